What follows belongs to an exercise in optimizing a design on an open flow for small area; a production flow would make more cautious choices.
At most, simulation tests tie the RTL to the original design; equivalence was not proved.
Order is by start time. A run may have started before the one above it ended, and the first run may already hold edits.
Not every run is shown, and edits may drop behaviour that the tests do not exercise.
Function not checked in runs 3 and 4: the RTL went through the layout flow alone.

==> design.v <==
module timestamp_extract #(
   parameter logic [11:0] SYNC_VLAN_ID = 12'h05A,
   parameter int          FIFO_DEPTH   = 16,
   parameter int          NUM_SLOTS    = 3
) (
   input  logic                        axis_aclk,
   input  logic                        axis_areset,
   input  logic                        i_axis_tvalid,
   input  logic [511:0]                i_axis_tdata,
   input  logic [63:0]                 i_axis_tkeep,
   input  logic                        i_axis_tlast,
   input  logic                        i_axis_tready,
   input  logic [63:0]                 i_curr_tick,
   output logic                        o_rec_valid,
   input  logic                        i_rec_ready,
   output logic [161:0]                o_rec_data,
   output logic                        o_rec_last,
   output logic [$clog2(FIFO_DEPTH):0] o_fifo_level,
   output logic                        o_sync_seen,
   output logic [31:0]                 o_rec_count,
   output logic [31:0]                 o_drop_count
);
   localparam int AW       = $clog2(FIFO_DEPTH);
   localparam int LW       = AW + 1;
   localparam int RW       = 163;
   localparam int SLOT_END = 144 + 96 * NUM_SLOTS;
   localparam int KEEP_END = 18 + 12 * NUM_SLOTS;
   typedef enum logic {ST_SOF, ST_MID} frame_state_t;
   frame_state_t         state;
   logic                 beat_acc;
   logic                 sync_beat;
   logic                 busy;
   logic                 capture;
   logic                 drop_busy;
   logic [NUM_SLOTS-1:0] occ_mask;
   logic [NUM_SLOTS-1:0] pend_mask;
   logic [NUM_SLOTS-1:0] cur_bit;
   logic [NUM_SLOTS-1:0] rem_mask;
   logic [95:0]          slot_q [NUM_SLOTS];
   logic [95:0]          cur_slot;
   logic [1:0]           cur_idx;
   logic [63:0]          rx_tick_q;
   logic [RW-1:0]        push_rec;
   logic [RW-1:0]        mem [FIFO_DEPTH];
   logic [RW-1:0]        rd_word;
   logic [AW-1:0]        wr_ptr;
   logic [AW-1:0]        rd_ptr;
   logic [LW-1:0]        fifo_level;
   logic                 full;
   logic                 pop;
   logic                 wr_en;
   logic                 drop_full;
   logic [32:0]          drop_sum;
   logic                 unused_bits;
   assign beat_acc  = i_axis_tvalid & i_axis_tready;
   assign sync_beat = beat_acc && (state == ST_SOF)
                      && (i_axis_tdata[103:96] == 8'h81) && (i_axis_tdata[111:104] == 8'h00)
                      && ({i_axis_tdata[115:112], i_axis_tdata[127:120]} == SYNC_VLAN_ID);
   assign busy      = |pend_mask;
   assign capture   = sync_beat & ~busy;
   assign drop_busy = sync_beat & busy;
   always_comb begin
      occ_mask = '0;
      for (int k = 0; k < NUM_SLOTS; k++) begin
         occ_mask[k] = (i_axis_tdata[144+96*k +: 32] != 32'hDEADBEEF)
                       && (&i_axis_tkeep[18+12*k +: 12]);
      end
   end
   always_comb begin
      cur_idx  = '0;
      cur_slot = '0;
      for (int k = NUM_SLOTS - 1; k >= 0; k--) begin
         if (pend_mask[k]) begin
            cur_idx  = 2'(k);
            cur_slot = slot_q[k];
         end
      end
   end
   assign cur_bit  = pend_mask & (~pend_mask + NUM_SLOTS'(1));
   assign rem_mask = pend_mask & ~cur_bit;
   assign push_rec = {cur_idx, cur_slot, rx_tick_q, (rem_mask == '0)};
   assign full      = (fifo_level == LW'(FIFO_DEPTH));
   assign pop       = o_rec_valid & i_rec_ready;
   assign wr_en     = busy & (~full | pop);
   assign drop_full = busy & full & ~pop;
   assign drop_sum  = {1'b0, o_drop_count} + {32'd0, drop_full} + {32'd0, drop_busy};
   assign rd_word      = mem[rd_ptr];
   assign o_rec_valid  = (fifo_level != '0);
   assign o_rec_data   = o_rec_valid ? rd_word[RW-1:1] : '0;
   assign o_rec_last   = o_rec_valid & rd_word[0];
   assign o_fifo_level = fifo_level;
   assign unused_bits = ^{i_axis_tdata[511:SLOT_END], i_axis_tdata[143:128],
                          i_axis_tdata[119:116], i_axis_tdata[95:0],
                          i_axis_tkeep[63:KEEP_END], i_axis_tkeep[17:0]};
   always_ff @(posedge axis_aclk) begin
      if (wr_en) begin
         mem[wr_ptr] <= push_rec;
      end
   end
   always_ff @(posedge axis_aclk or posedge axis_areset) begin
      if (axis_areset) begin
         state        <= ST_SOF;
         pend_mask    <= '0;
         rx_tick_q    <= '0;
         o_sync_seen  <= 1'b0;
         for (int k = 0; k < NUM_SLOTS; k++) begin
            slot_q[k] <= '0;
         end
         wr_ptr       <= '0;
         rd_ptr       <= '0;
         fifo_level   <= '0;
         o_rec_count  <= '0;
         o_drop_count <= '0;
      end else begin
         if (beat_acc) begin
            case (state)
               ST_SOF:  state <= i_axis_tlast ? ST_SOF : ST_MID;
               ST_MID:  state <= i_axis_tlast ? ST_SOF : ST_MID;
               default: state <= ST_SOF;
            endcase
         end
         o_sync_seen <= capture;
         if (capture) begin
            pend_mask <= occ_mask;
            rx_tick_q <= i_curr_tick;
            for (int k = 0; k < NUM_SLOTS; k++) begin
               slot_q[k] <= i_axis_tdata[144+96*k +: 96];
            end
         end else if (busy) begin
            pend_mask <= rem_mask;
         end
         if (wr_en) begin
            wr_ptr <= wr_ptr + AW'(1);
         end
         if (pop) begin
            rd_ptr <= rd_ptr + AW'(1);
         end
         case ({wr_en, pop})
            2'b10:   fifo_level <= fifo_level + LW'(1);
            2'b01:   fifo_level <= fifo_level - LW'(1);
            default: fifo_level <= fifo_level;
         endcase
         if (wr_en && (o_rec_count != '1)) begin
            o_rec_count <= o_rec_count + 32'd1;
         end
         o_drop_count <= drop_sum[32] ? '1 : drop_sum[31:0];
      end
   end
endmodule
==> run.sh <==
#!/bin/bash
# synth_recipe.tcl (not shown) runs the flow's synth.tcl, then flattens the netlist and writes it again
# the make line also repeats each setting of config.mk as NAME=value (left out here)
make -C /OpenROAD-flow-scripts/flow DESIGN_CONFIG=/design/flow/config.mk WORK_HOME=/design/flow/orfs CLKGATE_MAP_FILE= SYNTH_SCRIPT=/design/flow/synth_recipe.tcl finish
==> config.mk <==
export PLATFORM = sky130hd
export DESIGN_NAME = timestamp_extract
export DESIGN_NICKNAME = timestamp_extract
export VERILOG_FILES = /design/flow/design.v
export SDC_FILE = /design/flow/constraint.sdc
export NUM_CORES = 4
export LEC_CHECK = 0
export CAP_MARGIN = 20
export CORE_MARGIN = 2
export CORE_UTILIZATION = 30
export SLEW_MARGIN = 20
==> constraint.sdc <==
create_clock -name core_clock -period 6.0 [get_ports {axis_aclk}]
set_input_delay 1.2000 -clock core_clock [delete_from_list [all_inputs] [get_ports {axis_aclk}]]
set_output_delay 1.2000 -clock core_clock [all_outputs]
set_load 0.01 [all_outputs]
==> summary.txt, run 1 <==
- First-pass GRT wire length: between 400000 and 500000 um
- Critical path cell sequence: buf_12 -> buf_4 -> mux4_2 -> mux4_2 -> and2_1 -> clkdlybuf4s50_1
- Register area share after synthesis: 0.755
- CP Launch Type: flop
- Worst Path Class, Setup: flop to output port
- CTS root buf: clkbuf_16
- DP Worst Slack: roughly 0.74 ns
- I/O Buffers: about 660
- Final Cycle Share: 0.942
- Critical path's top delay family: flip-flops
- Crit path required time: between 4 and 5 ns
- Setup ws final: roughly 0.35 ns
- Syn avg cell area: 21.7 um2
- Max_slew headroom: 0.239
- Detailed placement HPWL: roughly 170000 um
- RSZ-0062 raised after global routing: no
- Post-synth top area share: 0.663
- Final Critical Period: about 5.6 ns
- Antenna violations before repair: 26
- Ys flop type: edfxtp_1
- Most used cell, CP: mux4_2
- Worst-Skew Late Latency: approximately 0.91 ns
- Final Max Slew Viols: 0
- Vias in the first global route: slightly above 60k
- Drt total wl: around 310000 um
- Most common cell after layout, fill and taps aside: edfxtp_1
- Gpl congestion: about 0.8
- Gr usage total: 0.151
- Commonest cells after routing, fill and taps aside: 2608 x edfxtp_1, 815 x mux4_2, 655 x clkdlybuf4s50_1
- Delay of the slowest critical-path stage: around 1.1 ns
- Area Growth Syn to Fin: 22.0%
- Max-capacitance violation count: 0
- Via Count: approximately 58k
- CTS sink count: ~3.0k
- Largest net degree at the start of global routing: around 110
- Share of layout cells above drive strength 1: 0.288
- Yosys warns: 2
- Cell taking the most area after synthesis: edfxtp_1
- Worst-case clock buffer depth: 4
- Via-to-Cell Ratio: roughly 5
- CTS resizes: 0
- Starting Density: 0.301
- Die Ht: roughly 630 um
- Mapped cell area: 118000 um2
- IO Pins: 880
- Yosys cell types: 54
- Outcome: timing/DRC/antenna clean
- Per-cell routed wire length: about 26 um
- Grt ovf: 0
- Top cells by area, synth: edfxtp_1 66%, mux4_2 16%, dfrtp_1 9.2%
- Hold Buf Count CTS: 0
- Synthesis-stage register bit count: approximately 3k
- Mapped Cells: 5437
- Num CTS Buffers: 326
- Core ar.: between 300000 and 400000 um2
- Worst-path clk slew: approximately 0.060 ns
- Max FO, Critical Path: 29
- H-tree depth: 5
- Setup Fix Bufs, Post-CTS: 0
- Routed Antenna Nets: 0
- DR pass1 iterations: 7
- FMAX: approximately 0.18 GHz
- Element type at the critical path end: output port
- Worst EP arrival: 4.45 ns
- Skew final: around 0.073 ns
- Hold Path Class: flop to flop
- Final hold violations: 0
- DR iter-0 viols: ~5.1k
- Final #Nets: a little over 7k
- Setup Viol. Count Final: 0
- Die width: ~630 um
- Slowest-stage cell, CP: dfrtp_4
- Critical path buffers and inverters: 3
- DIE AREA: approximately 400000 um2
- EDFF count, synth: about 2.6k
- CTS tree: done
- Row count: 230
- Slew at the pin closest to its max-slew limit: ~1.1 ns
- Async set-reset flop share out of synthesis: 0.143
- Post-route DRC: 0
[synthesized netlist by cell type (3+ instances only)]
cell / count
edfxtp_1: 2608
mux4_2: 815
dfrtp_1: 434
mux2_2: 301
nand2_1: 197
clkbuf_1: 175
and2_1: 164
o21ai_0: 102
nor2_1: 74
mux2_1: 58
a22oi_1: 57
buf_1: 51
a21oi_1: 46
nand4_1: 40
buf_2: 36
nand3_1: 36
xnor2_1: 34
buf_4: 30
xor2_1: 28
nor3_1: 21
nor4_1: 19
inv_1: 17
ha_1: 10
nand4b_1: 10
and3_1: 9
buf_6: 7
nand2b_1: 7
and4_1: 6
or4_1: 4
a31oi_1: 3
nor2b_1: 3
nor4bb_1: 3
or2_2: 3
[logic make-up (layout without fill, tap and decap cells)]
group | after synthesis | count (layout) | share of synthesized area
compound gates | 222 | 222 | 0.0110
xor+xnor | 62 | 62 | 0.00460
fa+ha+maj | 12 | 12 | 0.00140
buf+inv | 316 | 1560 | 0.0118
flops | 3042 | 3042 | 0.755
mux | 1175 | 1175 | 0.190
other cells | 0 | 9 | 0
simple gates | 608 | 608 | 0.0266
[stage by stage]
stage / hold slack, ns / area [um2] / setup TNS, ns / util / cells
floorplan: 0.458 / 118000 / -555.89 / - / 5437
global placement: 0.468 / 133000 / 0 / 0.340 / 11299
detailed placement: 0.475 / 133000 / 0 / 0.340 / 11300
CTS: 0.488 / 144000 / 0 / 0.367 / 11901
global route: 0.501 / 144000 / 0 / 0.367 / 11905
finish: 0.483 / 144000 / 0 / 0.367 / 11910
[layout make-up]
cell class                      count  area, um2
Inverter                           17       67.6
Antenna cell                        9       22.5
Clock inverter                    195       1970
Clock buffer                      406       8620
Fill cell                       35496     248000
Timing Repair Buffer              942       9870
Multi-Input combinational cell   2079      27800
Sequential cell                  3042      89200
Tap cell                         5220       6530
[path summary, 6_finish.rpt]
path                                from          endpoint  slack [ns]  cells past startpoint
setup / recovery               rd_ptr[0]     o_rec_data[9]        0.35                      6
hold / removal             slot_q[0][60]     slot_q[0][60]        0.48                      1
setup reg to reg            pend_mask[0]  o_drop_count[31]        2.17                      9
hold reg to reg            slot_q[0][60]     slot_q[0][60]        0.48                      1
max in group asynchronous    axis_areset      rx_tick_q[2]        4.05                      4
min in group asynchronous    axis_areset     slot_q[2][36]        0.61                      2
[flip-flops by register name, summed over array words and instances, names as in the netlist]
| register | cells |
|---|---|
| fifo_level | 5 |
| mem | 2608 |
| o_drop_count | 32 |
| o_rec_count | 32 |
| o_sync_seen | 1 |
| pend_mask | 3 |
| rd_ptr | 4 |
| rx_tick_q | 64 |
| slot_q | 288 |
| state | 1 |
| wr_ptr | 4 |
[routing by layer]
| metal | track usage | routed length, um |
|---|---|---|
| met1 | 0.199 | 126000 |
| met2 | 0.254 | 153000 |
| met3 | 0.0239 | 17900 |
| met4 | 0.0545 | 11100 |
| met5 | 0 | 11 |
Power of run 1 is not shown: the default activity estimate is doubtful for this run.
==> run 2: changes to the inputs <==
--- a/design.v
+++ b/design.v
@@ -25,6 +25,3 @@
    localparam int RW       = 163;
-   localparam int SLOT_END = 144 + 96 * NUM_SLOTS;
-   localparam int KEEP_END = 18 + 12 * NUM_SLOTS;
-   typedef enum logic {ST_SOF, ST_MID} frame_state_t;
-   frame_state_t         state;
+   logic                 state_mid;
    logic                 beat_acc;
@@ -36,3 +33,2 @@
    logic [NUM_SLOTS-1:0] pend_mask;
-   logic [NUM_SLOTS-1:0] cur_bit;
    logic [NUM_SLOTS-1:0] rem_mask;
@@ -52,6 +48,4 @@
    logic                 drop_full;
-   logic [32:0]          drop_sum;
-   logic                 unused_bits;
    assign beat_acc  = i_axis_tvalid & i_axis_tready;
-   assign sync_beat = beat_acc && (state == ST_SOF)
+   assign sync_beat = beat_acc && !state_mid
                       && (i_axis_tdata[103:96] == 8'h81) && (i_axis_tdata[111:104] == 8'h00)
@@ -68,9 +62,29 @@
    end
+   logic sel0, sel1, sel2;
+   assign sel0     = pend_mask[0];
+   assign sel1     = ~pend_mask[0] & pend_mask[1];
+   assign sel2     = ~pend_mask[0] & ~pend_mask[1];
+   assign cur_slot = ({96{sel0}} & slot_q[0]) | ({96{sel1}} & slot_q[1])
+                   | ({96{sel2}} & slot_q[2]);
+   assign cur_idx  = {sel2, sel1};
+   assign rem_mask = {pend_mask[2] & ~sel2, pend_mask[1] & ~sel1, 1'b0};
+   assign push_rec = {cur_idx, cur_slot, rx_tick_q, (rem_mask == '0)};
+   assign full      = fifo_level[AW];
+   assign pop       = o_rec_valid & i_rec_ready;
+   assign wr_en     = busy & (~full | pop);
+   assign drop_full = busy & full & ~pop;
    always_comb begin
-      cur_idx  = '0;
-      cur_slot = '0;
-      for (int k = NUM_SLOTS - 1; k >= 0; k--) begin
-         if (pend_mask[k]) begin
-            cur_idx  = 2'(k);
-            cur_slot = slot_q[k];
+      rd_word = '0;
+      for (int i = 0; i < FIFO_DEPTH; i++) begin
+         rd_word = rd_word | ({RW{o_rec_valid && (rd_ptr == AW'(i))}} & mem[i]);
+      end
+   end
+   assign o_rec_valid  = (fifo_level != '0);
+   assign o_rec_data   = rd_word[RW-1:1];
+   assign o_rec_last   = rd_word[0];
+   assign o_fifo_level = fifo_level;
+   always_ff @(posedge axis_aclk) begin
+      for (int i = 0; i < FIFO_DEPTH; i++) begin
+         if (wr_en && (wr_ptr == AW'(i))) begin
+            mem[i] <= push_rec;
          end
@@ -78,21 +92,8 @@
    end
-   assign cur_bit  = pend_mask & (~pend_mask + NUM_SLOTS'(1));
-   assign rem_mask = pend_mask & ~cur_bit;
-   assign push_rec = {cur_idx, cur_slot, rx_tick_q, (rem_mask == '0)};
-   assign full      = (fifo_level == LW'(FIFO_DEPTH));
-   assign pop       = o_rec_valid & i_rec_ready;
-   assign wr_en     = busy & (~full | pop);
-   assign drop_full = busy & full & ~pop;
-   assign drop_sum  = {1'b0, o_drop_count} + {32'd0, drop_full} + {32'd0, drop_busy};
-   assign rd_word      = mem[rd_ptr];
-   assign o_rec_valid  = (fifo_level != '0);
-   assign o_rec_data   = o_rec_valid ? rd_word[RW-1:1] : '0;
-   assign o_rec_last   = o_rec_valid & rd_word[0];
-   assign o_fifo_level = fifo_level;
-   assign unused_bits = ^{i_axis_tdata[511:SLOT_END], i_axis_tdata[143:128],
-                          i_axis_tdata[119:116], i_axis_tdata[95:0],
-                          i_axis_tkeep[63:KEEP_END], i_axis_tkeep[17:0]};
    always_ff @(posedge axis_aclk) begin
-      if (wr_en) begin
-         mem[wr_ptr] <= push_rec;
+      if (capture) begin
+         rx_tick_q <= i_curr_tick;
+         for (int k = 0; k < NUM_SLOTS; k++) begin
+            slot_q[k] <= i_axis_tdata[144+96*k +: 96];
+         end
       end
@@ -101,9 +102,5 @@
       if (axis_areset) begin
-         state        <= ST_SOF;
+         state_mid    <= 1'b0;
          pend_mask    <= '0;
-         rx_tick_q    <= '0;
          o_sync_seen  <= 1'b0;
-         for (int k = 0; k < NUM_SLOTS; k++) begin
-            slot_q[k] <= '0;
-         end
          wr_ptr       <= '0;
@@ -115,7 +112,3 @@
          if (beat_acc) begin
-            case (state)
-               ST_SOF:  state <= i_axis_tlast ? ST_SOF : ST_MID;
-               ST_MID:  state <= i_axis_tlast ? ST_SOF : ST_MID;
-               default: state <= ST_SOF;
-            endcase
+            state_mid <= ~i_axis_tlast;
          end
@@ -124,6 +117,2 @@
             pend_mask <= occ_mask;
-            rx_tick_q <= i_curr_tick;
-            for (int k = 0; k < NUM_SLOTS; k++) begin
-               slot_q[k] <= i_axis_tdata[144+96*k +: 96];
-            end
          end else if (busy) begin
@@ -145,3 +134,9 @@
          end
-         o_drop_count <= drop_sum[32] ? '1 : drop_sum[31:0];
+         if (drop_busy | drop_full) begin
+            if (o_drop_count[31:1] == '1) begin
+               o_drop_count <= '1;
+            end else begin
+               o_drop_count <= o_drop_count + {30'd0, drop_busy & drop_full, drop_busy ^ drop_full};
+            end
+         end
       end
==> flow/run.sh (new file) <==
#!/bin/bash
set -euo pipefail
export BUFFER_PORTS_ARGS="-buffer_cell sky130_fd_sc_hd__buf_1"
export CTS_ARGS="-sink_clustering_enable -repair_clock_nets -dont_use_dummy_load -buf_list {sky130_fd_sc_hd__clkbuf_4 sky130_fd_sc_hd__clkbuf_8} -sink_clustering_size 30"
bash standard.sh > standard_flow.log 2>&1
==> standard.sh (new file) <==
#!/bin/bash
# synth_recipe.tcl (not shown) runs the flow's synth.tcl, then flattens the netlist and writes it again
# the make line also repeats each setting of config.mk as NAME=value (left out here)
make -C /OpenROAD-flow-scripts/flow DESIGN_CONFIG=/design/flow/config.mk WORK_HOME=/design/flow/orfs CLKGATE_MAP_FILE= SYNTH_SCRIPT=/design/flow/synth_recipe.tcl "${@:-finish}"
--- a/config.mk
+++ b/config.mk
@@ -9,3 +9,3 @@
 export CORE_MARGIN = 2
-export CORE_UTILIZATION = 30
+export CORE_UTILIZATION = 50
 export SLEW_MARGIN = 20
removed: run.sh
==> summary.txt, run 2 <==
- Worst EP arrival: 4.76 ns (+0.31 ns)
- Mapped Cells: 6383 (+17%)
- Crit path launch: rd_ptr[2]
- DP Cell Count: 9874 (-13%)
- Starting Density: 0.504 (+0.203)
- Critical path buffers and inverters: 2 (-1)
- CTS sink count: 3042 (unchanged)
- CTS root buf: clkbuf_8
- Worst-case clock buffer depth: 4 (unchanged)
- Final Max Slew Viols: 0 (unchanged)
- Share of layout cells above drive strength 1: 0.130 (-0.158)
- Yosys cell types: 73 (+35%)
- Max-capacitance violation count: 0 (unchanged)
- Per-cell routed wire length: 33.5 um (+29%)
- DR iter-0 viols: 8798 (+71%)
- Top Registers: mem x2608, slot_q x288, rx_tick_q x64
- First-pass GRT wire length: 487000 um (+11%)
- Critical path cell sequence: nand2b_4 -> nor2_4 -> buf_4 -> a221oi_1 -> o21ai_1 -> buf_1
- Row count: 174 (-24%)
- Die Ht: 480 um (-24%)
- Core ar.: 225000 um2 (-43%)
- Cell taking the most area after synthesis: edfxtp_1
- Mapped cell area: 113000 um2 (-3.9%)
- Area Growth Syn to Fin: 13.2%
- FILL cells: 17.4k (-51%)
- Grt ovf: 0 (unchanged)
- Outcome: timing/DRC/antenna clean
- Worst-path clk slew: 0.06 ns (about the same)
- CP Launch Type: flop
- Reg-to-reg critical path startpoint: fifo_level[0]
- Commonest cells after routing, fill and taps aside: 2960 x edfxtp_1, 655 x buf_1, 487 x clkbuf_8
- Final Critical Period: 5.96 ns (+0.306 ns)
- EDFF count, synth: 2960 (+13%)
- RSZ-0062 raised after global routing: no
- Post-synth top cells: 2960 x edfxtp_1, 419 x a22oi_1, 403 x nand2_1
- Worst Path Class, Setup: flop to output port
- H-tree depth: 5 (unchanged)
- Top cells by area, synth: edfxtp_1 78%, a22oi_1 2.8%, dfrtp_1 1.8%
- IO Pins: 880 (unchanged)
- Final hold violations: 0 (unchanged)
- Post-synth top area share: 0.783 (+0.120)
- Die width: 480 um (-24%)
- Element type at the critical path end: output port
- Register area share after synthesis: 0.801 (+0.0465)
- Max reg flops: 2608 (unchanged)
- Num CTS Buffers: 487 (+49%)
- Largest register by flop count: mem
- Via-to-Cell Ratio: 6.56 (+35%)
- Gr usage total: 0.296 (+0.145)
- Final #Nets: 8052 (+14%)
- Antenna violations before repair: 36 (+38%)
- Synthesis-stage register bit count: 3042 (unchanged)
- Reg area: 91000 um2 (+2.0%)
- Largest net degree at the start of global routing: 138 (+28%)
- Worst Hold Depth: 1 (unchanged)
- Critical path's top delay family: buffers and inverters
- Slowest-stage cell, CP: dfrtp_4
- Flop2flop setup slack: 1.78 ns (-0.39 ns)
- Via Count: 68.3k (+18%)
- Routed Antenna Nets: 0 (unchanged)
- DIE AREA: 231000 um2 (-42%)
- Yosys warns: 3 (+1)
- Gpl congestion: 0.938 (+16%)
- Setup Viol. Count Final: 0 (unchanged)
- Final Cycle Share: 0.993 (+0.0511)
- Syn avg cell area: 17.8 um2 (-18%)
- CTS tree: done
- Delay of the slowest critical-path stage: 0.84 ns (-0.25 ns)
- Reg2Reg Depth: 13 (+4)
- Slew at the pin closest to its max-slew limit: 1.18 ns (+0.0411 ns)
- Critical path depth: 6 (unchanged)
- FMAX: 0.168 GHz (-5.1%)
- Crit path required time: 4.80 ns (about the same)
- Area of the multi-input gates: 21400 um2 (-23%)
- Async set-reset flop share out of synthesis: 0.0270 (-0.116)
- Post-route DRC: 0 (unchanged)
- Drt total wl: 348000 um (+13%)
- Max_slew headroom: 0.212 (-0.0274)
- Max FO, Critical Path: 43 (+48%)
- I/O Buffers: 655 (unchanged)
- Detailed placement HPWL: 199000 um (+14%)
- Most common cell after layout, fill and taps aside: edfxtp_1
- Hold Path Class: input pin to flop
- Finished Layout Cells: 10.4k (-13%)
- Worst-Skew Late Latency: 1.14 ns (+0.23 ns)
- Vias in the first global route: 66.6k (+8.8%)
- TNS Setup: 0 ns (unchanged)
- Ys flop type: edfxtp_1
- Skew final: 0.115 ns (+0.0417 ns)
- DR pass1 iterations: 9 (+2)
- Hold_sp: i_axis_tdata[326]
- Count leader, synth: edfxtp_1
==> run 2: changes by cell type after synthesis, sizes merged, moves of 190 or more <==
cell    before   now
mux4       815    23
a22oi       57   419
dfrtp      434    82
edfxtp    2608  2960
mux2       359    23
nand2      197   403
a222oi       0   200
mux2i        1   191
==> run 2: layout make-up <==
cell class                 instances  area share
tap                             2992      0.0291
timing repair buffer             950      0.0425
sequential                      3042       0.708
clock buffer                     487      0.0522
antenna                           32    0.000623
multi-input combinational       2881       0.167
inverter                          25    0.000799
==> run 2: through the flow <==
stage | setup slack [ns] | cell area (um2) | hold slack (ns) | util
final | 0.0438 | 128000 | 0.223 | 0.571
after global routing | 0.000404 | 128000 | 0.163 | 0.571
after CTS | -0.00504 | 128000 | 0.138 | 0.570
after detailed placement | 1.05 | 121000 | 0.486 | 0.539
after global placement | 1.06 | 121000 | 0.484 | 0.539
after floorplan | -4.76 | 114000 | 0.510 | -
==> run 2: cell families after synthesis <==
group                      Yosys count  share of synthesized area
and+or+nand+nor                    815                     0.0333
buffers and inverters              462                     0.0159
AOI/OAI and AO/OA                 1744                      0.119
DFF                               3042                      0.801
muxes                              237                     0.0237
xor gates and xnor gates            64                    0.00494
adders and majority gates           19                    0.00223
==> run 2: final timing paths <==
kind	to
min reg2reg	o_rec_count[6]
min	slot_q[1][86]
max	o_rec_data[68]
max in group asynchronous	pend_mask[0]
min in group asynchronous	o_drop_count[15]
max reg2reg	fifo_level[4]
==> run 2: what timing repair did <==
item,4_1_cts,5_1_grt
gates resized for setup,9,3
hold buffers,1,0
gates cloned,0,2
pin swaps,3,2
hold endpoints to repair,7,0
setup buffers,10,1
setup endpoints to repair,9,9
==> run 2: per-layer routing <==
layer	track usage	vias to the layer above	part of all wire
met2	0.465	4132	0.47
met5	0	-	0.000034
met1	0.424	35314	0.40
met4	0.0943	2	0.031
li1	-	28271	-
met3	0.0530	599	0.10
Power of run 2 is not shown: the default activity estimate is doubtful for this run.
==> run 3: changes to the inputs <==
--- a/design.v
+++ b/design.v
@@ -1 +1,48 @@
+module te_aoi222 (
+   input  logic a0, b0, a1, b1, a2, b2,
+   output logic y
+);
+   assign y = ~((a0 & b0) | (a1 & b1) | (a2 & b2));
+endmodule
+module te_nand2 (
+   input  logic a, b,
+   output logic y
+);
+   assign y = ~(a & b);
+endmodule
+module te_and7 (
+   input  logic [6:0] a,
+   output logic       y
+);
+   assign y = &a;
+endmodule
+module te_rdbit (
+   input  logic [15:0] mn,
+   input  logic [15:0] sel,
+   input  logic        v,
+   output logic        y
+);
+   logic [5:0] g;
+   for (genvar j = 0; j < 5; j++) begin : g_aoi
+      te_aoi222 u_aoi (
+         .a0(sel[3*j]),   .b0(mn[3*j]),
+         .a1(sel[3*j+1]), .b1(mn[3*j+1]),
+         .a2(sel[3*j+2]), .b2(mn[3*j+2]),
+         .y (g[j])
+      );
+   end
+   te_nand2 u_nand (.a(sel[15]), .b(mn[15]), .y(g[5]));
+   te_and7 u_and (.a({v, g}), .y(y));
+endmodule
+module te_dec16 (
+   input  logic        en,
+   input  logic [3:0]  a,
+   output logic [15:0] y
+);
+   always_comb begin
+      for (int i = 0; i < 16; i++) begin
+         y[i] = en && (a == 4'(i));
+      end
+   end
+endmodule
 module timestamp_extract #(
@@ -22,28 +69,31 @@
 );
-   localparam int AW       = $clog2(FIFO_DEPTH);
-   localparam int LW       = AW + 1;
-   localparam int RW       = 163;
-   logic                 state_mid;
-   logic                 beat_acc;
-   logic                 sync_beat;
-   logic                 busy;
-   logic                 capture;
-   logic                 drop_busy;
-   logic [NUM_SLOTS-1:0] occ_mask;
-   logic [NUM_SLOTS-1:0] pend_mask;
-   logic [NUM_SLOTS-1:0] rem_mask;
-   logic [95:0]          slot_q [NUM_SLOTS];
-   logic [95:0]          cur_slot;
-   logic [1:0]           cur_idx;
-   logic [63:0]          rx_tick_q;
-   logic [RW-1:0]        push_rec;
-   logic [RW-1:0]        mem [FIFO_DEPTH];
-   logic [RW-1:0]        rd_word;
-   logic [AW-1:0]        wr_ptr;
-   logic [AW-1:0]        rd_ptr;
-   logic [LW-1:0]        fifo_level;
-   logic                 full;
-   logic                 pop;
-   logic                 wr_en;
-   logic                 drop_full;
+   localparam int AW = 4;
+   localparam int LW = 5;
+   localparam int RW = 163;
+   logic          state_mid;
+   logic          beat_acc;
+   logic          sync_beat;
+   logic          busy;
+   logic          capture;
+   logic          drop_busy;
+   logic [2:0]    occ_mask;
+   logic [2:0]    pend_mask;
+   logic [2:0]    rem_mask;
+   logic [95:0]   slot_q [3];
+   logic [95:0]   cur_slot_n;
+   logic [1:0]    cur_idx;
+   logic [63:0]   rx_tick_q;
+   logic [RW-1:0] push_n;
+   logic [RW-1:0] mem_n [16];
+   logic [RW-1:0] rd_word;
+   logic [15:0]   wr_sel;
+   logic [15:0]   rd_sel;
+   logic [AW-1:0] wr_ptr;
+   logic [AW-1:0] rd_ptr;
+   logic [LW-1:0] fifo_level;
+   logic          full;
+   logic          pop;
+   logic          wr_en;
+   logic          drop_full;
+   logic          sel0, sel1, sel2;
    assign beat_acc  = i_axis_tvalid & i_axis_tready;
@@ -56,4 +106,3 @@
    always_comb begin
-      occ_mask = '0;
-      for (int k = 0; k < NUM_SLOTS; k++) begin
+      for (int k = 0; k < 3; k++) begin
          occ_mask[k] = (i_axis_tdata[144+96*k +: 32] != 32'hDEADBEEF)
@@ -62,11 +111,16 @@
    end
-   logic sel0, sel1, sel2;
-   assign sel0     = pend_mask[0];
-   assign sel1     = ~pend_mask[0] & pend_mask[1];
-   assign sel2     = ~pend_mask[0] & ~pend_mask[1];
-   assign cur_slot = ({96{sel0}} & slot_q[0]) | ({96{sel1}} & slot_q[1])
-                   | ({96{sel2}} & slot_q[2]);
+   assign sel0 = pend_mask[0];
+   assign sel1 = ~pend_mask[0] & pend_mask[1];
+   assign sel2 = ~pend_mask[0] & ~pend_mask[1];
+   for (genvar b = 0; b < 96; b++) begin : g_cur
+      te_aoi222 u_cur (
+         .a0(sel0), .b0(slot_q[0][b]),
+         .a1(sel1), .b1(slot_q[1][b]),
+         .a2(sel2), .b2(slot_q[2][b]),
+         .y (cur_slot_n[b])
+      );
+   end
    assign cur_idx  = {sel2, sel1};
    assign rem_mask = {pend_mask[2] & ~sel2, pend_mask[1] & ~sel1, 1'b0};
-   assign push_rec = {cur_idx, cur_slot, rx_tick_q, (rem_mask == '0)};
+   assign push_n   = {~cur_idx, cur_slot_n, ~rx_tick_q, (rem_mask != 3'b000)};
    assign full      = fifo_level[AW];
@@ -75,7 +129,10 @@
    assign drop_full = busy & full & ~pop;
-   always_comb begin
-      rd_word = '0;
-      for (int i = 0; i < FIFO_DEPTH; i++) begin
-         rd_word = rd_word | ({RW{o_rec_valid && (rd_ptr == AW'(i))}} & mem[i]);
-      end
+   te_dec16 u_wdec (.en(wr_en), .a(wr_ptr), .y(wr_sel));
+   te_dec16 u_rdec (.en(1'b1),  .a(rd_ptr), .y(rd_sel));
+   for (genvar b = 0; b < RW; b++) begin : g_rd
+      logic [15:0] col;
+      for (genvar i = 0; i < 16; i++) begin : g_col
+         assign col[i] = mem_n[i][b];
+      end
+      te_rdbit u_rd (.mn(col), .sel(rd_sel), .v(o_rec_valid), .y(rd_word[b]));
    end
@@ -86,5 +143,5 @@
    always_ff @(posedge axis_aclk) begin
-      for (int i = 0; i < FIFO_DEPTH; i++) begin
-         if (wr_en && (wr_ptr == AW'(i))) begin
-            mem[i] <= push_rec;
+      for (int i = 0; i < 16; i++) begin
+         if (wr_sel[i]) begin
+            mem_n[i] <= push_n;
          end
@@ -95,3 +152,3 @@
          rx_tick_q <= i_curr_tick;
-         for (int k = 0; k < NUM_SLOTS; k++) begin
+         for (int k = 0; k < 3; k++) begin
             slot_q[k] <= i_axis_tdata[144+96*k +: 96];
==> flow/run.sh (replaced) <==
#!/bin/bash
# The standard layout, with single-drive port buffers and a clock tree of clkbuf_8
# clusters of up to 16 flops (no dummy loads). ORFS output goes to standard_flow.log here,
# and each step's full log to orfs/logs/.
set -euo pipefail
export BUFFER_PORTS_ARGS="-buffer_cell sky130_fd_sc_hd__buf_1"
export CTS_ARGS="-sink_clustering_enable -repair_clock_nets -dont_use_dummy_load -buf_list {sky130_fd_sc_hd__clkbuf_8} -sink_clustering_size 16 -sink_clustering_max_diameter 60"
bash standard.sh > standard_flow.log 2>&1
--- a/config.mk
+++ b/config.mk
@@ -11 +11,3 @@
 export SLEW_MARGIN = 20
+export SYNTH_HIERARCHICAL = 1
+export SYNTH_MINIMUM_KEEP_SIZE = 0
==> summary.txt, run 3 <==
- Outcome: timing/DRC/antenna clean
- Final hold violations: 0 (unchanged)
- Die Ht: 465 um (-3.2%)
- Gpl congestion: 0.865 (-7.8%)
- DIE AREA: 216000 um2 (-6.4%)
- Hold_ws: 0.156 ns (-0.0666 ns)
- Share of layout cells above drive strength 1: 0.0879 (-0.0421)
- Final Cycle Share: 0.945 (-0.0475)
- Reg-to-Reg End: o_drop_count[28]
- Final #Nets: 6906 (-14%)
- Area Growth Syn to Fin: 11.6%
- Routed Antenna Nets: 0 (unchanged)
- Ys flop type: edfxtp_1
- Detailed placement HPWL: 161000 um (-19%)
- Reg2Reg Depth: 16 (+3)
- Register area share after synthesis: 0.856 (+0.0549)
- Setup Fix Bufs, Post-CTS: 0 (-10)
- Async set-reset flop share out of synthesis: 0.0270 (unchanged)
- CTS root buf: clkbuf_8
- Starting Density: 0.502 (-0.00235)
- Final Critical Period: 5.67 ns (-0.285 ns)
- Post-synth top area share: 0.837 (+0.0537)
- DR pass1 iterations: 9 (unchanged)
- Top cells by area, synth: edfxtp_1 84%, a222oi_1 8.6%, dfrtp_1 1.9%
- Max_slew headroom: 0.261 (+0.0488)
- Antenna violations before repair: 32 (-11%)
- Mapped Cells: 5109 (-20%)
- Syn avg cell area: 20.8 um2 (+17%)
- Gr usage total: 0.278 (-0.0185)
- Worst Path Class, Setup: flop to output port
- CTS resizes: 0 (-9)
- Hold Path Class: input pin to asynchronous set/reset pin
- EDFF count, synth: 2960 (unchanged)
- IO Pins: 880 (unchanged)
- H-tree depth: 4 (-1)
- DR iter-0 viols: 10.2k (+16%)
- Drt total wl: 306000 um (-12%)
- First-pass GRT wire length: 431000 um (-12%)
- Worst EP arrival: 4.47 ns (-0.29 ns)
- Setup Viol. Count Final: 0 (unchanged)
- Yosys cell types: 54 (-26%)
- Post-route DRC: 0 (unchanged)
- Per-cell routed wire length: 33.6 um (+0.52%)
- Via-to-Cell Ratio: 6.65 (+1.4%)
- Via Count: 60.5k (-11%)
- DP Cell Count: 8844 (-10%)
- Synthesis-stage register bit count: 3042 (unchanged)
- Max-capacitance violation count: 0 (unchanged)
- Largest net degree at the start of global routing: 132 (-4.3%)
- Mapped cell area: 106000 um2 (-6.4%)
- Largest register by flop count: mem_n
- FMAX: 0.176 GHz (+5.0%)
- CTS sink count: 3042 (unchanged)
- Post-synth top cells: 2960 x edfxtp_1, 911 x a222oi_1, 228 x nand2_1
- I/O Buffers: 655 (unchanged)
- Max FO, Critical Path: 32 (-26%)
- Die width: 465 um (-3.2%)
- Vias in the first global route: 60.0k (-9.9%)
- CTS tree: done
- Reg-to-reg critical path startpoint: state_mid
- Max reg flops: 2608 (unchanged)
- Commonest cells after routing, fill and taps aside: 2960 x edfxtp_1, 911 x a222oi_1, 655 x buf_1
- Row count: 169 (-2.9%)
- Worst-case clock buffer depth: 3 (-1)
- Worst-Skew Late Latency: 1.06 ns (-0.08 ns)
- RSZ-0062 raised after global routing: no
- Crit path required time: 4.80 ns (about the same)
- Count leader, synth: edfxtp_1
- Top Registers: mem_n x2608, slot_q x288, rx_tick_q x64
- Worst-path clk slew: 0.10 ns (+0.04 ns)
- Most common cell after layout, fill and taps aside: edfxtp_1
- Hold Buf Count CTS: 0 (-1)
- Finished Layout Cells: 9087 (-13%)
- Grt ovf: 0 (unchanged)
- Flop2flop setup slack: 1.51 ns (-0.27 ns)
- Crit path launch: rd_ptr[1]
- CP Launch Type: flop
- Slew at the pin closest to its max-slew limit: 1.11 ns (-0.0732 ns)
- Core ar.: 212000 um2 (-6.0%)
- Cell taking the most area after synthesis: edfxtp_1
- FILL cells: 16.1k (-7.7%)
- Element type at the critical path end: output port
- Num CTS Buffers: 222 (-54%)
- Skew final: 0.136 ns (+0.0210 ns)
- Final Max Slew Viols: 0 (unchanged)
- Yosys warns: 12 (+9)
[run 3: cell count changes after synthesis, sizes merged, moves of 72 or more]
cell	previous run	this run
a222oi	200	911
nor2	130	202
o211ai	80	2
mux2i	191	2
nand3	56	190
a21oi	112	5
clkbuf	306	10
a22o	168	0
o21ai	239	8
a22oi	419	0
nand2	403	229
a221oi	145	0
buf	131	5
nand4	44	199
[run 3: worst max-delay path, cell delays in order, from the launching register on]
cell      delay, ns
dfrtp_1        0.66
nand2b_1       0.35
nor2_4         0.81
buf_12         0.34
buf_4          0.59
a222oi_1       0.25
nand4_1        0.14
nor2_1         0.06
buf_1          0.23
[run 3: cell families after synthesis]
family,Yosys count,synth area share
multiplexers,6,0.000613
adder cells (fa/ha/maj),14,0.00177
other,1,0.0000353
AND/OR/NAND/NOR,946,0.0449
XOR/XNOR,68,0.00561
buffers and inverters,97,0.00351
AO/OA/AOI/OAI,935,0.0873
flip-flops,3042,0.856
[run 3: area by class of cell]
class	instances	area, um2	share of cell area
Multi-Input combinational cell	1973	15200	0.129
Inverter	82	319	0.00269
Clock buffer	222	3060	0.0258
Sequential cell	3042	90900	0.767
Tap cell	2821	3530	0.0298
Antenna cell	21	52.6	0.000443
Timing Repair Buffer	926	5380	0.0454
[run 3: Yosys stat by module (local to each module, per instance), excerpt]
module	cells	flops+latches
timestamp_extract	3500	3042
te_dec16	23	0
te_and7	3	0
te_aoi222	1	0
te_nand2	1	0
[run 3: through the flow]
| stage | setup TNS, ns | setup slack, ns | util | instance area [um2] |
|---|---|---|---|---|
| after floorplan | -1816.42 | -4.76 | - | 106000 |
| after global placement | 0 | 0.578 | 0.545 | 115000 |
| after detailed placement | 0 | 0.619 | 0.545 | 115000 |
| after CTS | 0 | 0.267 | 0.560 | 118000 |
| after global routing | 0 | 0.201 | 0.560 | 118000 |
| final | 0 | 0.329 | 0.560 | 119000 |
[run 3: layer usage]
layer	global-route usage	wire length (um)	vias up
met5	0	26	-
met4	0.0805	8490	4
met3	0.0513	33400	455
met2	0.447	146000	3628
met1	0.390	118000	31354
li1	-	-	25024
[run 3: worst max-delay path by stage]
stage	depth (start not counted)	slack, ns	end
4_1_cts	8	0.27	o_rec_data[14]
5_1_grt	8	0.20	o_rec_data[115]
3_3_place_gp	17	0.58	o_drop_count[30]
2_1_floorplan	3	-4.76	o_sync_seen
6_report	8	0.33	o_rec_data[43]
3_5_place_dp	17	0.62	o_drop_count[28]
Power of run 3 is not shown: the default activity estimate is doubtful for this run.
==> run 4: changes to the inputs <==
--- a/config.mk
+++ b/config.mk
@@ -9,3 +9,3 @@
 export CORE_MARGIN = 2
-export CORE_UTILIZATION = 50
+export CORE_UTILIZATION = 65
 export SLEW_MARGIN = 20
==> summary.txt, run 4 <==
- Post-synth top cells: 2960 x edfxtp_1, 911 x a222oi_1, 228 x nand2_1
- Share of layout cells above drive strength 1: 0.0824 (-0.00554)
- Placed inst area: 114000 um2 (-1.1%)
- Met3 wire length: 35300 um (+5.5%)
- Core ar.: 163000 um2 (-23%)
- Worst EP arrival: 4.52 ns (+0.05 ns)
- Post-route DRC: 0 (unchanged)
- Final Cycle Share: 0.953 (+0.00776)
- Syn avg cell area: 20.8 um2 (unchanged)
- Crit path required time: 4.80 ns (about the same)
- Top Registers: mem_n x2608, slot_q x288, rx_tick_q x64
- I/O Buffers: 655 (unchanged)
- Worst-case clock buffer depth: 3 (unchanged)
- Via-to-Cell Ratio: 7.20 (+8.2%)
- Yosys cell types: 54 (unchanged)
- Mapped Cells: 5109 (unchanged)
- Max-capacitance violation count: 0 (unchanged)
- CTS sink count: 3042 (unchanged)
- Final Critical Period: 5.72 ns (+0.0466 ns)
- Routed Antenna Nets: 0 (unchanged)
- Die Ht: 408 um (-12%)
- Antenna violations before repair: 9 (-72%)
- Num CTS Buffers: 211 (-5.0%)
- Per-cell routed wire length: 33.8 um (+0.63%)
- DIE AREA: 167000 um2 (-23%)
- Async set-reset flop share out of synthesis: 0.0270 (unchanged)
- CTS root buf: clkbuf_8
- IO Pins: 880 (unchanged)
- Outcome: timing/DRC/antenna clean
- Vias in the first global route: 59.9k (-0.25%)
- Setup ws final: 0.283 ns (-0.0466 ns)
- Via Count: 60.3k (-0.19%)
- FMAX: 0.175 GHz (-0.81%)
- CTS resizes: 0 (unchanged)
- Commonest cells after routing, fill and taps aside: 2960 x edfxtp_1, 911 x a222oi_1, 655 x buf_1
- Cell taking the most area after synthesis: edfxtp_1
- RSZ-0062 raised after global routing: no
- Max_slew headroom: 0.219 (-0.0418)
- Yosys warns: 12 (unchanged)
- Met1 WL: 103000 um (-12%)
- Max FO, Critical Path: 46 (+44%)
- Largest register by flop count: mem_n
- Setup Fix Bufs, Post-CTS: 0 (unchanged)
- Row count: 148 (-12%)
- Starting Density: 0.653 (+0.151)
- Max reg flops: 2608 (unchanged)
- Hold Buf Count CTS: 0 (unchanged)
- CTS tree: done
- Mapped cell area: 106000 um2 (unchanged)
- Worst-path clk slew: 0.10 ns (about the same)
- Gr usage total: 0.338 (+0.0600)
- Finished Cell Area: 117000 um2 (-1.2%)
- Most common cell after layout, fill and taps aside: edfxtp_1
- Hold_ws: 0.355 ns (+0.199 ns)
- Die width: 408 um (-12%)
- EDFF count, synth: 2960 (unchanged)
- Post-synth top area share: 0.837 (unchanged)
- Final hold violations: 0 (unchanged)
- Worst Path Class, Setup: flop to output port
- Grt ovf: 0 (unchanged)
- Slew at the pin closest to its max-slew limit: 1.17 ns (+0.0599 ns)
- Count leader, synth: edfxtp_1
- DR iter-0 viols: 11.6k (+13%)
- Detailed placement HPWL: 149000 um (-7.6%)
- Element type at the critical path end: output port
- Top cells by area, synth: edfxtp_1 84%, a222oi_1 8.6%, dfrtp_1 1.9%
- DR pass1 iterations: 7 (-2)
- Ys flop type: edfxtp_1
- Register area share after synthesis: 0.856 (unchanged)
- DP Worst Slack: 1.06 ns (+0.441 ns)
- Hold Path Class: input pin to asynchronous set/reset pin
- Synthesis-stage register bit count: 3042 (unchanged)
- H-tree depth: 4 (unchanged)
- Final Max Slew Viols: 0 (unchanged)
- First-pass GRT wire length: 405000 um (-5.9%)
- Drt total wl: 284000 um (-7.2%)
- Routed wl met2: 136000 um (-6.4%)
- Largest net degree at the start of global routing: 133 (+0.76%)
- Final #Nets: 6865 (-0.59%)
- Worst-Skew Late Latency: 1.01 ns (-0.05 ns)
- CP Launch Type: flop
- Skew final: 0.0766 ns (-0.0592 ns)
- Max Used Layer: met5
- Gpl congestion: 0.810 (-6.4%)
- Setup Viol. Count Final: 0 (unchanged)
- Area Growth Syn to Fin: 10.2%
## run 4: cell count changes in the layout (fill, tap and decap cells not counted), sizes merged
cell and delta:
buf -30, diode -19, clkbuf -11
## run 4: metal layers
metal  vias to the layer above  global-route usage
li1                      24925                   -
met1                     30785               0.476
met2                      4161               0.547
met3                       473              0.0671
met4                         4              0.0965
met5                         -                   0
## run 4: worst max-delay path, stage by stage (launching register included)
cell and delay [ns]:
dfrtp_1 0.69, nand2b_1 0.35, nor2_4 0.94, buf_4 0.80, a222oi_1 0.21, nand3_1 0.15
nor2_1 0.15, buf_1 0.18
## run 4: cells by family after synthesis
| logic type | count (synthesis) | share of synthesized area |
|---|---|---|
| xor gates and xnor gates | 68 | 0.00561 |
| and+or+nand+nor | 946 | 0.0449 |
| other | 1 | 0.0000353 |
| DFF | 3042 | 0.856 |
| buffers and inverters | 97 | 0.00351 |
| AOI/OAI and AO/OA | 935 | 0.0873 |
| adders and majority gates | 14 | 0.00177 |
| muxes | 6 | 0.000613 |
## run 4: layout make-up
| type | count | area, um2 |
|---|---|---|
| fillers | 10068 | 45500 |
| flip-flops and latches | 3042 | 90900 |
| diodes | 2 | 5.00 |
| clock buffers | 211 | 2900 |
| multi-input cells | 1973 | 15300 |
| well taps | 2175 | 2720 |
| repair buffers | 896 | 4890 |
| inverters | 82 | 319 |
## run 4: path summary, 6_finish.rpt
path / startpoint / end / slack (ns) / cells after the start
min in group core_clock: i_axis_tdata[198] / slot_q[0][54] / 0.37 / 1
max reg2reg: state_mid / o_drop_count[28] / 1.99 / 13
min: axis_areset / o_drop_count[30] / 0.36 / 2
max: rd_ptr[1] / o_rec_data[89] / 0.28 / 7
min reg2reg: o_rec_count[19] / o_rec_count[19] / 0.51 / 1
max in group asynchronous: axis_areset / o_rec_count[21] / 4.51 / 3
## run 4: per-module statistics from Yosys, one instance, submodules excluded, excerpt
| module | copies in the design | flip-flops and latches | cells | cell area [um2] |
|---|---|---|---|---|
| timestamp_extract | 1 | 3042 | 3500 | 93800 |
| te_dec16 | 2 | 0 | 23 | 118 |
| te_aoi222 | 911 | 0 | 1 | 10.0 |
| te_nand2 | 163 | 0 | 1 | 3.75 |
| te_and7 | 163 | 0 | 3 | 15.0 |
## run 4: through the flow
step                       util  instances  setup TNS, ns
after floorplan               -       5112       -1816.42
after global placement    0.702       8168              0
after detailed placement  0.702       8168              0
after CTS                 0.720       8379              0
after global routing      0.720       8380              0
final                     0.720       8381              0
Power of run 4 is not shown: the default activity estimate is doubtful for this run.
==> run 5: changes to the inputs <==
--- a/design.v
+++ b/design.v
@@ -150,5 +150,6 @@
    always_ff @(posedge axis_aclk) begin
+      slot_q[0] <= i_axis_tdata[144 +: 96];
       if (capture) begin
          rx_tick_q <= i_curr_tick;
-         for (int k = 0; k < 3; k++) begin
+         for (int k = 1; k < 3; k++) begin
             slot_q[k] <= i_axis_tdata[144+96*k +: 96];
==> summary.txt, run 5 <==
- Outcome: timing/DRC/antenna clean
- Final #Nets: 6871 (+0.087%)
- Grt ovf: 0 (unchanged)
- First-pass GRT wire length: 406000 um (+0.19%)
- Post-synth top area share: 0.817 (-0.0198)
- Register area share after synthesis: 0.855 (-0.00131)
- Setup Fix Bufs, Post-CTS: 0 (unchanged)
- Skew final: 0.0780 ns (+0.00143 ns)
- Commonest cells after routing, fill and taps aside: 2864 x edfxtp_1, 911 x a222oi_1, 655 x buf_1
- CTS tree: done
- DR iter-0 viols: 11.6k (-0.095%)
- FMAX: 0.180 GHz (+3.0%)
- Antenna violations before repair: 20 (+11)
- Finished Layout Cells: 8381 (unchanged)
- Top Registers: mem_n x2608, slot_q x288, rx_tick_q x64
- H-tree depth: 4 (unchanged)
- Mapped cell area: 105000 um2 (-0.90%)
- Final Cycle Share: 0.925 (-0.0277)
- Via-to-Cell Ratio: 7.22 (+0.28%)
- Setup Viol. Count Final: 0 (unchanged)
- Placed inst area: 113000 um2 (-0.60%)
- Count leader, synth: edfxtp_1
- Final Max Slew Viols: 0 (unchanged)
- Most common cell after layout, fill and taps aside: edfxtp_1
- Max-capacitance violation count: 0 (unchanged)
- Worst-case clock buffer depth: 3 (unchanged)
- Critical path cell sequence: nand2_1 -> nor2_4 -> buf_4 -> a222oi_1 -> nand3_1 -> nor2_1 -> buf_1
- Post-synth top cells: 2864 x edfxtp_1, 911 x a222oi_1, 228 x nand2_1
- Yosys warns: 12 (unchanged)
- Util after Layout: 0.724 (+0.00396)
- Yosys cell types: 55 (+1.9%)
- DP Cell Count: 8160 (-0.098%)
- Post-route DRC: 0 (unchanged)
- Delay of the slowest critical-path stage: 0.85 ns (-0.09 ns)
- Die width: 406 um (-0.45%)
- Routed Antenna Nets: 0 (unchanged)
- EDFF count, synth: 2864 (-3.2%)
- Top cells by area, synth: edfxtp_1 82%, a222oi_1 8.7%, dfrtp_1 1.9%
- Starting Density: 0.655 (+0.00148)
- Final hold violations: 0 (unchanged)
- Max_slew headroom: 0.220 (+0.000677)
- Slew at the pin closest to its max-slew limit: 1.16 ns (-0.00894 ns)
- Async set-reset flop share out of synthesis: 0.0270 (unchanged)
- TNS Setup: 0 ns (unchanged)
- Worst-path clk slew: 0.09 ns (about the same)
- Largest net degree at the start of global routing: 119 (-11%)
- RSZ-0062 raised after global routing: no
- Final Critical Period: 5.55 ns (-0.166 ns)
- Worst EP arrival: 4.35 ns (-0.17 ns)
- I/O Buffers: 655 (unchanged)
- Slowest-stage cell, CP: nor2_4
- Crit path required time: 4.80 ns (about the same)
- Via Count: 60.5k (+0.28%)
- Area Growth Syn to Fin: 10.6%
- Finished Cell Area: 116000 um2 (-0.59%)
- Num CTS Buffers: 210 (-0.47%)
- Max reg flops: 2608 (unchanged)
- Syn avg cell area: 20.6 um2 (-0.90%)
- Largest register by flop count: mem_n
- Hold Path Class: input pin to flop
- DIE AREA: 165000 um2 (-0.90%)
- Drt total wl: 288000 um (+1.7%)
- Worst-Skew Late Latency: 0.99 ns (-0.02 ns)
- Hold Buf Count CTS: 0 (unchanged)
- Gr usage total: 0.348 (+0.00986)
- FILL cells: 9992 (-0.75%)
- Max FO, Critical Path: 39 (-15%)
- Ys flop type: edfxtp_1
- Die Ht: 406 um (-0.45%)
- IO Pins: 880 (unchanged)
- Worst Path Class, Setup: flop to output port
- Mapped Cells: 5109 (unchanged)
- Share of layout cells above drive strength 1: 0.0829 (+0.000565)
- Detailed placement HPWL: 153000 um (+2.9%)
- Core ar.: 161000 um2 (-1.1%)
- Element type at the critical path end: output port
- Synthesis-stage register bit count: 3042 (unchanged)
- CTS sink count: 3042 (unchanged)
- Cell taking the most area after synthesis: edfxtp_1
- Per-cell routed wire length: 34.4 um (+1.7%)
- DR pass1 iterations: 13 (+6)
- Row count: 147 (-0.68%)
- CTS resizes: 0 (unchanged)
- Gpl congestion: 0.840 (+3.8%)
- Vias in the first global route: 58.9k (-1.6%)
- CP Launch Type: flop
- CTS root buf: clkbuf_8
==> run 5: cell count changes after synthesis <==
cell      delta
edfxtp_1    -96
dfxtp_1     +96
==> run 5: modules after synthesis (local to each module, per instance), excerpt <==
module	flops+latches	times used	cells	cell area (um2)
te_aoi222	0	911	1	10.0
te_nand2	0	163	1	3.75
te_dec16	0	2	23	118
te_and7	0	163	3	15.0
timestamp_extract	3042	1	3500	92800
==> run 5: final timing paths <==
check | end | slack (ns) | cells after the start | from
setup / recovery | o_rec_data[157] | 0.45 | 7 | rd_ptr[0]
hold / removal | slot_q[0][64] | 0.29 | 1 | i_axis_tdata[208]
setup reg to reg | o_drop_count[28] | 1.53 | 13 | state_mid
hold reg to reg | o_rec_count[31] | 0.52 | 1 | o_rec_count[31]
max in group asynchronous | o_drop_count[5] | 4.62 | 3 | axis_areset
min in group asynchronous | o_rec_count[13] | 0.36 | 2 | axis_areset
==> run 5: worst max-delay path, delay by kind of cell (launching register included) <==
| family | cells | cell delay [ns] |
|---|---|---|
| flops | 1 | 0.73 |
| simple gates | 4 | 1.48 |
| buf+inv | 2 | 0.89 |
| compound gates | 1 | 0.25 |
==> run 5: cell families (layout without fill, tap and decap cells) <==
kind of cell | after synthesis | count (layout) | share of synthesized area
flops | 3042 | 3042 | 0.855
mux | 6 | 6 | 0.000618
buf+inv | 97 | 1195 | 0.00354
simple gates | 946 | 946 | 0.0453
fa+ha+maj | 14 | 14 | 0.00178
other cells | 1 | 15 | 0.0000356
compound gates | 935 | 935 | 0.0881
xor+xnor | 68 | 68 | 0.00566
==> run 5: cell type report <==
type                            count  area, um2  share of cell area
Clock buffer                      210       2890              0.0248
Inverter                           82        319             0.00274
Timing Repair Buffer              903       5210              0.0447
Tap cell                         2160       2700              0.0232
Multi-Input combinational cell   1973      15200               0.131
Sequential cell                  3042      90000               0.773
Antenna cell                       11       27.5            0.000237
==> run 5: routing by layer <==
metal  global-route usage  part of all wire  vias to the layer above
met5                    0           0.00032                        -
met4                0.117             0.034                       14
met3               0.0730              0.13                      475
met2                0.557              0.48                     4247
met1                0.485              0.36                    30936
li1                     -                 -                    24845
==> run 5: stage by stage <==
| stage | setup WS [ns] | hold slack (ns) |
|---|---|---|
| after floorplan | -2.36 | 0.497 |
| after global placement | 0.679 | 0.506 |
| after detailed placement | 0.571 | 0.509 |
| after CTS | 0.459 | 0.183 |
| after global routing | 0.325 | 0.235 |
| final | 0.448 | 0.294 |
Power of run 5 is not shown: the default activity estimate is doubtful for this run.
==> run 6: changes to the inputs <==
--- a/config.mk
+++ b/config.mk
@@ -7,6 +7,6 @@
 export LEC_CHECK = 0
-export CAP_MARGIN = 20
+export CAP_MARGIN = 5
 export CORE_MARGIN = 2
-export CORE_UTILIZATION = 65
-export SLEW_MARGIN = 20
+export CORE_UTILIZATION = 75
+export SLEW_MARGIN = 5
 export SYNTH_HIERARCHICAL = 1
==> summary.txt, run 6 <==
- Hold_sp: i_axis_tdata[187]
- Max reg flops: 2608 (unchanged)
- Largest net degree at the start of global routing: 123 (+3.4%)
- TNS Setup: 0 ns (unchanged)
- Setup Fix Bufs, Post-CTS: 0 (unchanged)
- Slowest-stage cell, CP: buf_4
- Critical path buffers and inverters: 3 (+1)
- Async set-reset flop share out of synthesis: 0.0270 (unchanged)
- Reg-to-reg critical path startpoint: state_mid
- IO Pins: 880 (unchanged)
- Reg area: 90000 um2 (unchanged)
- Starting Density: 0.755 (+0.100)
- Synthesis-stage register bit count: 3042 (unchanged)
- Post-synth top cells: 2864 x edfxtp_1, 911 x a222oi_1, 228 x nand2_1
- Area of the multi-input gates: 15200 um2 (about the same)
- Mapped cell area: 105000 um2 (unchanged)
- H-tree depth: 4 (unchanged)
- Worst-Skew Late Latency: 0.98 ns (about the same)
- Die width: 379 um (-6.8%)
- Drt total wl: 280000 um (-2.8%)
- FILL cells: 6550 (-34%)
- Top Registers: mem_n x2608, slot_q x288, rx_tick_q x64
- Final Critical Period: 5.73 ns (+0.179 ns)
- RSZ-0062 raised after global routing: no
- Vias in the first global route: 61.3k (+4.0%)
- First-pass GRT wire length: 398000 um (-1.9%)
- Hold Path Class: input pin to flop
- Per-cell routed wire length: 34.7 um (+0.76%)
- Worst Hold Path EP: slot_q[0][43]
- Slew at the pin closest to its max-slew limit: 1.33 ns (+0.174 ns)
- Final Cycle Share: 0.955 (+0.0298)
- Largest register by flop count: mem_n
- Gpl congestion: 0.846 (+0.70%)
- CTS root buf: clkbuf_8
- Final Max Slew Viols: 0 (unchanged)
- Register area share after synthesis: 0.855 (unchanged)
- Syn avg cell area: 20.6 um2 (unchanged)
- Reg-to-Reg End: o_drop_count[28]
- Routed Antenna Nets: 0 (unchanged)
- Cell taking the most area after synthesis: edfxtp_1
- DP Cell Count: 7867 (-3.6%)
- Hold Buf Count CTS: 0 (unchanged)
- EDFF count, synth: 2864 (unchanged)
- Finished Layout Cells: 8088 (-3.5%)
- I/O Buffers: 655 (unchanged)
- Mapped Cells: 5109 (unchanged)
- Worst-case clock buffer depth: 3 (unchanged)
- Grt ovf: 0 (unchanged)
- DR pass1 iterations: 13 (unchanged)
- Post-synth top area share: 0.817 (unchanged)
- DR iter-0 viols: 12.2k (+5.2%)
- Via-to-Cell Ratio: 7.58 (+5.0%)
- Yosys warns: 12 (unchanged)
- DIE AREA: 143000 um2 (-13%)
- Critical path's top delay family: buffers and inverters
- Worst Path Class, Setup: flop to output port
- Delay of the slowest critical-path stage: 0.83 ns (-0.02 ns)
- Critical path cell sequence: nand2b_1 -> nor2_4 -> buf_4 -> buf_4 -> a222oi_1 -> nand4_1 -> nor2_1 -> buf_1
- Commonest cells after routing, fill and taps aside: 2864 x edfxtp_1, 911 x a222oi_1, 655 x buf_1
- Final hold violations: 0 (unchanged)
- Row count: 137 (-6.8%)
- Count leader, synth: edfxtp_1
- Most used cell, CP: buf_4
- Finished Cell Area: 116000 um2 (-0.45%)
- CTS resizes: 0 (unchanged)
- Share of layout cells above drive strength 1: 0.0813 (-0.00164)
- Outcome: timing/DRC/antenna clean
- Yosys cell types: 55 (unchanged)
- Final #Nets: 6861 (-0.15%)
- Gr usage total: 0.393 (+0.0455)
- Ys flop type: edfxtp_1
- Setup Viol. Count Final: 0 (unchanged)
- Skew final: 0.0721 ns (-0.00589 ns)
- Post-route DRC: 0 (unchanged)
- Crit path required time: 4.80 ns (about the same)
- CP Launch Type: flop
- FMAX: 0.175 GHz (-3.1%)
- Worst-path clk slew: 0.10 ns (about the same)
- Max-capacitance violation count: 0 (unchanged)
- Detailed placement HPWL: 150000 um (-2.1%)
- Antenna violations before repair: 16 (-20%)
- Worst EP arrival: 4.53 ns (+0.18 ns)
- Core ar.: 139000 um2 (-13%)
- Flop2flop setup slack: 1.67 ns (+0.14 ns)
- Most common cell after layout, fill and taps aside: edfxtp_1
- CTS sink count: 3042 (unchanged)
- Worst Hold Depth: 1 (unchanged)
- Via Count: 61.3k (+1.3%)
- Top cells by area, synth: edfxtp_1 82%, a222oi_1 8.7%, dfrtp_1 1.9%
- Area Growth Syn to Fin: 10.1%
- Num CTS Buffers: 209 (-0.48%)
- Max FO, Critical Path: 57 (+46%)
- Placed inst area: 113000 um2 (-0.45%)
- Max_slew headroom: 0.108 (-0.112)
- Element type at the critical path end: output port
- CTS tree: done
- Reg2Reg Depth: 13 (unchanged)
- Die Ht: 379 um (-6.8%)
==> run 6: cell counts after synthesis <==
No cell type changed its count.
==> run 6: cell families after synthesis <==
kind of cell    Yosys count  share of synthesized area
compound gates          935                     0.0881
xor+xnor                 68                    0.00566
other cells               1                  0.0000356
simple gates            946                     0.0453
flops                  3042                      0.855
fa+ha+maj                14                    0.00178
buf+inv                  97                    0.00354
mux                       6                   0.000618
==> run 6: cell type report <==
class | instances | share of cell area
Antenna cell | 12 | 0.000259
Clock buffer | 209 | 0.0248
Inverter | 82 | 0.00275
Multi-Input combinational cell | 1973 | 0.132
Sequential cell | 3042 | 0.777
Tap cell | 1876 | 0.0203
Timing Repair Buffer | 894 | 0.0436
==> run 6: per-module statistics from Yosys, one instance, submodules excluded, a selection <==
module | flip-flops and latches | times used | area [um2] | cells inside
te_and7 | 0 | 163 | 15.0 | 3
te_dec16 | 0 | 2 | 118 | 23
te_nand2 | 0 | 163 | 3.75 | 1
timestamp_extract | 3042 | 1 | 92800 | 3500
te_aoi222 | 0 | 911 | 10.0 | 1
==> run 6: metal layers <==
layer	share of wire	track usage
met5	0.00040	0
met3	0.15	0.102
met1	0.32	0.522
met2	0.48	0.624
met4	0.048	0.180
==> run 6: worst max path at each step <==
| stage | depth (start not counted) | to | slack (ns) | start |
|---|---|---|---|---|
| 6_report | 8 | o_rec_data[131] | 0.27 | rd_ptr[1] |
| 5_1_grt | 8 | o_rec_data[131] | 0.16 | rd_ptr[1] |
| 4_1_cts | 8 | o_rec_data[131] | 0.25 | rd_ptr[1] |
| 3_5_place_dp | 14 | o_drop_count[28] | 0.78 | i_axis_tdata[115] |
| 3_3_place_gp | 14 | o_drop_count[28] | 0.84 | i_axis_tdata[115] |
| 2_1_floorplan | 3 | o_sync_seen | -2.36 | i_axis_tdata[102] |
==> run 6: through the flow <==
| step | util | setup WS, ns | hold slack, ns |
|---|---|---|---|
| 2_1_floorplan | - | -2.36 | 0.497 |
| 3_3_place_gp | 0.810 | 0.841 | 0.501 |
| 3_5_place_dp | 0.810 | 0.784 | 0.507 |
| 4_1_cts | 0.831 | 0.245 | 0.226 |
| 5_1_grt | 0.831 | 0.160 | 0.265 |
| 6_report | 0.831 | 0.269 | 0.305 |
==> run 6: worst register-to-register path: cells and delay by family, from the launching register on <==
family,cells,cell delay [ns]
adders and majority gates,3,0.90
and+or+nand+nor,8,2.61
buffers and inverters,1,0.05
xor gates and xnor gates,1,0.15
DFF,1,0.47
Power of run 6 is not shown: the default activity estimate is doubtful for this run.
==> run 7: changes to the inputs <==
--- a/design.v
+++ b/design.v
@@ -11,2 +11,8 @@
    assign y = ~(a & b);
+endmodule
+module te_o21a (
+   input  logic a1, a2, b,
+   output logic y
+);
+   assign y = (a1 | a2) & b;
 endmodule
@@ -81,3 +87,3 @@
    logic [2:0]    rem_mask;
-   logic [95:0]   slot_q [3];
+   logic [95:0]   slot_q [3];    
    logic [95:0]   cur_slot_n;
@@ -114,9 +120,29 @@
    assign sel2 = ~pend_mask[0] & ~pend_mask[1];
-   for (genvar b = 0; b < 96; b++) begin : g_cur
-      te_aoi222 u_cur (
-         .a0(sel0), .b0(slot_q[0][b]),
-         .a1(sel1), .b1(slot_q[1][b]),
-         .a2(sel2), .b2(slot_q[2][b]),
-         .y (cur_slot_n[b])
+   logic f0, f1, f2, s1, s2;
+   assign f0 = ~busy & occ_mask[0];
+   assign f1 = ~busy & ~occ_mask[0] & occ_mask[1];
+   assign f2 = ~busy & ~occ_mask[0] & ~occ_mask[1];
+   assign s1 = ~busy & occ_mask[0] & occ_mask[1];
+   assign s2 = ~busy & ~(occ_mask[0] & occ_mask[1]);
+   for (genvar b = 0; b < 96; b++) begin : g_stage
+      logic first_n, rec1_d, rec2_d;
+      te_aoi222 u_first (
+         .a0(f0), .b0(i_axis_tdata[144+b]),
+         .a1(f1), .b1(i_axis_tdata[240+b]),
+         .a2(f2), .b2(i_axis_tdata[336+b]),
+         .y (first_n)
       );
+      te_o21a u_rec1 (.a1(~busy), .a2(slot_q[1][b]), .b(first_n), .y(rec1_d));
+      te_aoi222 u_rec2 (
+         .a0(busy), .b0(slot_q[2][b]),
+         .a1(s1),   .b1(i_axis_tdata[240+b]),
+         .a2(s2),   .b2(i_axis_tdata[336+b]),
+         .y (rec2_d)
+      );
+      always_ff @(posedge axis_aclk) begin
+         slot_q[0][b] <= rec1_d;
+         slot_q[1][b] <= rec2_d;
+         slot_q[2][b] <= i_axis_tdata[336+b];
+      end
+      assign cur_slot_n[b] = slot_q[0][b];
    end
@@ -150,8 +176,4 @@
    always_ff @(posedge axis_aclk) begin
-      slot_q[0] <= i_axis_tdata[144 +: 96];
       if (capture) begin
          rx_tick_q <= i_curr_tick;
-         for (int k = 1; k < 3; k++) begin
-            slot_q[k] <= i_axis_tdata[144+96*k +: 96];
-         end
       end
==> summary.txt, run 7 <==
- Synthesis-stage register bit count: 3042 (unchanged)
- Gpl congestion: 0.928 (+9.7%)
- Max-capacitance violation count: 0 (unchanged)
- EDFF count, synth: 2672 (-6.7%)
- FILL cells: 6778 (+3.5%)
- Final #Nets: 6917 (+0.82%)
- Outcome: timing/DRC/antenna clean
- Reg2Reg Depth: 14 (+1)
- Setup Viol. Count Final: 0 (unchanged)
- Finished Cell Area: 115000 um2 (-1.1%)
- Critical path depth: 8 (unchanged)
- Post-synth top cells: 2672 x edfxtp_1, 1007 x a222oi_1, 288 x dfxtp_1
- Largest net degree at the start of global routing: 105 (-15%)
- H-tree depth: 4 (unchanged)
- Setup ws final: 0.425 ns (+0.155 ns)
- Share of layout cells above drive strength 1: 0.0631 (-0.0182)
- Most used cell, CP: buf_4
- Most common cell after layout, fill and taps aside: edfxtp_1
- Num CTS Buffers: 209 (unchanged)
- Top Registers: mem_n x2608, slot_q x288, rx_tick_q x64
- Die Ht: 378 um (-0.16%)
- Starting Density: 0.754 (-0.00151)
- Async set-reset flop share out of synthesis: 0.0270 (unchanged)
- CP Launch Type: flop
- Final Critical Period: 5.58 ns (-0.155 ns)
- Slew at the pin closest to its max-slew limit: 1.24 ns (-0.0976 ns)
- DP Worst Slack: 1.14 ns (+0.352 ns)
- Via Count: 62.9k (+2.7%)
- CTS root buf: clkbuf_8
- CTS sink count: 3042 (unchanged)
- Yosys cell types: 54 (-1.8%)
- CTS resizes: 0 (unchanged)
- Detailed placement HPWL: 146000 um (-2.5%)
- Die width: 378 um (-0.16%)
- Drt total wl: 283000 um (+1.0%)
- I/O Buffers: 655 (unchanged)
- Post-route DRC: 0 (unchanged)
- Yosys warns: 12 (unchanged)
- Crit path required time: 4.80 ns (about the same)
- Via-to-Cell Ratio: 7.73 (+2.0%)
- Setup Fix Bufs, Post-CTS: 0 (unchanged)
- RSZ-0062 raised after global routing: no
- Largest register by flop count: mem_n
- Register area share after synthesis: 0.839 (-0.0156)
- Cell taking the most area after synthesis: edfxtp_1
- Placed inst area: 112000 um2 (-1.1%)
- Core ar.: 139000 um2 (-0.12%)
- Grt ovf: 0 (unchanged)
- Vias in the first global route: 61.7k (+0.72%)
- Critical path buffers and inverters: 3 (unchanged)
- Final Max Slew Viols: 0 (unchanged)
- Commonest cells after routing, fill and taps aside: 2672 x edfxtp_1, 1007 x a222oi_1, 655 x buf_1
- CTS tree: done
- Final Cycle Share: 0.929 (-0.0259)
- Worst-case clock buffer depth: 3 (unchanged)
- Slowest-stage cell, CP: dfrtp_1
- Mapped cell area: 105000 um2 (-0.32%)
- Element type at the critical path end: output port
- Antenna violations before repair: 10 (-6)
- Syn avg cell area: 19.9 um2 (-3.5%)
- Worst-path clk slew: 0.11 ns (about the same)
- First-pass GRT wire length: 402000 um (+0.88%)
- Top cells by area, synth: edfxtp_1 76%, a222oi_1 9.6%, dfxtp_1 5.5%
- Worst-Skew Late Latency: 0.97 ns (about the same)
- Routed Antenna Nets: 0 (unchanged)
- Max reg flops: 2608 (unchanged)
- Count leader, synth: edfxtp_1
- Per-cell routed wire length: 34.8 um (+0.39%)
- Post-synth top area share: 0.765 (-0.0523)
- Critical path's top delay family: simple AND/OR/NAND/NOR gates
- Gr usage total: 0.394 (+0.00120)
- TNS Setup: 0 ns (unchanged)
- Area Growth Syn to Fin: 9.23%
- Delay of the slowest critical-path stage: 0.73 ns (-0.10 ns)
- Critical path cell sequence: nand2b_1 -> nor2_4 -> buf_4 -> buf_4 -> a222oi_1 -> nand4_1 -> nor2_1 -> buf_1
- Hold Buf Count CTS: 0 (unchanged)
- Mapped Cells: 5276 (+3.3%)
- Reg area: 88100 um2 (-2.1%)
- IO Pins: 880 (unchanged)
- DR iter-0 viols: 13.2k (+8.8%)
- Hold_ws: 0.311 ns (+0.00556 ns)
- Skew final: 0.0585 ns (-0.0136 ns)
- DR pass1 iterations: 13 (unchanged)
- Max FO, Critical Path: 42 (-26%)
- Area of the multi-input gates: 16900 um2 (+11%)
- Row count: 137 (unchanged)
- Hold Path Class: input pin to asynchronous set/reset pin
- Ys flop type: edfxtp_1
- DIE AREA: 143000 um2 (-0.32%)
- Final hold violations: 0 (unchanged)
- Worst EP arrival: 4.38 ns (-0.15 ns)
- FMAX: 0.179 GHz (+2.8%)
- Worst Path Class, Setup: flop to output port
- Max_slew headroom: 0.176 (+0.0679)
-- run 7: cell types whose count changed in the layout (fill, tap and decap cells not counted), sizes merged, moves of 10 or more --
cell and change:
buf -117, xor2 +18, xnor2 -18, o21a +95
a222oi +96, edfxtp -192, dfxtp +192, nor3 -10
-- run 7: layout make-up --
| cell class | instances | share of cell area |
|---|---|---|
| Sequential cell | 3042 | 0.768 |
| Clock buffer | 209 | 0.0251 |
| Multi-Input combinational cell | 2151 | 0.147 |
| Timing Repair Buffer | 777 | 0.0360 |
| Antenna cell | 8 | 0.000175 |
| Inverter | 77 | 0.00256 |
| Tap cell | 1876 | 0.0205 |
-- run 7: worst paths after layout --
check	startpoint	endpoint	slack, ns
worst min-delay path	axis_areset	o_rec_count[17]	0.31
worst max-delay path	rd_ptr[0]	o_rec_data[161]	0.42
worst max register to register	pend_mask[0]	o_drop_count[26]	2.27
max in group asynchronous	axis_areset	wr_ptr[1]	4.53
min in group core_clock	i_axis_tdata[406]	slot_q[2][70]	0.37
worst min register to register	slot_q[1][22]	slot_q[0][22]	0.44
-- run 7: routing by layer --
| metal | GRT usage | vias to the layer above | part of all wire | wire [um] |
|---|---|---|---|---|
| met1 | 0.536 | 30777 | 0.32 | 90500 |
| met4 | 0.175 | 2 | 0.049 | 14000 |
| li1 | - | 25409 | - | - |
| met3 | 0.0945 | 804 | 0.16 | 45300 |
| met5 | 0 | - | 0.000046 | 13 |
| met2 | 0.621 | 5957 | 0.47 | 134000 |
-- run 7: Yosys stat by module (local to each module, per instance), a selection --
module,copies in the design,area [um2]
te_and7,163,15.0
te_aoi222,1007,10.0
te_dec16,2,118
te_nand2,163,3.75
te_o21a,96,7.51
timestamp_extract,1,90800
-- run 7: cell families after synthesis --
family,share of synthesized area
multiplexers,0.000632
AO/OA/AOI/OAI,0.105
XOR/XNOR,0.00568
flip-flops,0.839
other,0.0000357
adder cells (fa/ha/maj),0.00179
buffers and inverters,0.00328
AND/OR/NAND/NOR,0.0446
-- run 7: worst register-to-register path: cells and delay by family, from the launching register on --
kind                       cells  cell delay, ns
buffers and inverters          4            1.15
and+or+nand+nor                6            1.13
adders and majority gates      3            0.73
DFF                            1            0.45
xor gates and xnor gates       1            0.13
-- run 7: metrics by stage --
step,util,std cells
after detailed placement,0.802,7923
after global routing,0.823,8140
after CTS,0.823,8132
after floorplan,-,5279
final,0.823,8140
after global placement,0.802,7923
Power of run 7 is not shown: the default activity estimate is doubtful for this run.
==> run 8: changes to the inputs <==
--- a/config.mk
+++ b/config.mk
@@ -9,3 +9,3 @@
 export CORE_MARGIN = 2
-export CORE_UTILIZATION = 75
+export CORE_UTILIZATION = 80
 export SLEW_MARGIN = 5
==> summary.txt, run 8 <==
- Slew at the pin closest to its max-slew limit: 1.19 ns (-0.0482 ns)
- Largest net degree at the start of global routing: 139 (+32%)
- Final hold violations: 0 (unchanged)
- Worst EP arrival: 4.60 ns (+0.22 ns)
- Worst-case clock buffer depth: 3 (unchanged)
- Ys flop type: edfxtp_1
- Critical path cell sequence: nand2b_1 -> nor2_4 -> buf_12 -> a222oi_1 -> nand4_1 -> nor2_1 -> buf_1
- DIE AREA: 134000 um2 (-6.2%)
- Die width: 366 um (-3.1%)
- IO Pins: 880 (unchanged)
- First-pass GRT wire length: 414000 um (+3.2%)
- Area of the multi-input gates: 16900 um2 (-0.11%)
- Reg area: 88100 um2 (unchanged)
- Area Growth Syn to Fin: 9.21% (about the same)
- Post-route DRC: 0 (unchanged)
- Final #Nets: 6931 (+0.20%)
- Num CTS Buffers: 208 (-0.48%)
- CP Launch Type: flop
- Max_slew headroom: 0.208 (+0.0321)
- Mapped cell area: 105000 um2 (unchanged)
- EDFF count, synth: 2672 (unchanged)
- Share of layout cells above drive strength 1: 0.0648 (+0.00161)
- Yosys cell types: 54 (unchanged)
- Largest register by flop count: mem_n
- Final Max Slew Viols: 0 (unchanged)
- Worst Path Class, Setup: flop to output port
- Register area share after synthesis: 0.839 (unchanged)
- Mapped Cells: 5276 (unchanged)
- Max reg flops: 2608 (unchanged)
- Skew final: 0.0523 ns (-0.00624 ns)
- Final Cycle Share: 0.967 (+0.0379)
- Grt ovf: 0 (unchanged)
- Critical path's top delay family: simple AND/OR/NAND/NOR gates
- Outcome: timing/DRC/antenna clean
- Yosys warns: 12 (unchanged)
- Critical path buffers and inverters: 2 (-1)
- Final Critical Period: 5.80 ns (+0.228 ns)
- Top cells by area, synth: edfxtp_1 76%, a222oi_1 9.6%, dfxtp_1 5.5%
- Via-to-Cell Ratio: 8.01 (+3.6%)
- Slowest-stage cell, CP: nor2_4
- I/O Buffers: 655 (unchanged)
- Per-cell routed wire length: 35.9 um (+3.1%)
- Die Ht: 366 um (-3.1%)
- Max FO, Critical Path: 138 (+230%)
- Setup Viol. Count Final: 0 (unchanged)
- FMAX: 0.172 GHz (-3.9%)
- Top Registers: mem_n x2608, slot_q x288, rx_tick_q x64
- CTS resizes: 0 (unchanged)
- Worst-path clk slew: 0.10 ns (about the same)
- Cell taking the most area after synthesis: edfxtp_1
- Post-synth top cells: 2672 x edfxtp_1, 1007 x a222oi_1, 288 x dfxtp_1
- Hold Buf Count CTS: 0 (unchanged)
- Syn avg cell area: 19.9 um2 (unchanged)
- Core ar.: 130000 um2 (-6.7%)
- CTS sink count: 3042 (unchanged)
- Async set-reset flop share out of synthesis: 0.0270 (unchanged)
- Hold_ws: 0.326 ns (+0.0151 ns)
- Most common cell after layout, fill and taps aside: edfxtp_1
- Row count: 132 (-3.6%)
- Hold Path Class: input pin to asynchronous set/reset pin
- Vias in the first global route: 64.3k (+4.3%)
- RSZ-0062 raised after global routing: no
- H-tree depth: 4 (unchanged)
- CTS tree: done
- Crit path required time: 4.80 ns (about the same)
- Routed Antenna Nets: 0 (unchanged)
- FILL cells: 5037 (-26%)
- Via Count: 64.3k (+2.1%)
- Post-synth top area share: 0.765 (unchanged)
- Element type at the critical path end: output port
- DR iter-0 viols: 14.6k (+10%)
- Count leader, synth: edfxtp_1
- Commonest cells after routing, fill and taps aside: 2672 x edfxtp_1, 1007 x a222oi_1, 655 x buf_1
- Gr usage total: 0.430 (+0.0353)
- CTS root buf: clkbuf_8
- Max-capacitance violation count: 0 (unchanged)
- Antenna violations before repair: 12 (+2)
- DR pass1 iterations: 14 (+1)
- Drt total wl: 288000 um (+1.7%)
- Gpl congestion: 0.960 (+3.5%)
- Worst-Skew Late Latency: 0.98 ns (about the same)
- Starting Density: 0.808 (+0.0544)
- Setup Fix Bufs, Post-CTS: 0 (unchanged)
- Synthesis-stage register bit count: 3042 (unchanged)
- Delay of the slowest critical-path stage: 0.88 ns (+0.15 ns)
- Detailed placement HPWL: 152000 um (+3.7%)
run 8: changes by cell type in the layout (fill, tap and decap cells not counted):
cell / previous run / this run
buf_12: 60 / 64
buf_4: 62 / 73
clkbuf_8: 209 / 208
diode_2: 8 / 13
nor4_1: 10 / 13
nor4_2: 5 / 2
run 8: cells by family (layout without fill, tap and decap cells):
kind of cell / Yosys count / count (layout) / synth area share
XOR/XNOR: 68 / 68 / 0.00568
flip-flops: 3042 / 3042 / 0.839
AND/OR/NAND/NOR: 930 / 930 / 0.0446
multiplexers: 6 / 6 / 0.000632
other: 1 / 17 / 0.0000357
buffers and inverters: 86 / 1077 / 0.00328
adder cells (fa/ha/maj): 14 / 14 / 0.00179
AO/OA/AOI/OAI: 1129 / 1129 / 0.105
run 8: metrics by stage:
stage	util	instance area [um2]	cells	worst slack, ns	TNS, ns
6_report	0.882	115000	8025	0.197	0
5_1_grt	0.882	115000	8022	0.133	0
4_1_cts	0.882	115000	8012	0.278	0
3_5_place_dp	0.860	112000	7804	0.742	0
3_3_place_gp	0.860	112000	7804	0.791	0
2_1_floorplan	-	105000	5279	-3.83	-2160.79
run 8: final cells by class:
type / count / area share
inverter: 77 / 0.00256
multi-input combinational: 2151 / 0.147
antenna: 13 / 0.000284
timing repair buffer: 792 / 0.0374
tap: 1742 / 0.0190
clock buffer: 208 / 0.0250
sequential: 3042 / 0.769
run 8: modules after synthesis (local to each module, per instance), excerpt:
module             cells inside  cell area [um2]
timestamp_extract          3475            90800
te_dec16                     23              118
te_and7                       3             15.0
te_aoi222                     1             10.0
te_o21a                       1             7.51
te_nand2                      1             3.75
run 8: final timing paths:
check	start	slack [ns]	depth (start not counted)	endpoint
min in group core_clock	i_axis_tdata[386]	0.36	1	slot_q[2][50]
min reg2reg	slot_q[2][80]	0.42	1	slot_q[1][80]
min	axis_areset	0.33	2	state_mid
max	rd_ptr[1]	0.20	7	o_rec_data[71]
max in group asynchronous	axis_areset	4.51	3	o_rec_count[25]
max reg2reg	pend_mask[0]	1.58	7	mem_n[7][144]
run 8: worst reg2reg max path: cells and delay by family (launching register included):
kind	cells	cell delay, ns
buffers and inverters	3	1.40
and+or+nand+nor	4	2.17
DFF	1	0.48
run 8: per-layer routing:
layer,GRT usage,wire length [um],vias to the layer above
li1,-,-,25429
met1,0.565,85200,30726
met2,0.680,136000,6992
met3,0.103,48800,1128
met4,0.231,17800,2
met5,0,7,-
Power of run 8 is not shown: the default activity estimate is doubtful for this run.
==> run 9: changes to the inputs <==
--- a/config.mk
+++ b/config.mk
@@ -7,6 +7,6 @@
 export LEC_CHECK = 0
-export CAP_MARGIN = 5
+export CAP_MARGIN = 0
 export CORE_MARGIN = 2
-export CORE_UTILIZATION = 80
-export SLEW_MARGIN = 5
+export CORE_UTILIZATION = 75
+export SLEW_MARGIN = 0
 export SYNTH_HIERARCHICAL = 1
==> summary.txt, run 9 <==
- Syn avg cell area: 19.9 um2 (unchanged)
- Antenna violations before repair: 10 (-2)
- Outcome: timing/DRC/antenna clean
- Num CTS Buffers: 209 (+0.48%)
- Gpl congestion: 0.928 (-3.4%)
- Worst-path clk slew: 0.11 ns (about the same)
- Final Cycle Share: 0.929 (-0.0379)
- H-tree depth: 4 (unchanged)
- IO Pins: 880 (unchanged)
- Async set-reset flop share out of synthesis: 0.0270 (unchanged)
- Placed inst area: 112000 um2 (about the same)
- Worst-case clock buffer depth: 3 (unchanged)
- Finished Layout Cells: 8140 (+1.4%)
- Drt total wl: 283000 um (-1.7%)
- Final hold violations: 0 (unchanged)
- CTS resizes: 0 (unchanged)
- Skew final: 0.0585 ns (+0.00624 ns)
- Element type at the critical path end: output port
- Cell taking the most area after synthesis: edfxtp_1
- Yosys cell types: 54 (unchanged)
- Hold Buf Count CTS: 0 (unchanged)
- I/O Buffers: 655 (unchanged)
- Worst-Skew Late Latency: 0.97 ns (about the same)
- CP Launch Type: flop
- Area Growth Syn to Fin: 9.23% (about the same)
- Post-synth top cells: 2672 x edfxtp_1, 1007 x a222oi_1, 288 x dfxtp_1
- Max-capacitance violation count: 0 (unchanged)
- Slew at the pin closest to its max-slew limit: 1.24 ns (+0.0482 ns)
- CTS tree: done
- Vias in the first global route: 61.7k (-4.1%)
- FMAX: 0.179 GHz (+4.1%)
- Detailed placement HPWL: 146000 um (-3.6%)
- Largest net degree at the start of global routing: 105 (-24%)
- EDFF count, synth: 2672 (unchanged)
- Count leader, synth: edfxtp_1
- DR pass1 iterations: 13 (-1)
- DR iter-0 viols: 13.2k (-9.3%)
- Met1 Usage GRT: 0.536 (-0.0289)
- DIE AREA: 143000 um2 (+6.6%)
- Busiest layer in global routing: met2
- CTS root buf: clkbuf_8
- Max reg flops: 2608 (unchanged)
- Row count: 137 (+3.8%)
- RSZ-0062 raised after global routing: no
- Commonest cells after routing, fill and taps aside: 2672 x edfxtp_1, 1007 x a222oi_1, 655 x buf_1
- DP Cell Count: 7923 (+1.5%)
- Setup Viol. Count Final: 0 (unchanged)
- Final Max Slew Viols: 0 (unchanged)
- Ys flop type: edfxtp_1
- Max_slew headroom: 0.176 (-0.0321)
- Hold Path Class: input pin to asynchronous set/reset pin
- Synthesis-stage register bit count: 3042 (unchanged)
- Core ar.: 139000 um2 (+7.2%)
- Die Ht: 378 um (+3.2%)
- Routed Antenna Nets: 0 (unchanged)
- Final Critical Period: 5.58 ns (-0.228 ns)
- Crit path required time: 4.80 ns (about the same)
- CTS sink count: 3042 (unchanged)
- Top cells by area, synth: edfxtp_1 76%, a222oi_1 9.6%, dfxtp_1 5.5%
- Register area share after synthesis: 0.839 (unchanged)
- First-pass GRT wire length: 402000 um (-3.1%)
- Largest register by flop count: mem_n
- Gr usage total: 0.394 (-0.0353)
- Final #Nets: 6917 (-0.20%)
- TNS Setup: 0 ns (unchanged)
- Finished Cell Area: 115000 um2 (about the same)
- Via Count: 62.9k (-2.1%)
- GR Util met2: 0.621 (-0.0592)
- Max FO, Critical Path: 42 (-70%)
- Mapped cell area: 105000 um2 (unchanged)
- Setup Fix Bufs, Post-CTS: 0 (unchanged)
- Grt ovf: 0 (unchanged)
- Share of layout cells above drive strength 1: 0.0631 (-0.00161)
- Via-to-Cell Ratio: 7.73 (-3.4%)
- Top Registers: mem_n x2608, slot_q x288, rx_tick_q x64
- Worst Path Class, Setup: flop to output port
- Mapped Cells: 5276 (unchanged)
- Starting Density: 0.754 (-0.0544)
- Yosys warns: 12 (unchanged)
- Most common cell after layout, fill and taps aside: edfxtp_1
- Die width: 378 um (+3.2%)
- Met3 Use GR: 0.0945 (-0.00818)
- Post-route DRC: 0 (unchanged)
- Post-synth top area share: 0.765 (unchanged)
- Hold_ws: 0.311 ns (-0.0151 ns)
- Per-cell routed wire length: 34.8 um (-3.0%)
- Worst EP arrival: 4.38 ns (-0.22 ns)
## run 9: cell counts after synthesis
Identical to the previous run, type by type.
## run 9: path summary, 6_finish.rpt
path,slack [ns],start,end,depth (start not counted)
max in group asynchronous,4.53,axis_areset,wr_ptr[1],3
min in group core_clock,0.37,i_axis_tdata[406],slot_q[2][70],1
min,0.31,axis_areset,o_rec_count[17],2
max,0.42,rd_ptr[0],o_rec_data[161],8
min reg2reg,0.44,slot_q[1][22],slot_q[0][22],1
max reg2reg,2.27,pend_mask[0],o_drop_count[26],14
## run 9: final cells by class
class,instances,area [um2]
clock buffer,209,2880
timing repair buffer,777,4130
sequential,3042,88100
multi-input combinational,2151,16900
antenna,8,20.0
fill,6778,24600
tap,1876,2350
inverter,77,293
## run 9: stage by stage
stage,utilization,setup WS [ns]
2_1_floorplan,-,-3.83
3_3_place_gp,0.802,1.22
3_5_place_dp,0.802,1.14
4_1_cts,0.823,0.437
5_1_grt,0.823,0.327
6_report,0.823,0.425
## run 9: kinds of logic after synthesis
group,after synthesis,synth area share
AND/OR/NAND/NOR,930,0.0446
buffers and inverters,86,0.00328
flip-flops,3042,0.839
other,1,0.0000357
adder cells (fa/ha/maj),14,0.00179
AO/OA/AOI/OAI,1129,0.105
multiplexers,6,0.000632
XOR/XNOR,68,0.00568
## run 9: layer usage
| metal | up-vias | wire, um |
|---|---|---|
| li1 | 25409 | - |
| met1 | 30777 | 90500 |
| met2 | 5957 | 134000 |
| met3 | 804 | 45300 |
| met4 | 2 | 14000 |
| met5 | - | 13 |
## run 9: per-module statistics from Yosys (local to each module, per instance), a selection
module	flops+latches	cells inside	cell area [um2]
te_and7	0	3	15.0
te_aoi222	0	1	10.0
te_dec16	0	23	118
te_nand2	0	1	3.75
te_o21a	0	1	7.51
timestamp_extract	3042	3475	90800
## run 9: worst max-delay path: stages (launching register included)
cell	delay [ns]
dfrtp_1	0.73
nand2b_1	0.44
nor2_4	0.10
buf_4	0.32
buf_4	0.44
a222oi_1	0.40
nand4_1	0.13
nor2_1	0.57
buf_1	0.21
Power of run 9 is not shown: the default activity estimate is doubtful for this run.

## afterwards: timing with drivers on the ports
In the flow no input, the clock included, has a driving cell. The finished layouts below were timed again as built, in two steps. Step 1, drivers: a clkbuf_16 drives axis_aclk and a buf_2 each remaining input, both assumed. Step 2 times the ports against the registers' clock, not the clock port: input delays grow and output delays shrink by t, the midpoint of the rising clock arrivals with the driver on. Slacks: ideal / step 1 / step 2; pairs: ideal / step 1.
| run | t (ns) | slack for setup (ns) | hold WS [ns] | slew at the worst register clock pin (ns) | cell pins on the clock port's net |
|---|---|---|---|---|---|
| run 1 | 0.974 | 0.350 / 0.251 / 0.746 | 0.483 / 0.483 / 0.483 | 0.07 / 0.07 | 1 |
| run 2 | 1.196 | 0.044 / -0.066 / 1.036 | 0.223 / 0.137 / 0.505 | 0.07 / 0.07 | 1 |
| run 3 | 1.087 | 0.329 / 0.237 / 0.695 | 0.156 / 0.085 / 0.510 | 0.12 / 0.12 | 1 |
| run 4 | 1.064 | 0.283 / 0.187 / 1.143 | 0.355 / 0.282 / 0.508 | 0.11 / 0.11 | 1 |
| run 5 | 1.048 | 0.448 / 0.352 / 0.693 | 0.294 / 0.225 / 0.520 | 0.10 / 0.10 | 1 |
| run 6 | 1.027 | 0.269 / 0.186 / 0.807 | 0.305 / 0.247 / 0.518 | 0.10 / 0.10 | 1 |
| run 7 | 1.028 | 0.425 / 0.333 / 0.981 | 0.311 / 0.239 / 0.436 | 0.11 / 0.11 | 1 |
| run 8 | 1.032 | 0.197 / 0.114 / 0.660 | 0.326 / 0.272 / 0.422 | 0.11 / 0.11 | 1 |
| run 9 | 1.028 | 0.425 / 0.333 / 0.981 | 0.311 / 0.239 / 0.436 | 0.11 / 0.11 | 1 |
After both steps every run listed still meets setup and hold.
